Source: an optimization exercise on an open RTL-to-GDS flow (aim: small area and few clock cycles). Production flows keep margins and buffers that such runs may drop. Function was checked by simulation only, so behaviour that the tests miss may differ from the original. The runs stand in the order in which they began. Some may have run side by side, so a run need not build on the results above it, and the first need not be the original design. The series may have gaps, and a smaller design here may also do less where the tests do not look. No activity file was given, so power comes from the tool's default toggle rates. No driver is modelled on the clock port, so clocking that relies on it looks cheaper here than on a real chip.

**flow/run.sh**
```bash
#!/bin/bash
# synth_recipe.tcl (not shown) runs the flow's synth.tcl, then flattens the netlist and writes it again
# the make line also repeats each setting of config.mk as NAME=value (left out here)
make -C /OpenROAD-flow-scripts/flow DESIGN_CONFIG=/design/flow/config.mk WORK_HOME=/design/flow/orfs CLKGATE_MAP_FILE= SYNTH_SCRIPT=/design/flow/synth_recipe.tcl finish
```
**flow/config.mk**
```make
export PLATFORM = sky130hd
export DESIGN_NAME = grouped_fifo_queue
export DESIGN_NICKNAME = grouped_fifo_queue
export VERILOG_FILES = /design/flow/design.v
export SDC_FILE = /design/flow/constraint.sdc
export NUM_CORES = 4
export LEC_CHECK = 0
export CAP_MARGIN = 20
export CORE_MARGIN = 2
export CORE_UTILIZATION = 40
export SLEW_MARGIN = 20
```
**flow/constraint.sdc**
```tcl
create_clock -name core_clock -period 8.0 [get_ports {clk}]
set_input_delay 1.6000 -clock core_clock [delete_from_list [all_inputs] [get_ports {clk}]]
set_output_delay 1.6000 -clock core_clock [all_outputs]
set_load 0.01 [all_outputs]
```
**flow/design.v**
```verilog
package gfq_pkg;
	localparam int CAPACITY    = 64;
	localparam int NUM_GROUPS  = 16;
	localparam int ID_BITS     = 16;
	localparam int GROUP_BITS  = 5;
	localparam int STATUS_BITS = 3;
	localparam int SLOT_W = (CAPACITY > 1) ? $clog2(CAPACITY) : 1;
	localparam int FCNT_W = $clog2(CAPACITY + 1);
	localparam int GRP_W  = (NUM_GROUPS > 1) ? $clog2(NUM_GROUPS) : 1;
	localparam int OCNT_W = $clog2(NUM_GROUPS + 1);
	typedef enum logic [STATUS_BITS-1:0] {
		ST_ENQUEUED = 3'd0,
		ST_IGNORED  = 3'd1,
		ST_DROPPED  = 3'd2,
		ST_DEQUEUED = 3'd3,
		ST_EMPTY    = 3'd4
	} status_t;
	function automatic logic [SLOT_W-1:0] slot_inc(input logic [SLOT_W-1:0] v);
		slot_inc = (v == SLOT_W'(CAPACITY - 1)) ? '0 : v + SLOT_W'(1);
	endfunction
	function automatic logic [GRP_W-1:0] grp_inc(input logic [GRP_W-1:0] v);
		grp_inc = (v == GRP_W'(NUM_GROUPS - 1)) ? '0 : v + GRP_W'(1);
	endfunction
endpackage
import gfq_pkg::*;
module grouped_fifo_queue (
	input  logic                           clk,
	input  logic                           arst_n,
	input  logic                           in_valid,
	output logic                           in_ready,
	input  logic                           kind,
	input  logic [gfq_pkg::ID_BITS-1:0]    member_id,
	input  logic [gfq_pkg::GROUP_BITS-1:0] group,
	output logic                           out_valid,
	input  logic                           out_ready,
	output logic [gfq_pkg::STATUS_BITS-1:0] status,
	output logic [gfq_pkg::ID_BITS-1:0]    out_id
);
	logic [ID_BITS-1:0] slot_member_q [CAPACITY];
	logic [SLOT_W-1:0]  slot_link_q   [CAPACITY];
	logic [SLOT_W-1:0]  free_slots_q  [CAPACITY];
	logic [SLOT_W-1:0]  group_first_q [NUM_GROUPS];
	logic [SLOT_W-1:0]  group_last_q  [NUM_GROUPS];
	logic [FCNT_W-1:0]  group_size_q  [NUM_GROUPS];
	logic [ID_BITS-1:0] head_member_q [NUM_GROUPS];
	logic [SLOT_W-1:0]  head_link_q   [NUM_GROUPS];
	logic [GRP_W-1:0]   order_ring_q [NUM_GROUPS];
	logic [GRP_W-1:0]   order_front_q, order_back_q;
	logic [OCNT_W-1:0]  order_size_q;
	logic [SLOT_W-1:0]  free_rd_q, free_wr_q, free_head_q;
	logic               free_wrapped_q;
	logic [FCNT_W-1:0]  free_count_q;
	logic               pend_valid_q;
	logic [GRP_W-1:0]   pend_group_q;
	logic [ID_BITS-1:0] rd_member_q;
	logic [SLOT_W-1:0]  rd_link_q;
	logic               out_valid_q;
	gfq_pkg::status_t            status_q;
	logic [ID_BITS-1:0] out_id_q;
	logic               fire, grp_ok, do_enq, do_deq, deq_last, pend_hit, fetch;
	logic               push, pop, wrapped_next;
	logic [31:0]        grp_ext;
	logic [GRP_W-1:0]   enq_g, cur_g;
	logic [FCNT_W-1:0]  cur_size;
	logic [SLOT_W-1:0]  cur_first, cur_last, eff_link, rd_next, wr_next;
	logic [ID_BITS-1:0] eff_member;
	gfq_pkg::status_t            res_status;
	assign in_ready  = !out_valid_q || out_ready;
	assign fire      = in_valid && in_ready;
	assign out_valid = out_valid_q;
	assign status    = status_q;
	assign out_id    = out_id_q;
	assign grp_ext  = 32'(group) - 32'd1;
	assign grp_ok   = (group != '0) && (32'(group) <= 32'(NUM_GROUPS));
	assign enq_g    = grp_ext[GRP_W-1:0];
	assign cur_g    = kind ? order_ring_q[order_front_q] : enq_g;
	assign cur_size  = group_size_q[cur_g];
	assign cur_first = group_first_q[cur_g];
	assign cur_last  = group_last_q[cur_g];
	assign pend_hit  = pend_valid_q && (pend_group_q == cur_g);
	assign eff_member = pend_hit ? rd_member_q : head_member_q[cur_g];
	assign eff_link   = pend_hit ? rd_link_q : head_link_q[cur_g];
	assign do_enq   = fire && !kind && grp_ok && (free_count_q != '0);
	assign do_deq   = fire && kind && (order_size_q != '0);
	assign deq_last = (cur_size == FCNT_W'(1));
	assign fetch    = do_deq && !deq_last;
	assign pop  = do_enq;
	assign push = do_deq && (free_count_q < FCNT_W'(CAPACITY));
	assign rd_next = pop ? gfq_pkg::slot_inc(free_rd_q) : free_rd_q;
	assign wr_next = push ? gfq_pkg::slot_inc(free_wr_q) : free_wr_q;
	assign wrapped_next = free_wrapped_q || (push && (free_wr_q == SLOT_W'(CAPACITY - 1)));
	always_comb begin
		if (!kind) begin
			if (!grp_ok)
				res_status = ST_IGNORED;
			else if (free_count_q == '0)
				res_status = ST_DROPPED;
			else
				res_status = ST_ENQUEUED;
		end else begin
			res_status = (order_size_q == '0) ? ST_EMPTY : ST_DEQUEUED;
		end
	end
	always_ff @(posedge clk) begin
		if (do_enq) begin
			slot_member_q[free_head_q] <= member_id;
			if (cur_size != '0)
				slot_link_q[cur_last] <= free_head_q;
		end
		if (fetch) begin
			rd_member_q <= slot_member_q[eff_link];
			rd_link_q   <= slot_link_q[eff_link];
		end
		if (push)
			free_slots_q[free_wr_q] <= cur_first;
	end
	always_ff @(posedge clk) begin
		if (pend_valid_q) begin
			head_member_q[pend_group_q] <= rd_member_q;
			if (!(do_enq && pend_hit && (cur_size == FCNT_W'(1))))
				head_link_q[pend_group_q] <= rd_link_q;
		end
		if (do_enq) begin
			if (cur_size == '0)
				head_member_q[cur_g] <= member_id;
			else if (cur_size == FCNT_W'(1))
				head_link_q[cur_g] <= free_head_q;
		end
		if (do_enq && (cur_size == '0))
			order_ring_q[order_back_q] <= cur_g;
	end
	always_ff @(posedge clk or negedge arst_n) begin
		if (!arst_n) begin
			for (int i = 0; i < NUM_GROUPS; i++) begin
				group_first_q[i] <= '0;
				group_last_q[i]  <= '0;
				group_size_q[i]  <= '0;
			end
			order_front_q  <= '0;
			order_back_q   <= '0;
			order_size_q   <= '0;
			free_rd_q      <= '0;
			free_wr_q      <= '0;
			free_wrapped_q <= 1'b0;
			free_count_q   <= FCNT_W'(CAPACITY);
			free_head_q    <= '0;
			pend_valid_q   <= 1'b0;
			pend_group_q   <= '0;
			out_valid_q    <= 1'b0;
		end else begin
			if (do_enq) begin
				if (cur_size == '0) begin
					group_first_q[cur_g] <= free_head_q;
					order_back_q <= gfq_pkg::grp_inc(order_back_q);
					order_size_q <= order_size_q + OCNT_W'(1);
				end
				group_last_q[cur_g] <= free_head_q;
				group_size_q[cur_g] <= cur_size + FCNT_W'(1);
			end
			if (do_deq) begin
				group_size_q[cur_g] <= cur_size - FCNT_W'(1);
				if (deq_last) begin
					order_front_q <= gfq_pkg::grp_inc(order_front_q);
					order_size_q  <= order_size_q - OCNT_W'(1);
				end else begin
					group_first_q[cur_g] <= eff_link;
				end
			end
			pend_valid_q <= fetch;
			pend_group_q <= cur_g;
			free_rd_q      <= rd_next;
			free_wr_q      <= wr_next;
			free_wrapped_q <= wrapped_next;
			if (push && !pop)
				free_count_q <= free_count_q + FCNT_W'(1);
			else if (pop && !push)
				free_count_q <= free_count_q - FCNT_W'(1);
			if (push && (free_wr_q == rd_next))
				free_head_q <= cur_first;
			else if (wrapped_next || (rd_next < wr_next))
				free_head_q <= free_slots_q[rd_next];
			else
				free_head_q <= rd_next;
			if (fire)
				out_valid_q <= 1'b1;
			else if (out_ready)
				out_valid_q <= 1'b0;
		end
	end
	always_ff @(posedge clk) begin
		if (fire) begin
			status_q <= res_status;
			out_id_q <= (res_status == ST_DEQUEUED) ? eff_member : '0;
		end
	end
endmodule
```
==> results of run 1 <==
area by class of cell:
cell class | count | share of cell area, %
sequential | 2598 | 60.6
antenna | 9 | 0.0179
clock buffer | 373 | 6.23
tap | 3686 | 3.66
timing repair buffer | 435 | 2.96
inverter | 37 | 0.118
clock inverter | 122 | 0.969
multi-input combinational | 5042 | 25.4
path summary, 6_finish.rpt:
kind                                                  to  slack, ns  depth (start not counted)
setup / recovery                  rd_link_q[1]$_DFFE_PP_       0.96                         19
hold / removal                  free_wrapped_q$_DFF_PN0_       0.47                          1
setup reg to reg                  rd_link_q[1]$_DFFE_PP_       0.96                         19
hold reg to reg                 free_wrapped_q$_DFF_PN0_       0.47                          1
max in group asynchronous       free_head_q[4]$_DFF_PN0_       5.81                          2
min in group asynchronous  group_size_q[11][6]$_DFF_PN0_       0.69                          1
state kept, by name (all words and copies together), names as in the netlist, 64 cells and up:
signal / flops
group_size_q: 112
head_member_q: 256
group_last_q: 96
group_first_q: 96
free_slots_q: 384
slot_member_q: 1024
order_ring_q: 64
slot_link_q: 384
head_link_q: 96
cells by family (layout without fill, tap and decap cells):
family,after synthesis,in the layout,share of synthesized area (%)
flip-flops,2598,2598,69.0
AND/OR/NAND/NOR,2903,2903,11.3
other,0,9,0
buffers and inverters,610,967,2.26
adder cells (fa/ha/maj),25,25,0.290
multiplexers,758,758,8.58
AO/OA/AOI/OAI,1317,1317,8.18
XOR/XNOR,39,39,0.309
per-stage QoR:
| stage | total power, W | hold WS [ns] | cell area [um2] | utilization, % | setup WS (ns) |
|---|---|---|---|---|---|
| after global routing | 0.0514 | 0.479 | 126000 | 45.9 | 0.590 |
| after detailed placement | 0.0365 | 0.441 | 117000 | 42.6 | 0.120 |
| final | 0.0494 | 0.474 | 126000 | 45.9 | 0.963 |
| after floorplan | 0.0289 | 0.427 | 110000 | - | 1.31 |
| after CTS | 0.0494 | 0.457 | 126000 | 45.9 | 0.879 |
| after global placement | 0.0362 | 0.436 | 117000 | 42.6 | 0.114 |
where the power goes:
part	total [W]	switching (W)	internal, W
Clock	0.0130	0.00531	0.00766
Combinational	0.0186	0.0126	0.00600
Sequential	0.0178	0.000941	0.0169
Total	0.0494	0.0189	0.0305
per-layer routing:
metal  GRT usage [%]  routed length, um
met4            8.81              12700
met5               0                 13
met2            36.5             154000
met1            33.2             141000
met3            4.25              30400
placed cells by master, fill, tap and decap left out, drive strengths merged, types with 24 or more instances in the layout:
cell type | Yosys | layout
a22o | 24 | 24
a21oi | 414 | 414
or3 | 26 | 26
edfxtp | 2249 | 2249
a32oi | 107 | 107
and2 | 38 | 38
buf | 237 | 406
nand2 | 1601 | 1601
nand4 | 54 | 54
o211ai | 31 | 31
a211oi | 57 | 57
mux2i | 194 | 194
o22ai | 34 | 34
mux4 | 105 | 105
o2111ai | 24 | 24
inv | 36 | 47
a22oi | 91 | 91
a31oi | 65 | 65
nor2 | 434 | 434
and3 | 66 | 66
a2bb2oi | 81 | 81
bufinv | 0 | 24
xnor2 | 28 | 28
mux2 | 459 | 459
clkinv | 1 | 81
nand3 | 580 | 580
clkdlybuf4s50 | 0 | 29
o22a | 58 | 58
ha | 24 | 24
dfrtp | 348 | 348
o21ai | 145 | 145
clkbuf | 336 | 373
a221oi | 48 | 48
==> impl_metrics.ini, run 1 <==
[outcome]
status = complete, no violations

[worst_setup_path]
endpoint_kind = register
path_buf_inv = 6
crit_start = order_front_q[1]$_DFFE_PN0P_
path_common_cell = buf_4
startpoint_type = register
worst-path-max-fanout = 76
timing.rr.start = order_front_q[1]$_DFFE_PN0P_
crit_type = reg2reg
max_stage_delay_ns = 0.99
crit_chain = buf_4, mux2i_1, a221oi_1, and3_1, nor2_4, inv_2, buf_4, nor2_1, and3_1, a2111oi_1, buf_4, o31a_2, buf_12, buf_4, a21oi_1, a221oi_1, a31oi_1, a311o_1, nor4b_1
path_delay_family = compound AO/OA/AOI/OAI gates
crit_path_top_delay_cell = dfrtp_1
crit_required_ns = 8.73
critPathArrivalTime_ns = 7.76

[clock_tree]
clock-root-buffer = clkbuf_16
clk_pin_slew_ns = 0.06
cts_tree = done
clock-sinks = 2598
htreeDepth = 5
cts_setup_buffers = 0
cts_made_buffers = 290
cts_resized = 0
cts_buffer_depth = 4
hold_buffers = 0
clk_latency_ns = 0.97

[sta]
slew_headroom_pct = 24.0
fin_setup_tns_ns = 0
setup_violations = 0
period_share_pct = 88.0
min_period_ns = 7.04
tightest_slew_ns = 1.14
hold_viol = 0
timing.final.max_slew_violations = 0
fmax_mhz = 142
clock_skew_ns = 0.0731
rsz0062_at_grt = no

[pwr]
ir_worst_vdd_mv = 0.427
p_leak_nw = 43.6
power_density_nw_per_um2 = 393

[routing]
wl_per_cell_um = 27.4
vias = 72566
wl_um = 337000
drc = 0
drt_iter0_markers = 9218
drtPass1Iterations = 6
ant_nets = 0
via_per_inst = 5.90

[place]
placed_cells = 11797
gp_congestion = 0.972
hpwl_um = 207000
port_buffers = 46

[min_path]
hold_path_class = reg2reg
min_from = free_wrapped_q$_DFF_PN0_

[logic_synthesis]
synth_area_leaders = edfxtp_1 61%, dfrtp_1 7.9%, nand2_1 5.4%, mux2_2 4.1%, nand3_1 2.6%
synth_common_cells = 2249 x edfxtp_1, 1591 x nand2_1, 579 x nand3_1, 422 x nor2_1, 413 x a21oi_1
yosysMostFrequentCell = edfxtp_1
ys_ff_latch = 2598
synth_nets = 8301
ys_seq_area_share_pct = 69.0
synth_top_area_share_pct = 61.1
synth_ff_type = edfxtp_1
yosys.area.top_type = edfxtp_1
synth_edf_count = 2249
netlist_area_um2 = 110000
synth_cell_types = 96
synthesis.instances = 8250
syn_area_per_cell_um2 = 13.4
synth-warning-count = 4
synth-async-reset-ratio_pct = 13.4

[layout]
multiInputGateArea_um2 = 32000
seq_area_um2 = 76300
drive_above_1_share_pct = 16.3
layoutNonFillerInstCount = 12302
fin_nets = 8455
area_delta_synth_final_pct = 13.9
fillerInstances = 24082

[global_routing]
grt_max_degree = 153
antenna_found_initial = 13
grt_usage_pct = 23.6
gr-total-overflow = 0
grt_pass1_wl_um = 489000
grt_pass1_vias = 69742

[floorplanning]
boundaryPins = 47
die_area_um2 = 280000
start_util_pct = 40.3
coreArea_um2 = 274000
dieWidth_um = 530
die_h_um = 530
rows = 192

[job]
drv_cap = 0
Testbench counts, summed over its fixed seeds: cycles 32,008.
==> inputs of run 2 (changes only) <==
==> flow/design.v (replaced) <==
package gfq_pkg;
	localparam int CAPACITY    = 64;
	localparam int NUM_GROUPS  = 16;
	localparam int ID_BITS     = 16;
	localparam int GROUP_BITS  = 5;
	localparam int STATUS_BITS = 3;
	localparam int SLOT_W = (CAPACITY > 1) ? $clog2(CAPACITY) : 1;
	localparam int FCNT_W = $clog2(CAPACITY + 1);
	localparam int GRP_W  = (NUM_GROUPS > 1) ? $clog2(NUM_GROUPS) : 1;
	localparam int OCNT_W = $clog2(NUM_GROUPS + 1);
	typedef enum logic [STATUS_BITS-1:0] {
		ST_ENQUEUED = 3'd0,
		ST_IGNORED  = 3'd1,
		ST_DROPPED  = 3'd2,
		ST_DEQUEUED = 3'd3,
		ST_EMPTY    = 3'd4
	} status_t;
	function automatic logic [SLOT_W-1:0] slot_inc(input logic [SLOT_W-1:0] v);
		slot_inc = (v == SLOT_W'(CAPACITY - 1)) ? '0 : v + SLOT_W'(1);
	endfunction
	function automatic logic [GRP_W-1:0] grp_inc(input logic [GRP_W-1:0] v);
		grp_inc = (v == GRP_W'(NUM_GROUPS - 1)) ? '0 : v + GRP_W'(1);
	endfunction
endpackage
import gfq_pkg::*;
module grouped_fifo_queue (
	input  logic                           clk,
	input  logic                           arst_n,
	input  logic                           in_valid,
	output logic                           in_ready,
	input  logic                           kind,
	input  logic [gfq_pkg::ID_BITS-1:0]    member_id,
	input  logic [gfq_pkg::GROUP_BITS-1:0] group,
	output logic                           out_valid,
	input  logic                           out_ready,
	output logic [gfq_pkg::STATUS_BITS-1:0] status,
	output logic [gfq_pkg::ID_BITS-1:0]    out_id
);
	logic [ID_BITS-1:0] data_q  [CAPACITY];
	logic [FCNT_W-1:0]  end_q   [NUM_GROUPS];
	logic [FCNT_W-1:0]  count_q;
	logic               out_valid_q;
	logic [STATUS_BITS-1:0] status_q;
	logic [ID_BITS-1:0] out_id_q;
	logic               fire, grp_ok, full, empty, do_enq, do_deq;
	logic [GRP_W-1:0]   enq_g;
	logic [FCNT_W-1:0]  g_end, ins_pos;
	logic [STATUS_BITS-1:0] res_status;
	assign in_ready  = !out_valid_q || out_ready;
	assign fire      = in_valid && in_ready;
	assign out_valid = out_valid_q;
	assign status    = status_q;
	assign out_id    = out_id_q;
	assign grp_ok = (group != '0) && (group <= GROUP_BITS'(NUM_GROUPS));
	assign enq_g  = GRP_W'(group - GROUP_BITS'(1));
	assign full   = (count_q == FCNT_W'(CAPACITY));
	assign empty  = (count_q == '0);
	assign do_enq = fire && !kind && grp_ok && !full;
	assign do_deq = fire && kind && !empty;
	assign g_end   = end_q[enq_g];
	assign ins_pos = (g_end == '0) ? count_q : g_end;
	always_comb begin
		if (!kind) begin
			if (!grp_ok)
				res_status = gfq_pkg::ST_IGNORED;
			else if (full)
				res_status = gfq_pkg::ST_DROPPED;
			else
				res_status = gfq_pkg::ST_ENQUEUED;
		end else begin
			res_status = empty ? gfq_pkg::ST_EMPTY : gfq_pkg::ST_DEQUEUED;
		end
	end
	logic [CAPACITY-1:0] sel_dn, sel_up, sel_new, sel_hold;
	always_comb begin
		for (int i = 0; i < CAPACITY; i++) begin
			sel_dn[i]   = do_deq;
			sel_up[i]   = do_enq && (FCNT_W'(i) > ins_pos);
			sel_new[i]  = do_enq && (FCNT_W'(i) == ins_pos);
			sel_hold[i] = !(sel_dn[i] || sel_up[i] || sel_new[i]);
		end
	end
	always_ff @(posedge clk) begin
		for (int i = 0; i < CAPACITY; i++) begin
			data_q[i] <= ({ID_BITS{sel_hold[i]}} & data_q[i])
			           | ({ID_BITS{sel_dn[i]}}   & ((i < CAPACITY - 1) ? data_q[(i + 1) % CAPACITY] : member_id))
			           | ({ID_BITS{sel_up[i]}}   & ((i > 0) ? data_q[(i + CAPACITY - 1) % CAPACITY] : member_id))
			           | ({ID_BITS{sel_new[i]}}  & member_id);
		end
	end
	always_ff @(posedge clk or negedge arst_n) begin
		if (!arst_n) begin
			for (int g = 0; g < NUM_GROUPS; g++)
				end_q[g] <= '0;
			count_q     <= '0;
			out_valid_q <= 1'b0;
		end else begin
			for (int g = 0; g < NUM_GROUPS; g++) begin
				if (do_deq) begin
					if (end_q[g] != '0)
						end_q[g] <= end_q[g] - FCNT_W'(1);
				end else if (do_enq) begin
					if (GRP_W'(g) == enq_g)
						end_q[g] <= ins_pos + FCNT_W'(1);
					else if (end_q[g] > ins_pos)
						end_q[g] <= end_q[g] + FCNT_W'(1);
				end
			end
			if (do_deq)
				count_q <= count_q - FCNT_W'(1);
			else if (do_enq)
				count_q <= count_q + FCNT_W'(1);
			if (fire)
				out_valid_q <= 1'b1;
			else if (out_ready)
				out_valid_q <= 1'b0;
		end
	end
	always_ff @(posedge clk) begin
		if (fire) begin
			status_q <= res_status;
			out_id_q <= (res_status == gfq_pkg::ST_DEQUEUED) ? data_q[0] : '0;
		end
	end
endmodule
==> impl_metrics.ini, run 2 <==
[place]
gp_congestion = 0.920
hpwl_um = 132000
port_buffers = 46
dp_slack_ns = 0.484

[sta]
rsz0062_at_grt = no
slew_headroom_pct = 21.2
timing.final.max_slew_violations = 0
tightest_slew_ns = 1.18
period_share_pct = 85.7
clock_skew_ns = 0.0366
fin_setup_tns_ns = 0
setup_violations = 0
min_period_ns = 6.86
fmax_mhz = 146
hold_viol = 0
fin_ws_ns = 1.14

[global_routing]
grt_use_met3_pct = 3.56
grt_pass1_vias = 51136
grt_use_met1_pct = 35.3
grt_pass1_wl_um = 309000
grt_use_met2_pct = 40.0
grt.busiest_layer = met2
gr-total-overflow = 0
grt_max_degree = 249
antenna_found_initial = 4
grt_usage_pct = 25.2

[logic_synthesis]
yosysMostFrequentCell = nand2_1
synth_nets = 6925
synth_common_cells = 1488 x nand2_1, 1024 x dfxtp_1, 566 x a222oi_1, 479 x clkbuf_1, 339 x a221o_1
synth_edf_count = 19
ys_ff_latch = 1163
synthesis.instances = 6746
yosys.area.top_type = dfxtp_1
syn_area_per_cell_um2 = 8.74
synth_top_area_share_pct = 34.8
synth_area_leaders = dfxtp_1 35%, a222oi_1 9.6%, nand2_1 9.5%, a221o_1 5.8%, dfrtp_1 5.1%
synth_cell_types = 104
synth-async-reset-ratio_pct = 10.3
ys_seq_area_share_pct = 40.8
netlist_area_um2 = 58900
synth_ff_type = dfxtp_1
synth-warning-count = 3

[clock_tree]
cts_made_buffers = 134
htreeDepth = 4
hold_buffers = 0
cts_setup_buffers = 0
cts_tree = done
clk_pin_slew_ns = 0.06
cts_buffer_depth = 3
clock-sinks = 1163
cts_resized = 0
clock-root-buffer = clkbuf_16
clk_latency_ns = 0.79

[layout]
mostFrequentLayoutCells = 1487 x nand2_1, 1024 x dfxtp_1, 566 x a222oi_1
drive_above_1_share_pct = 9.10
largest_register_ffs = 1024
regMostFlops = data_q
area_delta_synth_final_pct = 10.2
postLayoutCoreUtil_pct = 44.5
fin_nets = 6645
fillerInstances = 14123
layout_commonest_cell = nand2_1
reg.largest.list = data_q: 1024 flops, end_q: 112 flops, out_id_q: 16 flops

[worst_setup_path]
worst-path-max-fanout = 39
startpoint_type = input pin
crit_required_ns = 8.65
crit_type = in2reg
max_stage_delay_ns = 0.80
critPathArrivalTime_ns = 7.51
crit_path_top_delay_cell = nor2_2
endpoint_kind = register
crit_chain = buf_2, buf_4, mux2i_1, nor3b_1, a221oi_1, a32oi_2, nor3_4, buf_4, a31o_1, inv_4, nor2_4, nand2_1, nor2_2, nor3_2, a221o_1
path_common_cell = buf_4

[pwr]
ir_worst_vdd_mv = 0.224
combPwrFrac_pct = 29.1
power_density_nw_per_um2 = 347
p_seq_share_pct = 43.9
switching_share_pct = 38.2
power.internal_w = 0.0139
p_clk_share_pct = 26.9
p_leak_nw = 26.1
p_switching_w = 0.00860

[floorplanning]
die_h_um = 388
rows = 140
boundaryPins = 47
coreArea_um2 = 146000
dieWidth_um = 388
die_area_um2 = 150000
start_util_pct = 40.4

[outcome]
status = complete, no violations

[routing]
via_per_inst = 6.50
ant_nets = 0
drt_iter0_markers = 8143
drtPass1Iterations = 15
vias = 55200
drc = 0
wl_per_cell_um = 23.2
wl_um = 197000

[job]
drv_cap = 0

[min_path]
hold_path_class = reg2reg
[run 2: changes by cell type in the layout (fill, tap and decap cells not counted), sizes merged, moves of 206 or more]
cell    previous run  this run
a21oi            414       208
a221o              6       339
a222oi             6       566
a22o              24       283
buf              406       193
dfrtp            348       120
dfxtp              0      1024
edfxtp          2249        19
mux2             459        22
nand3            580       294
[run 2: per-stage QoR]
stage / power (W) / instances / hold slack [ns] / instance area [um2]
after global routing: 0.0239 / 8488 / 0.467 / 65000
final: 0.0225 / 8488 / 0.447 / 65000
after detailed placement: 0.0164 / 8245 / 0.448 / 60500
after floorplan: 0.0141 / 6746 / 0.430 / 58900
after global placement: 0.0162 / 8243 / 0.445 / 60500
after CTS: 0.0225 / 8484 / 0.440 / 64900
[run 2: critical path: cells and delay by family]
kind	cells	cell delay, ns
and+or+nand+nor	6	2.61
AOI/OAI and AO/OA	4	1.61
buffers and inverters	4	1.39
muxes	1	0.22
[run 2: final timing paths]
path	cells after the start	slack [ns]	endpoint	from
worst max-delay path	15	1.14	data_q[44][0]$_DFF_P_	group[1]
worst min-delay path	2	0.45	data_q[20][0]$_DFF_P_	data_q[19][0]$_DFF_P_
worst max register to register	13	2.15	data_q[44][0]$_DFF_P_	end_q[9][0]$_DFFE_PN0P_
worst min register to register	2	0.45	data_q[20][0]$_DFF_P_	data_q[19][0]$_DFF_P_
max in group asynchronous	2	5.86	end_q[6][4]$_DFFE_PN0P_	arst_n
min in group asynchronous	1	0.83	out_valid_q$_DFFE_PN0P_	arst_n
[run 2: layout make-up]
| type | count | area (um2) | area share (%) |
|---|---|---|---|
| multi-input cells | 4844 | 32000 | 49.3 |
| flip-flops and latches | 1163 | 24100 | 37.1 |
| clock buffers | 205 | 3980 | 6.12 |
| well taps | 1917 | 2400 | 3.69 |
| repair buffers | 218 | 1730 | 2.66 |
| inverters | 105 | 404 | 0.622 |
| clock inverters | 34 | 363 | 0.559 |
| diodes | 2 | 5.00 | 0.00770 |
[run 2: metal layers]
metal	wire length [um]	up-vias
met2	90000	2394
met4	4900	0
met5	0	-
li1	-	25553
met1	87900	26929
met3	14300	324
[run 2: power groups by stage]
stage	Combinational (W)	Clock, W	Sequential [W]
finish	0.00657	0.00607	0.00989
global route	0.00733	0.00642	0.0101
CTS	0.00649	0.00617	0.00981
detailed placement	0.00645	0	0.00992
global placement	0.00627	0	0.00989
floorplan	0.00523	0	0.00890
[run 2: logic make-up (layout without fill, tap and decap cells)]
| family | count (synthesis) | in the layout | synth area share (%) |
|---|---|---|---|
| other cells | 0 | 2 | 0 |
| fa+ha+maj | 153 | 153 | 3.26 |
| buf+inv | 739 | 562 | 5.21 |
| simple gates | 2416 | 2416 | 18.0 |
| xor+xnor | 31 | 31 | 0.473 |
| flops | 1163 | 1163 | 40.8 |
| compound gates | 2157 | 2157 | 30.7 |
| mux | 87 | 87 | 1.55 |
Testbench counts for the RTL of run 2, summed over its fixed seeds: cycles 32,008.
==> inputs of run 3 (changes only) <==
--- a/flow/design.v
+++ b/flow/design.v
@@ -43,7 +43,7 @@
 	logic [STATUS_BITS-1:0] status_q;
 	logic [ID_BITS-1:0] out_id_q;
-	logic               fire, grp_ok, full, empty, do_enq, do_deq;
+	logic               fire, grp_ok, full, empty, do_enq, do_deq, g_ne;
 	logic [GRP_W-1:0]   enq_g;
-	logic [FCNT_W-1:0]  g_end, ins_pos;
+	logic [FCNT_W-1:0]  g_end, ins_pos, after_pos, count_p1;
 	logic [STATUS_BITS-1:0] res_status;
 	assign in_ready  = !out_valid_q || out_ready;
@@ -58,6 +58,9 @@
 	assign do_enq = fire && !kind && grp_ok && !full;
 	assign do_deq = fire && kind && !empty;
-	assign g_end   = end_q[enq_g];
-	assign ins_pos = (g_end == '0) ? count_q : g_end;
+	assign g_end     = end_q[enq_g];
+	assign g_ne      = (g_end != '0);
+	assign ins_pos   = g_ne ? g_end : count_q;
+	assign after_pos = g_ne ? g_end - FCNT_W'(1) : count_q;
+	assign count_p1  = count_q + FCNT_W'(1);
 	always_comb begin
 		if (!kind) begin
@@ -70,4 +73,23 @@
 		end else begin
 			res_status = empty ? gfq_pkg::ST_EMPTY : gfq_pkg::ST_DEQUEUED;
+		end
+	end
+	logic [FCNT_W-1:0] end_nxt [NUM_GROUPS];
+	always_comb begin
+		for (int g = 0; g < NUM_GROUPS; g++) begin
+			logic up, dn, ld;
+			logic [FCNT_W:0] uc, dc;
+			up = do_enq && (end_q[g] > after_pos);
+			dn = do_deq && (end_q[g] != '0);
+			ld = do_enq && !g_ne && (GRP_W'(g) == enq_g);
+			uc[0] = 1'b1;
+			dc[0] = 1'b1;
+			for (int k = 0; k < FCNT_W; k++) begin
+				uc[k+1] = uc[k] & end_q[g][k];
+				dc[k+1] = dc[k] & ~end_q[g][k];
+			end
+			for (int k = 0; k < FCNT_W; k++)
+				end_nxt[g][k] = (end_q[g][k] ^ ((up & uc[k]) | (dn & dc[k])))
+				              | (ld & count_p1[k]);
 		end
 	end
@@ -96,19 +118,10 @@
 			out_valid_q <= 1'b0;
 		end else begin
-			for (int g = 0; g < NUM_GROUPS; g++) begin
-				if (do_deq) begin
-					if (end_q[g] != '0)
-						end_q[g] <= end_q[g] - FCNT_W'(1);
-				end else if (do_enq) begin
-					if (GRP_W'(g) == enq_g)
-						end_q[g] <= ins_pos + FCNT_W'(1);
-					else if (end_q[g] > ins_pos)
-						end_q[g] <= end_q[g] + FCNT_W'(1);
-				end
-			end
+			for (int g = 0; g < NUM_GROUPS; g++)
+				end_q[g] <= end_nxt[g];
 			if (do_deq)
 				count_q <= count_q - FCNT_W'(1);
 			else if (do_enq)
-				count_q <= count_q + FCNT_W'(1);
+				count_q <= count_p1;
 			if (fire)
 				out_valid_q <= 1'b1;
==> impl_metrics.ini, run 3 <==
[outcome]
status = complete, no violations

[place]
gp_congestion = 0.981
hpwl_um = 134000
port_buffers = 46
placed_cells = 8023
dp_slack_ns = 0.204

[clock_tree]
cts_made_buffers = 133
clock-root-buffer = clkbuf_16
cts_buffer_depth = 3
cts_tree = done
clk_pin_slew_ns = 0.06
hold_buffers = 0
clock-sinks = 1163
clk_latency_ns = 0.77
htreeDepth = 4
cts_setup_buffers = 0
cts_resized = 0

[pwr]
power_density_nw_per_um2 = 363
p_leak_nw = 25.3
ir_worst_vdd_mv = 0.196

[worst_setup_path]
worst-path-max-fanout = 16
endpoint = data_q[40][15]$_DFF_P_
timing.rr.start = end_q[4][0]$_DFF_PN0_
rr_worst_depth = 14
critPathArrivalTime_ns = 7.94
startpoint_type = input pin
endpoint_kind = register
reg2reg_to = data_q[40][15]$_DFF_P_
crit_start = group[2]
rrSetupSlack_ns = 1.98
crit_type = in2reg
crit_required_ns = 8.71

[logic_synthesis]
synth_common_cells = 1757 x nand2_1, 1024 x dfxtp_1, 641 x a222oi_1, 507 x clkbuf_1, 355 x nand3_1
syn_area_per_cell_um2 = 8.56
netlist_area_um2 = 55800
ys_seq_area_share_pct = 43.1
yosysMostFrequentCell = nand2_1
synthesis.instances = 6518
ys_ff_latch = 1163
yosys.area.top_type = dfxtp_1
synth_ff_type = dfxtp_1
synth-warning-count = 4
synth_top_area_share_pct = 36.7
synth_area_leaders = dfxtp_1 37%, nand2_1 12%, a222oi_1 11%, dfrtp_1 5.4%, a221o_1 3.8%
synth_nets = 6596
synth_edf_count = 19
synth-async-reset-ratio_pct = 10.3
synth_cell_types = 117

[layout]
drive_above_1_share_pct = 9.12
layout_commonest_cell = nand2_1
fin_nets = 6362
layoutNonFillerInstCount = 8258
mostFrequentLayoutCells = 1756 x nand2_1, 1024 x dfxtp_1, 641 x a222oi_1
regMostFlops = data_q
antenna_cells = 0
postLayoutCoreUtil_pct = 44.8
largest_register_ffs = 1024
fillerInstances = 13561
area_delta_synth_final_pct = 11.5
reg.largest.list = data_q: 1024 flops, end_q: 112 flops, out_id_q: 16 flops

[global_routing]
grt_pass1_vias = 51031
grt.busiest_layer = met2
gr-total-overflow = 0
grt_use_met1_pct = 38.8
antenna_found_initial = 1
grt_use_met3_pct = 4.94
grt_max_degree = 226
grt_usage_pct = 27.9
grt_pass1_wl_um = 313000
grt_use_met2_pct = 43.0

[sta]
setup_violations = 0
timing.final.max_slew_violations = 0
fin_setup_tns_ns = 0
hold_viol = 0
period_share_pct = 90.4
slew_headroom_pct = 18.0
tightest_slew_ns = 1.23
rsz0062_at_grt = no
clock_skew_ns = 0.0277
fin_ws_ns = 0.768
min_period_ns = 7.23
fmax_mhz = 138

[floorplanning]
rows = 137
start_util_pct = 40.1
coreArea_um2 = 139000
die_h_um = 377
die_area_um2 = 142000
dieWidth_um = 377
boundaryPins = 47

[routing]
vias = 54608
wl_um = 206000
wl_per_cell_um = 24.9
ant_nets = 0
via_per_inst = 6.61
drtPass1Iterations = 14
drt_iter0_markers = 9834
drc = 0

[min_path]
hold_path_class = reg2reg

[job]
drv_cap = 0
run 3: cell types whose count changed in the layout (fill, tap and decap cells not counted), sizes merged, moves of 19 or more:
cell    previous run  this run
nor2             321       231
a21oi            208       136
a222oi           566       641
ha               152        52
nand2           1490      1757
a32oi             25         3
a22oi            143       178
a221o            339       210
buf              193       218
a22o             283       145
inv              110        72
nand3            294       357
o21ai            248       199
nor2b             44        25
run 3: kinds of logic (layout without fill, tap and decap cells):
kind of cell    after synthesis  count (layout)  share of synthesized area, %
compound gates             1846            1846                          28.1
xor+xnor                     40              40                         0.628
fa+ha+maj                    57              57                          1.26
buf+inv                     682             546                          4.94
flops                      1163            1163                          43.1
mux                          94              94                          1.83
simple gates               2636            2636                          20.1
run 3: where the power goes:
part           internal (W)  switching (W)
Clock               0.00368        0.00251
Sequential          0.00763        0.00225
Combinational       0.00259        0.00392
run 3: worst min path at each step:
stage,start,endpoint,depth (start not counted)
floorplan,data_q[63][15]$_DFF_P_,data_q[63][15]$_DFF_P_,2
global placement,data_q[63][3]$_DFF_P_,data_q[63][3]$_DFF_P_,2
detailed placement,data_q[63][11]$_DFF_P_,data_q[63][11]$_DFF_P_,2
CTS,data_q[63][11]$_DFF_P_,data_q[63][11]$_DFF_P_,2
global route,data_q[63][9]$_DFF_P_,data_q[63][9]$_DFF_P_,2
finish,data_q[63][11]$_DFF_P_,data_q[63][11]$_DFF_P_,2
run 3: metrics by stage:
stage	cell area (um2)	hold slack (ns)	total power [W]
2_1_floorplan	55800	0.422	0.0138
3_3_place_gp	57700	0.431	0.0160
3_5_place_dp	57800	0.434	0.0163
4_1_cts	62200	0.445	0.0224
5_1_grt	62200	0.470	0.0237
6_report	62200	0.445	0.0226
run 3: per-layer routing:
layer / up-vias / part of all wire, %
met1: 26835 / 42
met5: - / 0
met2: 2835 / 45
met4: 0 / 3.3
met3: 447 / 9.7
li1: 24491 / -
run 3: worst max-delay path, stage by stage:
cell             delay, ns
clkdlybuf4s50_1       0.70
buf_4                 0.26
nand2_1               0.19
o311ai_0              0.69
o32a_1                0.33
clkinv_2              0.17
ha_1                  0.29
inv_1                 0.20
nor4_4                0.12
a31o_2                0.40
nor2_1                0.84
o21ai_0               0.59
buf_4                 0.33
nor2_1                0.84
a222oi_1              0.27
nand2_1               0.10
run 3: layout make-up:
class | count | area (um2) | share of cell area (%)
multi-input cells | 4673 | 29200 | 47.0
flip-flops and latches | 1163 | 24100 | 38.7
clock buffers | 203 | 3980 | 6.39
well taps | 1876 | 2350 | 3.77
repair buffers | 245 | 1950 | 3.14
clock inverters | 30 | 389 | 0.625
inverters | 68 | 256 | 0.412
Testbench counts for the RTL of run 3, summed over its fixed seeds: cycles 32,008.
==> inputs of run 4 (changes only) <==
--- a/flow/config.mk
+++ b/flow/config.mk
@@ -9,3 +9,4 @@
 export CORE_MARGIN = 2
 export CORE_UTILIZATION = 40
+export CTS_BUF_LIST = sky130_fd_sc_hd__clkbuf_4 sky130_fd_sc_hd__clkbuf_8
 export SLEW_MARGIN = 20
==> impl_metrics.ini, run 4 <==
[global_routing]
gr-total-overflow = 0
grt_pass1_vias = 51744
antenna_found_initial = 4
grt_pass1_wl_um = 315000
grt_max_degree = 226
grt_usage_pct = 28.0

[worst_setup_path]
crit_required_ns = 8.83
path_buf_inv = 5
max_stage_delay_ns = 0.86
path_delay_family = compound AO/OA/AOI/OAI gates
crit_chain = clkdlybuf4s50_1, buf_4, nand2_1, o311ai_0, o32a_1, clkinv_2, ha_1, inv_1, nor4_4, a31o_2, nor2_1, o21ai_0, buf_4, nor2_1, a222oi_1, nand2_1
critPathArrivalTime_ns = 8.00
timing.rr.start = end_q[13][0]$_DFF_PN0_
crit_start = group[2]
startpoint_type = input pin
crit_path_top_delay_cell = nor2_1
endpoint_kind = register
crit_type = in2reg
worst-path-max-fanout = 16

[sta]
tightest_slew_ns = 1.16
fin_setup_tns_ns = 0
clock_skew_ns = 0.0687
slew_headroom_pct = 22.5
timing.final.max_slew_violations = 0
rsz0062_at_grt = no
hold_viol = 0
period_share_pct = 89.6
setup_violations = 0
fmax_mhz = 139
min_period_ns = 7.17

[place]
placed_cells = 8023
postPlaceCellArea_um2 = 57800
port_buffers = 46
gp_congestion = 0.981
hpwl_um = 134000

[logic_synthesis]
synth_top_area_share_pct = 36.7
synth.area.mux_share_pct = 1.83
synth-async-reset-ratio_pct = 10.3
yosys.area_share.simple_pct = 20.1
yosysMostFrequentCell = nand2_1
synth_cell_types = 117
synth_comb_area_leader = compound AO/OA/AOI/OAI gates
ys_ff_latch = 1163
synth_nets = 6596
syn_area_per_cell_um2 = 8.56
synth_ff_type = dfxtp_1
synth_edf_count = 19
synth_area_leaders = dfxtp_1 37%, nand2_1 12%, a222oi_1 11%, dfrtp_1 5.4%, a221o_1 3.8%
ys_seq_area_share_pct = 43.1
synth_compound_area_share_pct = 28.1
synth_fa_ha_area_share_pct = 1.26
synth-xor-area-share_pct = 0.628
synth_common_cells = 1757 x nand2_1, 1024 x dfxtp_1, 641 x a222oi_1, 507 x clkbuf_1, 355 x nand3_1
netlist_area_um2 = 55800
synth-warning-count = 4
synthesis.instances = 6518
yosys.area.top_type = dfxtp_1

[floorplanning]
die_area_um2 = 142000
boundaryPins = 47
rows = 137
dieWidth_um = 377
coreArea_um2 = 139000
die_h_um = 377
start_util_pct = 40.1

[layout]
seq_area_um2 = 24100
layout_commonest_cell = nand2_1
drive_above_1_share_pct = 11.4
reg.largest.list = data_q: 1024 flops, end_q: 112 flops, out_id_q: 16 flops
layoutNonFillerInstCount = 8385
fin_nets = 6426
final_cell_area_um2 = 62200
regMostFlops = data_q
area_delta_synth_final_pct = 11.5
largest_register_ffs = 1024
fillerInstances = 13573
mostFrequentLayoutCells = 1756 x nand2_1, 1024 x dfxtp_1, 641 x a222oi_1
multiInputGateArea_um2 = 29200
postLayoutCoreUtil_pct = 44.8

[routing]
drc = 0
drtPass1Iterations = 14
via_per_inst = 6.56
ant_nets = 0
wl_per_cell_um = 24.6
vias = 55001
drt_iter0_markers = 9641
wl_um = 206000

[outcome]
status = complete, no violations

[pwr]
finalPower_w = 0.0222
p_leak_nw = 25.5
power_density_nw_per_um2 = 357
ir_worst_vdd_mv = 0.166

[clock_tree]
cts_resized = 0
clock-root-buffer = clkbuf_8
cts_made_buffers = 197
cts_tree = done
hold_buffers = 0
cts_setup_buffers = 0
clk_pin_slew_ns = 0.06
clk_latency_ns = 0.94
htreeDepth = 4
cts_buffer_depth = 3
clock-sinks = 1163

[min_path]
min_from = data_q[35][5]$_DFF_P_
hold_path_class = reg2reg

[job]
drv_cap = 0
==> run 4: path summary, 6_finish.rpt <==
kind,end,slack (ns),depth (start not counted)
max,data_q[40][15]$_DFF_P_,0.83,16
min,data_q[36][5]$_DFF_P_,0.44,2
max reg2reg,data_q[40][15]$_DFF_P_,1.94,15
min reg2reg,data_q[36][5]$_DFF_P_,0.44,2
max in group asynchronous,end_q[8][1]$_DFF_PN0_,5.93,2
min in group asynchronous,end_q[6][6]$_DFF_PN0_,0.63,1
==> run 4: layer usage <==
layer,track usage [%],part of all wire [%],vias up
met5,0,0.0063,-
met4,10.7,3.6,2
met3,5.39,9.9,514
met2,43.1,44,2986
met1,38.5,42,26869
li1,-,-,24630
==> run 4: cell type report <==
class                   instances  area share [%]
repair buffers                245            3.14
multi-input cells            4673            47.0
diodes                          2         0.00804
clock inverters                27           0.370
flip-flops and latches       1163            38.7
clock buffers                 331            6.64
inverters                      68           0.412
well taps                    1876            3.77
==> run 4: power by group <==
group | total (W) | leakage (nW) | internal [W] | switching, W
clock | 0.00585 | 2.33 | 0.00331 | 0.00255
sequential | 0.00988 | 9.95 | 0.00763 | 0.00225
combinational | 0.00651 | 13.2 | 0.00259 | 0.00392
total | 0.0222 | 25.5 | 0.0135 | 0.00872
==> run 4: logic make-up (layout without fill, tap and decap cells) <==
family,count (synthesis),count (layout)
other,0,2
AND/OR/NAND/NOR,2636,2636
multiplexers,94,94
XOR/XNOR,40,40
buffers and inverters,682,671
adder cells (fa/ha/maj),57,57
AO/OA/AOI/OAI,1846,1846
flip-flops,1163,1163
==> run 4: worst register-to-register path: cells and delay by family, from the launching register on <==
kind / cells / cell delay (ns)
fa+ha+maj: 1 / 0.28
flops: 1 / 0.48
buf+inv: 2 / 0.47
compound gates: 7 / 2.21
mux: 1 / 0.25
simple gates: 4 / 2.25
==> run 4: per-stage QoR <==
step                      hold slack, ns  setup WS, ns
after floorplan                    0.422          1.20
after global placement             0.431         0.179
after detailed placement           0.434         0.204
after CTS                          0.446          1.21
after global routing               0.470         0.773
final                              0.437         0.828
==> inputs of run 5 (changes only) <==
--- a/flow/design.v
+++ b/flow/design.v
@@ -94,11 +94,15 @@
 		end
 	end
-	logic [CAPACITY-1:0] sel_dn, sel_up, sel_new, sel_hold;
+	logic [CAPACITY-1:0] sel_dn, sel_up, sel_new, sel_hold, at_or_past;
 	always_comb begin
+		for (int i = 0; i < CAPACITY; i++)
+			at_or_past[i] = (FCNT_W'(i) >= ins_pos);
 		for (int i = 0; i < CAPACITY; i++) begin
+			logic past;
+			past        = (i > 0) ? at_or_past[(i + CAPACITY - 1) % CAPACITY] : 1'b0;
 			sel_dn[i]   = do_deq;
-			sel_up[i]   = do_enq && (FCNT_W'(i) > ins_pos);
-			sel_new[i]  = do_enq && (FCNT_W'(i) == ins_pos);
-			sel_hold[i] = !(sel_dn[i] || sel_up[i] || sel_new[i]);
+			sel_up[i]   = do_enq && past;
+			sel_new[i]  = do_enq && at_or_past[i] && !past;
+			sel_hold[i] = !(do_deq || (do_enq && at_or_past[i]));
 		end
 	end
--- a/flow/config.mk
+++ b/flow/config.mk
@@ -9,4 +9,7 @@
 export CORE_MARGIN = 2
 export CORE_UTILIZATION = 40
-export CTS_BUF_LIST = sky130_fd_sc_hd__clkbuf_4 sky130_fd_sc_hd__clkbuf_8
+export CTS_BUF_LIST = sky130_fd_sc_hd__clkbuf_16
+export CTS_CLUSTER_DIAMETER = 90
+export CTS_CLUSTER_SIZE = 24
+export PLACE_DENSITY = 0.45
 export SLEW_MARGIN = 20
==> impl_metrics.ini, run 5 <==
[sta]
period_share_pct = 87.2
fmax_mhz = 143
fin_ws_ns = 1.02
fin_setup_tns_ns = 0
timing.final.max_slew_violations = 0
tightest_slew_ns = 1.17
hold_viol = 0
clock_skew_ns = 0.0431
slew_headroom_pct = 22.1
setup_violations = 0
rsz0062_at_grt = no
min_period_ns = 6.98

[logic_synthesis]
synth_edf_count = 19
ys_seq_area_share_pct = 42.8
synth_top_area_share_pct = 36.4
ys_ff_latch = 1163
synthesis.instances = 6632
yosys.area.top_type = dfxtp_1
synth_common_cells = 1545 x nand2_1, 1024 x dfxtp_1, 506 x a222oi_1, 477 x clkbuf_1, 400 x a22oi_1
synth-async-reset-ratio_pct = 10.3
synth-warning-count = 4
synth_cell_types = 109
yosysMostFrequentCell = nand2_1
syn_area_per_cell_um2 = 8.49
synth_nets = 6710
synth_area_leaders = dfxtp_1 36%, nand2_1 10%, a222oi_1 9.0%, a22oi_1 5.3%, dfrtp_1 5.3%
synth_ff_type = dfxtp_1
netlist_area_um2 = 56300

[floorplanning]
coreArea_um2 = 140000
start_util_pct = 40.3
die_h_um = 379
boundaryPins = 47
dieWidth_um = 379
rows = 137
die_area_um2 = 144000

[worst_setup_path]
worst-path-max-fanout = 12
endpoint_kind = register
timing.rr.start = end_q[5][1]$_DFF_PN0_
crit_type = in2reg
crit_path_top_delay_cell = clkdlybuf4s50_1
rrSetupSlack_ns = 2.00
startpoint_type = input pin
path_delay_family = compound AO/OA/AOI/OAI gates
max_stage_delay_ns = 0.67
crit_required_ns = 8.60
critPathArrivalTime_ns = 7.58
rr_worst_depth = 25
reg2reg_to = end_q[5][0]$_DFF_PN0_
path_buf_inv = 5

[clock_tree]
clk_pin_slew_ns = 0.11
cts_resized = 0
cts_setup_buffers = 0
cts_buffer_depth = 3
cts_tree = done
hold_buffers = 0
clock-sinks = 1163
cts_made_buffers = 59
clock-root-buffer = clkbuf_16
htreeDepth = 2
clk_latency_ns = 0.75

[pwr]
p_switching_w = 0.00964
power_density_nw_per_um2 = 383
p_seq_share_pct = 51.5
p_clk_share_pct = 15.6
ir_worst_vdd_mv = 0.245
switching_share_pct = 41.9
power.internal_w = 0.0134
combPwrFrac_pct = 32.9
finalPower_w = 0.0230
p_leak_nw = 24.2

[layout]
postLayoutCoreUtil_pct = 43.0
fin_nets = 6381
area_delta_synth_final_pct = 6.73
reg.largest.list = data_q: 1024 flops, end_q: 112 flops, out_id_q: 16 flops
regMostFlops = data_q
antenna_cells = 0
mostFrequentLayoutCells = 1544 x nand2_1, 1024 x dfxtp_1, 506 x a222oi_1
layout_commonest_cell = nand2_1
largest_register_ffs = 1024
drive_above_1_share_pct = 7.41

[min_path]
holdPathStages = 2
min_from = data_q[42][2]$_DFF_P_
min_to = data_q[42][2]$_DFF_P_
hold_path_class = reg2reg

[global_routing]
grt_usage_pct = 28.7
grt_pass1_vias = 47987
grt_max_degree = 194
antenna_found_initial = 1
gr-total-overflow = 0
grt_pass1_wl_um = 324000

[place]
dp_slack_ns = 0.357
gp_congestion = 0.942
port_buffers = 46
hpwl_um = 143000

[routing]
wl_um = 214000
ant_nets = 0
wl_per_cell_um = 26.1
vias = 52314
drt_iter0_markers = 7479
via_per_inst = 6.38
drtPass1Iterations = 13
drc = 0

[outcome]
status = complete, no violations

[job]
drv_cap = 0
run 5: changes by cell type after synthesis, sizes merged, moves of 34 or more:
cell and change:
a21oi +106, buf +64, nand2 -206, a221o -34, a222oi -135, o21ai +112, a22o -63, a22oi +222
mux2i +76
run 5: per-layer routing:
layer | vias up | GRT usage, % | share of wire [%]
li1 | 24443 | - | -
met1 | 25912 | 42.2 | 47
met2 | 1745 | 45.3 | 45
met3 | 214 | 3.18 | 6.0
met4 | 0 | 5.55 | 1.8
met5 | - | 0 | 0
run 5: power by group through the flow:
stage / registers [W] / clock network [W] / logic, W
3_3_place_gp: 0.0119 / 0 / 0.00737
2_1_floorplan: 0.0103 / 0 / 0.00593
4_1_cts: 0.0118 / 0.00371 / 0.00754
6_report: 0.0119 / 0.00358 / 0.00758
5_1_grt: 0.0122 / 0.00387 / 0.00847
3_5_place_dp: 0.0119 / 0 / 0.00753
run 5: cells by family after synthesis:
group,after synthesis,synth area share [%]
buffers and inverters,731,5.32
AOI/OAI and AO/OA,2053,28.7
adders and majority gates,52,1.16
and+or+nand+nor,2446,18.7
xor gates and xnor gates,23,0.358
muxes,164,2.96
DFF,1163,42.8
run 5: worst register-to-register path, delay by kind of cell (launching register included):
family | cells | cell delay [ns]
mux | 1 | 0.27
compound gates | 14 | 2.45
flops | 1 | 0.54
simple gates | 4 | 1.69
fa+ha+maj | 2 | 0.39
buf+inv | 4 | 0.53
run 5: final cells by class:
class	instances	area, um2
fill	13940	79500
multi-input combinational	4738	29500
sequential	1163	24100
tap	1876	2350
timing repair buffer	258	2090
clock buffer	61	1530
inverter	83	312
clock inverter	25	231
run 5: through the flow:
step | cells | hold WS, ns | instance area [um2]
2_1_floorplan | 6632 | 0.430 | 56300
3_3_place_gp | 8117 | 0.443 | 58300
3_5_place_dp | 8118 | 0.448 | 58300
4_1_cts | 8204 | 0.464 | 60000
5_1_grt | 8204 | 0.473 | 60100
6_report | 8204 | 0.464 | 60100
run 5: worst max-delay path by stage:
| stage | startpoint | end | slack, ns | cells after the start |
|---|---|---|---|---|
| CTS | group[1] | data_q[4][10]$_DFF_P_ | 1.15 | 18 |
| global route | group[1] | end_q[7][3]$_DFF_PN0_ | 0.70 | 22 |
| detailed placement | group[1] | data_q[4][10]$_DFF_P_ | 0.36 | 18 |
| finish | group[1] | end_q[5][0]$_DFF_PN0_ | 1.02 | 26 |
| global placement | group[1] | end_q[5][0]$_DFF_PN0_ | 0.36 | 26 |
| floorplan | group[0] | end_q[5][0]$_DFF_PN0_ | 0.27 | 26 |
Testbench counts for the RTL of run 5, summed over its fixed seeds: cycles 32,008.
==> inputs of run 6 (changes only) <==
==> flow/flow/run.sh (new file) <==
#!/bin/bash
# Standard layout, except that clock tree synthesis inserts no dummy loads
# (cells added only to balance the tree) and clusters more sinks per buffer.
set -euo pipefail
export CTS_ARGS="-sink_clustering_enable -repair_clock_nets -dont_use_dummy_load -buf_list sky130_fd_sc_hd__clkbuf_16 -sink_clustering_size 24 -sink_clustering_max_diameter 90"
bash standard.sh > standard.log 2>&1
==> flow/standard.sh (new file) <==
#!/bin/bash
# synth_recipe.tcl (not shown) runs the flow's synth.tcl, then flattens the netlist and writes it again
# the make line also repeats each setting of config.mk as NAME=value (left out here)
make -C /OpenROAD-flow-scripts/flow DESIGN_CONFIG=/design/flow/config.mk WORK_HOME=/design/flow/orfs CLKGATE_MAP_FILE= SYNTH_SCRIPT=/design/flow/synth_recipe.tcl "${@:-finish}"
--- a/flow/config.mk
+++ b/flow/config.mk
@@ -9,7 +9,4 @@
 export CORE_MARGIN = 2
 export CORE_UTILIZATION = 40
-export CTS_BUF_LIST = sky130_fd_sc_hd__clkbuf_16
-export CTS_CLUSTER_DIAMETER = 90
-export CTS_CLUSTER_SIZE = 24
 export PLACE_DENSITY = 0.45
 export SLEW_MARGIN = 20
removed: flow/run.sh
==> impl_metrics.ini, run 6 <==
[outcome]
status = complete, no violations

[routing]
wl_um = 214000
vias = 52375
ant_nets = 0
drc = 0
wl_per_cell_um = 26.1
drtPass1Iterations = 9
drt_iter0_markers = 7576
via_per_inst = 6.40

[logic_synthesis]
yosysMostFrequentCell = nand2_1
synth_top_area_share_pct = 36.4
synth_common_cells = 1545 x nand2_1, 1024 x dfxtp_1, 506 x a222oi_1, 477 x clkbuf_1, 400 x a22oi_1
synth_nets = 6710
netlist_area_um2 = 56300
synth_ff_type = dfxtp_1
synth_cell_types = 109
ys_ff_latch = 1163
ys_seq_area_share_pct = 42.8
synth-async-reset-ratio_pct = 10.3
synthesis.instances = 6632
synth_area_leaders = dfxtp_1 36%, nand2_1 10%, a222oi_1 9.0%, a22oi_1 5.3%, dfrtp_1 5.3%
yosys.area.top_type = dfxtp_1
syn_area_per_cell_um2 = 8.49
synth-warning-count = 4
synth_edf_count = 19

[place]
dp_slack_ns = 0.357
port_buffers = 46
postPlaceCellArea_um2 = 58300
gp_congestion = 0.942
hpwl_um = 143000

[worst_setup_path]
crit_type = in2reg
crit_start = group[1]
timing.rr.start = end_q[5][1]$_DFF_PN0_
endpoint_kind = register
reg2reg_to = end_q[5][0]$_DFF_PN0_
crit_required_ns = 8.55
rrSetupSlack_ns = 1.96
startpoint_type = input pin
worst-path-max-fanout = 12
rr_worst_depth = 25
critPathArrivalTime_ns = 7.55

[global_routing]
grt_usage_pct = 28.7
grt_pass1_vias = 47979
antenna_found_initial = 1
grt_pass1_wl_um = 324000
grt_max_degree = 194
gr-total-overflow = 0

[sta]
period_share_pct = 87.5
fin_setup_tns_ns = 0
fmax_mhz = 143
hold_viol = 0
tightest_slew_ns = 1.17
fin_ws_ns = 0.999
slew_headroom_pct = 21.7
timing.final.max_slew_violations = 0
clock_skew_ns = 0.0951
setup_violations = 0
rsz0062_at_grt = no
min_period_ns = 7.00

[min_path]
holdPathStages = 2
min_from = data_q[34][8]$_DFF_P_
hold_path_class = reg2reg
min_to = data_q[33][8]$_DFF_P_

[floorplanning]
boundaryPins = 47
rows = 137
die_area_um2 = 144000
dieWidth_um = 379
start_util_pct = 40.3
coreArea_um2 = 140000
die_h_um = 379

[layout]
seq_area_um2 = 24100
final_cell_area_um2 = 59800
mostFrequentLayoutCells = 1544 x nand2_1, 1024 x dfxtp_1, 506 x a222oi_1
regMostFlops = data_q
area_delta_synth_final_pct = 6.23
layout_commonest_cell = nand2_1
drive_above_1_share_pct = 7.14
reg.largest.list = data_q: 1024 flops, end_q: 112 flops, out_id_q: 16 flops
fin_nets = 6381
multiInputGateArea_um2 = 29500
largest_register_ffs = 1024
fillerInstances = 13958

[pwr]
p_leak_nw = 24.0
finalPower_w = 0.0228
power_density_nw_per_um2 = 381
ir_worst_vdd_mv = 0.239

[clock_tree]
cts_buffer_depth = 3
clk_pin_slew_ns = 0.11
cts_made_buffers = 59
cts_setup_buffers = 0
cts_resized = 0
cts_tree = done
clock-root-buffer = clkbuf_16
clk_latency_ns = 0.75
htreeDepth = 2
hold_buffers = 0
clock-sinks = 1163

[job]
drv_cap = 0
-- run 6: cell counts after synthesis --
Identical to the previous run, type by type.
-- run 6: layout make-up --
class	instances	area share, %
inverters	83	0.521
well taps	1876	3.93
repair buffers	258	3.49
multi-input cells	4738	49.3
diodes	1	0.00419
clock buffers	59	2.47
flip-flops and latches	1163	40.3
-- run 6: worst max-delay path by stage --
stage / end / slack [ns] / depth (start not counted)
floorplan: end_q[5][0]$_DFF_PN0_ / 0.27 / 26
global route: end_q[7][3]$_DFF_PN0_ / 0.65 / 22
global placement: end_q[5][0]$_DFF_PN0_ / 0.36 / 26
detailed placement: data_q[4][10]$_DFF_P_ / 0.36 / 18
CTS: end_q[5][0]$_DFF_PN0_ / 1.09 / 23
finish: end_q[5][0]$_DFF_PN0_ / 1.0 / 26
-- run 6: logic make-up (layout without fill, tap and decap cells) --
family                     Yosys count  count (layout)  synth area share (%)
AOI/OAI and AO/OA                 2053            2053                  28.7
xor gates and xnor gates            23              23                 0.358
adders and majority gates           52              52                  1.16
buffers and inverters              731             400                  5.32
DFF                               1163            1163                  42.8
muxes                              164             164                  2.96
other                                0               1                     0
and+or+nand+nor                   2446            2446                  18.7
-- run 6: layer usage --
metal,vias up,track usage [%],share of wire (%)
met4,0,5.51,1.8
met5,-,0,0
met2,1778,45.3,45
met3,223,3.21,6.1
li1,24407,-,-
met1,25967,42.2,47
-- run 6: worst max-delay path, stage by stage --
cell             delay, ns
clkdlybuf4s50_1       0.78
or2_2                 0.25
a21oi_1               0.04
or4_1                 0.54
o22a_1                0.28
inv_1                 0.11
ha_1                  0.21
o221ai_2              0.16
or2_2                 0.45
o21ai_0               0.18
buf_4                 0.13
a21boi_2              0.16
buf_4                 0.24
ha_1                  0.18
inv_1                 0.04
a21o_1                0.16
a21oi_1               0.14
a31oi_1               0.07
or2_2                 0.30
a21boi_0              0.15
a2111oi_0             0.40
a211oi_1              0.14
o221ai_1              0.12
a21oi_2               0.17
or3_1                 0.33
a22o_1                0.20
-- run 6: report_power, final --
part	internal [W]	total, W	leakage (nW)	switching (W)
combinational	0.00336	0.00757	13.1	0.00421
clock	0.00131	0.00332	0.727	0.00201
sequential	0.00858	0.0119	10.1	0.00329
-- run 6: metrics by stage --
step	std cells	hold WS, ns	utilization (%)
floorplan	6632	0.430	-
global placement	8117	0.443	41.7
detailed placement	8118	0.448	41.8
CTS	8177	0.436	42.8
global route	8177	0.463	42.8
finish	8178	0.440	42.8
==> inputs of run 7 (changes only) <==
==> flow/flow/run.sh (replaced) <==
#!/bin/bash
# Standard layout, except that clock tree synthesis inserts no dummy loads
# (cells added only to balance the tree) and clusters more sinks per buffer.
set -euo pipefail
export CTS_ARGS="-sink_clustering_enable -repair_clock_nets -dont_use_dummy_load -buf_list sky130_fd_sc_hd__clkbuf_16 -sink_clustering_size 32 -sink_clustering_max_diameter 70"
bash standard.sh > standard.log 2>&1
==> impl_metrics.ini, run 7 <==
[routing]
ant_nets = 0
via_per_inst = 6.39
drtPass1Iterations = 12
wl_um = 214000
vias = 52535
drt_iter0_markers = 7478
drc = 0
wl_per_cell_um = 26.1

[logic_synthesis]
synthesis.instances = 6632
synth_nets = 6710
ys_seq_area_share_pct = 42.8
yosysMostFrequentCell = nand2_1
synth_top_area_share_pct = 36.4
syn_area_per_cell_um2 = 8.49
synth_common_cells = 1545 x nand2_1, 1024 x dfxtp_1, 506 x a222oi_1, 477 x clkbuf_1, 400 x a22oi_1
netlist_area_um2 = 56300
synth-warning-count = 4
synth_edf_count = 19
yosys.area.top_type = dfxtp_1
synth-async-reset-ratio_pct = 10.3
synth_area_leaders = dfxtp_1 36%, nand2_1 10%, a222oi_1 9.0%, a22oi_1 5.3%, dfrtp_1 5.3%
ys_ff_latch = 1163
synth_ff_type = dfxtp_1
synth_cell_types = 109

[floorplanning]
rows = 137
dieWidth_um = 379
coreArea_um2 = 140000
die_area_um2 = 144000
boundaryPins = 47
start_util_pct = 40.3
die_h_um = 379

[global_routing]
antenna_found_initial = 1
grt_usage_pct = 28.9
grt_max_degree = 194
grt_pass1_wl_um = 325000
gr-total-overflow = 0
grt_pass1_vias = 48229

[sta]
slew_headroom_pct = 23.6
fmax_mhz = 142
setup_violations = 0
timing.final.max_slew_violations = 0
min_period_ns = 7.03
hold_viol = 0
fin_ws_ns = 0.973
rsz0062_at_grt = no
period_share_pct = 87.8
fin_setup_tns_ns = 0
clock_skew_ns = 0.125
tightest_slew_ns = 1.14

[job]
drv_cap = 0

[worst_setup_path]
crit_type = in2reg
crit_chain = clkdlybuf4s50_1, or2_2, a21oi_1, or4_1, o22a_1, inv_1, ha_1, o221ai_2, or2_2, nor2_8, nor2_1, a21oi_2, buf_4, ha_1, a21oi_1, a31oi_1, a211oi_1, nor2_1, o41a_1, or2_1, a31oi_1, mux2i_1
startpoint_type = input pin
crit_path_top_delay_cell = clkdlybuf4s50_1
timing.rr.start = end_q[12][1]$_DFF_PN0_
rrSetupSlack_ns = 2.03
crit_required_ns = 8.57
rr_worst_depth = 21
critPathArrivalTime_ns = 7.60
endpoint_kind = register
worst-path-max-fanout = 10
max_stage_delay_ns = 0.79
reg2reg_to = end_q[6][2]$_DFF_PN0_

[clock_tree]
cts_made_buffers = 101
clock-sinks = 1163
htreeDepth = 3
cts_resized = 0
cts_setup_buffers = 0
clock-root-buffer = clkbuf_16
clk_latency_ns = 0.77
hold_buffers = 0
clk_pin_slew_ns = 0.09
cts_buffer_depth = 3
cts_tree = done

[layout]
regMostFlops = data_q
fin_nets = 6423
layoutNonFillerInstCount = 8220
reg.largest.list = data_q: 1024 flops, end_q: 112 flops, out_id_q: 16 flops
seq_area_um2 = 24100
layout_commonest_cell = nand2_1
area_delta_synth_final_pct = 8.10
mostFrequentLayoutCells = 1544 x nand2_1, 1024 x dfxtp_1, 506 x a222oi_1
fillerInstances = 13909
multiInputGateArea_um2 = 29500
drive_above_1_share_pct = 7.76
largest_register_ffs = 1024

[min_path]
holdPathStages = 2
min_from = data_q[28][13]$_DFF_P_
min_to = data_q[27][13]$_DFF_P_
hold_path_class = reg2reg

[place]
dp_slack_ns = 0.357
gp_congestion = 0.942
hpwl_um = 143000
port_buffers = 46
placed_cells = 8118

[pwr]
power_density_nw_per_um2 = 392
ir_worst_vdd_mv = 0.189
p_leak_nw = 24.5

[outcome]
status = complete, no violations
-- run 7: changes by cell type in the layout (fill, tap and decap cells not counted), sizes merged --
| cell | previous run | this run |
|---|---|---|
| clkbuf | 59 | 101 |
-- run 7: worst max path at each step --
| stage | to | from | slack, ns | cells past startpoint |
|---|---|---|---|---|
| floorplan | end_q[5][0]$_DFF_PN0_ | group[0] | 0.27 | 26 |
| global placement | end_q[5][0]$_DFF_PN0_ | group[1] | 0.36 | 26 |
| detailed placement | data_q[4][10]$_DFF_P_ | group[1] | 0.36 | 18 |
| CTS | end_q[7][3]$_DFF_PN0_ | group[1] | 1.08 | 22 |
| global route | end_q[7][3]$_DFF_PN0_ | group[1] | 0.64 | 22 |
| finish | end_q[6][2]$_DFF_PN0_ | group[1] | 0.97 | 22 |
-- run 7: metrics by stage --
stage	power, W	instance area, um2	util [%]	hold slack, ns
6_report	0.0239	60800	43.6	0.424
4_1_cts	0.0238	60800	43.6	0.410
3_5_place_dp	0.0194	58300	41.8	0.448
3_3_place_gp	0.0192	58300	41.7	0.443
2_1_floorplan	0.0162	56300	-	0.430
5_1_grt	0.0254	60800	43.6	0.445
-- run 7: cell families after synthesis --
| logic type | count (synthesis) | share of synthesized area [%] |
|---|---|---|
| DFF | 1163 | 42.8 |
| buffers and inverters | 731 | 5.32 |
| and+or+nand+nor | 2446 | 18.7 |
| muxes | 164 | 2.96 |
| AOI/OAI and AO/OA | 2053 | 28.7 |
| adders and majority gates | 52 | 1.16 |
| xor gates and xnor gates | 23 | 0.358 |
-- run 7: worst max-delay path: cells and delay by family --
family	cells	cell delay, ns
fa+ha+maj	2	0.48
simple gates	7	1.93
buf+inv	3	1.22
compound gates	9	2.14
mux	1	0.20
-- run 7: final cells by class --
cell class                 instances  area share [%]
timing repair buffer             258            3.43
sequential                      1163            39.6
tap                             1876            3.86
inverter                          83           0.512
multi-input combinational       4738            48.5
clock buffer                     101            4.15
antenna                            1         0.00411
-- run 7: power by group --
part	switching (W)	internal, W
Clock	0.00219	0.00221
Sequential	0.00329	0.00860
Combinational	0.00422	0.00336
-- run 7: layer usage --
metal  part of all wire (%)  global-route usage (%)  vias to the layer above
met5                      0                       0                        -
met4                    2.0                    5.94                        0
met3                    6.2                    3.83                      255
met2                     45                    45.2                     1840
met1                     47                    42.2                    25914
li1                       -                       -                    24526
==> inputs of run 8 (changes only) <==
==> flow/flow/run.sh (replaced) <==
#!/bin/bash
# Standard layout, except that clock tree synthesis inserts no dummy loads
# (cells added only to balance the tree) and clusters more sinks per buffer.
set -euo pipefail
export CTS_ARGS="-sink_clustering_enable -repair_clock_nets -dont_use_dummy_load -buf_list sky130_fd_sc_hd__clkbuf_16 -sink_clustering_size 24 -sink_clustering_max_diameter 90"
bash standard.sh > standard.log 2>&1
--- a/flow/config.mk
+++ b/flow/config.mk
@@ -8,5 +8,5 @@
 export CAP_MARGIN = 20
 export CORE_MARGIN = 2
-export CORE_UTILIZATION = 40
-export PLACE_DENSITY = 0.45
+export CORE_UTILIZATION = 55
+export PLACE_DENSITY = 0.6
 export SLEW_MARGIN = 20
==> impl_metrics.ini, run 8 <==
[layout]
mostFrequentLayoutCells = 1544 x nand2_1, 1024 x dfxtp_1, 506 x a222oi_1
reg.largest.list = data_q: 1024 flops, end_q: 112 flops, out_id_q: 16 flops
layout_commonest_cell = nand2_1
fin_nets = 6347
layoutNonFillerInstCount = 7636
area_delta_synth_final_pct = 4.57
largest_register_ffs = 1024
regMostFlops = data_q
drive_above_1_share_pct = 6.72

[job]
drv_cap = 0

[clock_tree]
cts_buffer_depth = 3
cts_tree = done
htreeDepth = 2
clock-sinks = 1163
clk_pin_slew_ns = 0.09
clock-root-buffer = clkbuf_16
clk_latency_ns = 0.73
hold_buffers = 0
cts_resized = 0
cts_made_buffers = 56
cts_setup_buffers = 0

[logic_synthesis]
synth_nets = 6710
synth.area.mux_share_pct = 2.96
ys_ff_latch = 1163
ys_seq_area_share_pct = 42.8
syn_area_per_cell_um2 = 8.49
synth_comb_area_leader = compound AO/OA/AOI/OAI gates
synth-async-reset-ratio_pct = 10.3
synth-warning-count = 4
synth_cell_types = 109
synth-xor-area-share_pct = 0.358
yosys.area_share.simple_pct = 18.7
synth_ff_type = dfxtp_1
synth_edf_count = 19
synthesis.instances = 6632
synth_area_leaders = dfxtp_1 36%, nand2_1 10%, a222oi_1 9.0%, a22oi_1 5.3%, dfrtp_1 5.3%
synth_compound_area_share_pct = 28.7
synth_fa_ha_area_share_pct = 1.16
yosysMostFrequentCell = nand2_1
netlist_area_um2 = 56300
synth_common_cells = 1545 x nand2_1, 1024 x dfxtp_1, 506 x a222oi_1, 477 x clkbuf_1, 400 x a22oi_1
synth_top_area_share_pct = 36.4
yosys.area.top_type = dfxtp_1

[worst_setup_path]
rrSetupSlack_ns = 2.18
worst-path-max-fanout = 23
endpoint_kind = register
critPathArrivalTime_ns = 7.56
path_delay_family = compound AO/OA/AOI/OAI gates
crit_type = in2reg
crit_path_top_delay_cell = clkdlybuf4s50_1
crit_required_ns = 8.61
max_stage_delay_ns = 0.72
path_buf_inv = 5
startpoint_type = input pin

[sta]
slew_headroom_pct = 25.1
hold_viol = 0
clock_skew_ns = 0.0835
tightest_slew_ns = 1.12
rsz0062_at_grt = no
fmax_mhz = 144
timing.final.max_slew_violations = 0
setup_violations = 0
fin_setup_tns_ns = 0
period_share_pct = 86.8
min_period_ns = 6.94

[outcome]
status = complete, no violations

[global_routing]
gr-total-overflow = 0
grt_pass1_vias = 47779
grt_usage_pct = 33.4
antenna_found_initial = 0
grt_pass1_wl_um = 284000
grt_max_degree = 179

[floorplanning]
start_util_pct = 55.4
coreArea_um2 = 102000
die_area_um2 = 105000
dieWidth_um = 324
rows = 117
die_h_um = 324
boundaryPins = 47

[routing]
wl_per_cell_um = 23.7
via_per_inst = 6.87
vias = 52460
ant_nets = 0
drt_iter0_markers = 8080
drtPass1Iterations = 13
drc = 0
wl_um = 181000

[place]
hpwl_um = 122000
port_buffers = 46
gp_congestion = 0.961
placed_cells = 7578

[pwr]
ir_worst_vdd_mv = 0.221
p_leak_nw = 23.8
power_density_nw_per_um2 = 375

[min_path]
hold_path_class = reg2reg
[run 8: report_power, final]
part	switching [W]	internal, W	total [W]
sequential	0.00299	0.00859	0.0116
combinational	0.00402	0.00335	0.00737
clock	0.00188	0.00125	0.00313
[run 8: final cells by class]
cell class / instances / area [um2]
Sequential cell: 1163 / 24100
Inverter: 83 / 312
Clock buffer: 56 / 1400
Antenna cell: 1 / 2.50
Timing Repair Buffer: 227 / 1850
Tap cell: 1368 / 1710
Fill cell: 9370 / 42700
Multi-Input combinational cell: 4738 / 29500
[run 8: worst reg2reg max path, delay by kind of cell, from the launching register on]
family                     cells  cell delay (ns)
and+or+nand+nor                4             1.71
adders and majority gates      2             0.37
muxes                          1             0.18
buffers and inverters          3             0.40
DFF                            1             0.52
AOI/OAI and AO/OA             14             2.54
[run 8: per-stage QoR]
| step | utilization (%) | worst slack [ns] | cell area, um2 | hold WS [ns] | power, W |
|---|---|---|---|---|---|
| after floorplan | - | 0.265 | 56300 | 0.430 | 0.0162 |
| after global placement | 56.4 | 0.474 | 57400 | 0.442 | 0.0186 |
| after detailed placement | 56.5 | 0.387 | 57400 | 0.449 | 0.0188 |
| after CTS | 57.9 | 1.12 | 58800 | 0.463 | 0.0219 |
| after global routing | 57.9 | 0.616 | 58800 | 0.476 | 0.0235 |
| final | 57.9 | 1.06 | 58800 | 0.462 | 0.0221 |
[run 8: cell families (layout without fill, tap and decap cells)]
group	after synthesis	after routing
AND/OR/NAND/NOR	2446	2446
AO/OA/AOI/OAI	2053	2053
flip-flops	1163	1163
buffers and inverters	731	366
multiplexers	164	164
adder cells (fa/ha/maj)	52	52
XOR/XNOR	23	23
other	0	1
[run 8: final timing paths]
path	startpoint	to	depth (start not counted)
max	group[1]	end_q[5][0]$_DFF_PN0_	26
min in group asynchronous	arst_n	end_q[15][1]$_DFF_PN0_	1
min reg2reg	data_q[61][0]$_DFF_P_	data_q[61][0]$_DFF_P_	2
max reg2reg	end_q[5][1]$_DFF_PN0_	end_q[5][0]$_DFF_PN0_	24
max in group asynchronous	arst_n	end_q[8][5]$_DFF_PN0_	2
min	data_q[61][0]$_DFF_P_	data_q[61][0]$_DFF_P_	2
[run 8: metal layers]
metal,global-route usage [%],wire [um],vias up
met5,0,0,-
met4,8.14,4040,0
met3,4.51,14400,247
met2,52.3,81000,2189
met1,48.6,81800,25721
li1,-,-,24303
==> inputs of run 9 (changes only) <==
--- a/flow/config.mk
+++ b/flow/config.mk
@@ -8,5 +8,5 @@
 export CAP_MARGIN = 20
 export CORE_MARGIN = 2
-export CORE_UTILIZATION = 55
-export PLACE_DENSITY = 0.6
+export CORE_UTILIZATION = 65
+export PLACE_DENSITY = 0.7
 export SLEW_MARGIN = 20
==> impl_metrics.ini, run 9 <==
[outcome]
status = complete, no violations

[clock_tree]
cts_setup_buffers = 0
cts_made_buffers = 55
clk_pin_slew_ns = 0.09
cts_buffer_depth = 3
clock-root-buffer = clkbuf_16
clock-sinks = 1163
clk_latency_ns = 0.68
cts_tree = done
hold_buffers = 0
cts_resized = 0
htreeDepth = 2

[global_routing]
grt_pass1_vias = 48942
grt_usage_pct = 37.0
grt_pass1_wl_um = 274000
gr-total-overflow = 0
grt_max_degree = 183
antenna_found_initial = 0

[logic_synthesis]
yosys.area.top_type = dfxtp_1
synth_top_area_share_pct = 36.4
synth_area_leaders = dfxtp_1 36%, nand2_1 10%, a222oi_1 9.0%, a22oi_1 5.3%, dfrtp_1 5.3%
synth-warning-count = 4
ys_seq_area_share_pct = 42.8
synth-async-reset-ratio_pct = 10.3
ys_ff_latch = 1163
synth_nets = 6710
yosysMostFrequentCell = nand2_1
synth_common_cells = 1545 x nand2_1, 1024 x dfxtp_1, 506 x a222oi_1, 477 x clkbuf_1, 400 x a22oi_1
synth_edf_count = 19
netlist_area_um2 = 56300
synth_ff_type = dfxtp_1
synth_cell_types = 109
syn_area_per_cell_um2 = 8.49
synthesis.instances = 6632

[floorplanning]
coreArea_um2 = 85500
die_h_um = 298
boundaryPins = 47
die_area_um2 = 88900
dieWidth_um = 298
start_util_pct = 65.8
rows = 107

[layout]
fin_nets = 6341
area_delta_synth_final_pct = 3.81
mostFrequentLayoutCells = 1544 x nand2_1, 1024 x dfxtp_1, 506 x a222oi_1
drive_above_1_share_pct = 6.68
layout_commonest_cell = nand2_1
reg.largest.list = data_q: 1024 flops, end_q: 112 flops, out_id_q: 16 flops
largest_register_ffs = 1024
regMostFlops = data_q
postLayoutCoreUtil_pct = 68.3
antenna_cells = 0

[worst_setup_path]
worst-path-max-fanout = 13
rrSetupSlack_ns = 2.03
critPathArrivalTime_ns = 7.70
endpoint_kind = register
crit_required_ns = 8.50
startpoint_type = input pin
crit_type = in2reg

[sta]
period_share_pct = 89.9
slew_headroom_pct = 24.1
min_period_ns = 7.20
fin_ws_ns = 0.804
fin_setup_tns_ns = 0
rsz0062_at_grt = no
setup_violations = 0
clock_skew_ns = 0.0689
timing.final.max_slew_violations = 0
hold_viol = 0
tightest_slew_ns = 1.14
fmax_mhz = 139

[routing]
ant_nets = 0
wl_um = 173000
vias = 53205
drtPass1Iterations = 13
via_per_inst = 7.19
drc = 0
drt_iter0_markers = 8668
wl_per_cell_um = 23.3

[place]
hpwl_um = 117000
gp_congestion = 0.965
dp_slack_ns = 0.322
port_buffers = 46

[pwr]
p_clk_share_pct = 13.9
power_density_nw_per_um2 = 376
p_seq_share_pct = 52.4
power.internal_w = 0.0132
switching_share_pct = 40.1
ir_worst_vdd_mv = 0.220
combPwrFrac_pct = 33.6
p_switching_w = 0.00881
p_leak_nw = 23.8

[min_path]
hold_path_class = reg2reg

[job]
drv_cap = 0
[run 9: cell counts after synthesis]
Identical to the previous run, type by type.
[run 9: logic make-up (layout without fill, tap and decap cells)]
family	Yosys count	in the layout	share of synthesized area [%]
buf+inv	731	360	5.32
flops	1163	1163	42.8
simple gates	2446	2446	18.7
fa+ha+maj	52	52	1.16
xor+xnor	23	23	0.358
compound gates	2053	2053	28.7
mux	164	164	2.96
[run 9: routing by layer]
metal,vias to the layer above,global-route usage [%],part of all wire [%]
met2,2977,57.1,44
met3,378,5.91,10
met1,25570,52.7,42
li1,24278,-,-
met4,2,12.5,3.1
met5,-,0.379,0.023
[run 9: final cells by class]
type                            count  area [um2]
Multi-Input combinational cell   4738       29500
Inverter                           83         312
Fill cell                        7063       27100
Sequential cell                  1163       24100
Clock buffer                       55        1380
Tap cell                         1144        1430
Timing Repair Buffer              222        1750
[run 9: final timing paths]
| path | depth (start not counted) | end | start |
|---|---|---|---|
| max | 24 | end_q[5][0]$_DFF_PN0_ | group[1] |
| min | 2 | data_q[62][12]$_DFF_P_ | data_q[63][12]$_DFF_P_ |
| max reg2reg | 23 | end_q[5][0]$_DFF_PN0_ | end_q[6][1]$_DFF_PN0_ |
| min reg2reg | 2 | data_q[62][12]$_DFF_P_ | data_q[63][12]$_DFF_P_ |
| max in group asynchronous | 2 | end_q[5][6]$_DFF_PN0_ | arst_n |
| min in group asynchronous | 1 | end_q[0][6]$_DFF_PN0_ | arst_n |
[run 9: through the flow]
| stage | std cells | area, um2 | hold WS, ns | power [W] |
|---|---|---|---|---|
| after global routing | 7405 | 58400 | 0.463 | 0.0233 |
| after global placement | 7349 | 56900 | 0.442 | 0.0184 |
| after detailed placement | 7349 | 57000 | 0.448 | 0.0187 |
| after CTS | 7404 | 58400 | 0.455 | 0.0217 |
| final | 7405 | 58400 | 0.443 | 0.0220 |
| after floorplan | 6632 | 56300 | 0.430 | 0.0162 |
[run 9: critical path, cell delays in order]
cell,delay [ns]
clkdlybuf4s50_1,0.78
buf_4,0.28
a211oi_1,0.08
or4_1,0.58
o22a_1,0.23
inv_1,0.21
ha_1,0.23
o221ai_2,0.15
or2_2,0.44
o21ai_0,0.29
a21boi_2,0.36
ha_1,0.20
inv_1,0.04
a21o_1,0.17
a21oi_1,0.13
a31oi_1,0.06
or2_2,0.31
a21boi_0,0.16
a2111oi_0,0.40
a211oi_1,0.14
o221ai_1,0.12
a21oi_2,0.17
or3_1,0.34
a22o_1,0.20
[run 9: power by group through the flow]
stage / registers, W / logic [W] / clock network [W]
after CTS: 0.0114 / 0.00725 / 0.00308
final: 0.0115 / 0.00739 / 0.00306
after detailed placement: 0.0115 / 0.00724 / 0
after global placement: 0.0114 / 0.00694 / 0
after global routing: 0.0118 / 0.00821 / 0.00328
after floorplan: 0.0103 / 0.00593 / 0
==> inputs of run 10 (changes only) <==
==> flow/flow/run.sh (replaced) <==
#!/bin/bash
# Standard layout, except that clock tree synthesis inserts no dummy loads
# (cells added only to balance the tree) and clusters more sinks per buffer.
set -euo pipefail
export CTS_ARGS="-sink_clustering_enable -repair_clock_nets -dont_use_dummy_load -buf_list sky130_fd_sc_hd__clkbuf_16 -sink_clustering_size 30 -sink_clustering_max_diameter 100"
bash standard.sh > standard.log 2>&1
--- a/flow/config.mk
+++ b/flow/config.mk
@@ -8,5 +8,5 @@
 export CAP_MARGIN = 20
 export CORE_MARGIN = 2
-export CORE_UTILIZATION = 65
-export PLACE_DENSITY = 0.7
+export CORE_UTILIZATION = 55
+export PLACE_DENSITY = 0.6
 export SLEW_MARGIN = 20
==> impl_metrics.ini, run 10 <==
[outcome]
status = complete, no violations

[global_routing]
gr-total-overflow = 0
grt_use_met2_pct = 52.3
grt_pass1_vias = 47826
grt_use_met1_pct = 48.5
grt.busiest_layer = met2
grt_usage_pct = 33.4
grt_pass1_wl_um = 284000
grt_max_degree = 179
grt_use_met3_pct = 4.41
antenna_found_initial = 0

[sta]
timing.final.max_slew_violations = 0
tightest_slew_ns = 1.13
fin_setup_tns_ns = 0
hold_viol = 0
period_share_pct = 87.6
clock_skew_ns = 0.0824
slew_headroom_pct = 24.6
fmax_mhz = 143
rsz0062_at_grt = no
setup_violations = 0
min_period_ns = 7.01

[job]
drv_cap = 0

[logic_synthesis]
synth_common_cells = 1545 x nand2_1, 1024 x dfxtp_1, 506 x a222oi_1, 477 x clkbuf_1, 400 x a22oi_1
yosys.area.top_type = dfxtp_1
synth_area_leaders = dfxtp_1 36%, nand2_1 10%, a222oi_1 9.0%, a22oi_1 5.3%, dfrtp_1 5.3%
synth_top_area_share_pct = 36.4
syn_area_per_cell_um2 = 8.49
synth_edf_count = 19
ys_ff_latch = 1163
synth_cell_types = 109
ys_seq_area_share_pct = 42.8
synth_nets = 6710
synth-async-reset-ratio_pct = 10.3
yosysMostFrequentCell = nand2_1
synthesis.instances = 6632
netlist_area_um2 = 56300
synth_ff_type = dfxtp_1
synth-warning-count = 4

[layout]
fillerInstances = 9408
mostFrequentLayoutCells = 1544 x nand2_1, 1024 x dfxtp_1, 506 x a222oi_1
seq_area_um2 = 24100
reg.largest.list = data_q: 1024 flops, end_q: 112 flops, out_id_q: 16 flops
largest_register_ffs = 1024
layout_commonest_cell = nand2_1
postLayoutCoreUtil_pct = 57.7
regMostFlops = data_q
antenna_cells = 0
drive_above_1_share_pct = 6.57
multiInputGateArea_um2 = 29500
fin_nets = 6337
area_delta_synth_final_pct = 4.12

[worst_setup_path]
critPathArrivalTime_ns = 7.56
crit_required_ns = 8.55
rrSetupSlack_ns = 2.13
crit_path_top_delay_cell = clkdlybuf4s50_1
startpoint_type = input pin
crit_type = in2reg
path_delay_family = compound AO/OA/AOI/OAI gates
max_stage_delay_ns = 0.72
endpoint_kind = register
path_buf_inv = 5
worst-path-max-fanout = 23

[routing]
vias = 52348
drc = 0
wl_per_cell_um = 23.8
ant_nets = 0
drtPass1Iterations = 10
via_per_inst = 6.87
wl_um = 181000
drt_iter0_markers = 7798

[pwr]
p_leak_nw = 23.7
ir_worst_vdd_mv = 0.225
power_density_nw_per_um2 = 373

[place]
hpwl_um = 122000
gp_congestion = 0.961
port_buffers = 46

[clock_tree]
hold_buffers = 0
clock-root-buffer = clkbuf_16
cts_buffer_depth = 3
cts_setup_buffers = 0
clock-sinks = 1163
cts_tree = done
clk_pin_slew_ns = 0.11
cts_made_buffers = 46
clk_latency_ns = 0.71
cts_resized = 0
htreeDepth = 2

[floorplanning]
start_util_pct = 55.4
boundaryPins = 47
rows = 117
coreArea_um2 = 102000
die_h_um = 324
dieWidth_um = 324
die_area_um2 = 105000

[min_path]
hold_path_class = reg2reg
-- run 10: cell counts after synthesis --
No cell type changed its count.
-- run 10: stage by stage --
step / std cells / worst slack [ns] / hold WS (ns) / power [W] / cell area, um2
5_1_grt: 7625 / 0.542 / 0.475 / 0.0232 / 58600
3_5_place_dp: 7578 / 0.387 / 0.449 / 0.0188 / 57400
6_report: 7625 / 0.991 / 0.451 / 0.0218 / 58600
2_1_floorplan: 6632 / 0.265 / 0.430 / 0.0162 / 56300
4_1_cts: 7624 / 1.07 / 0.455 / 0.0217 / 58500
3_3_place_gp: 7577 / 0.474 / 0.442 / 0.0186 / 57400
-- run 10: path summary, 6_finish.rpt --
| check | depth (start not counted) | start | to |
|---|---|---|---|
| min in group asynchronous | 1 | arst_n | end_q[15][4]$_DFF_PN0_ |
| max in group asynchronous | 2 | arst_n | end_q[3][5]$_DFF_PN0_ |
| max | 26 | group[1] | end_q[5][0]$_DFF_PN0_ |
| min reg2reg | 2 | data_q[0][12]$_DFF_P_ | data_q[1][12]$_DFF_P_ |
| max reg2reg | 24 | end_q[6][1]$_DFF_PN0_ | end_q[5][0]$_DFF_PN0_ |
| min | 2 | data_q[0][12]$_DFF_P_ | data_q[1][12]$_DFF_P_ |
-- run 10: power by group --
| group | total, W | switching, W | internal [W] |
|---|---|---|---|
| logic | 0.00738 | 0.00403 | 0.00335 |
| clock network | 0.00287 | 0.00183 | 0.00104 |
| registers | 0.0116 | 0.00299 | 0.00858 |
| total | 0.0218 | 0.00885 | 0.0130 |
-- run 10: cells by family (layout without fill, tap and decap cells) --
family	Yosys count	in the layout	synth area share, %
xor+xnor	23	23	0.358
mux	164	164	2.96
fa+ha+maj	52	52	1.16
flops	1163	1163	42.8
simple gates	2446	2446	18.7
compound gates	2053	2053	28.7
buf+inv	731	356	5.32
-- run 10: layout make-up --
class	instances	area share (%)
timing repair buffer	227	3.16
clock buffer	46	1.96
multi-input combinational	4738	50.3
sequential	1163	41.1
inverter	83	0.532
tap	1368	2.92
-- run 10: worst reg2reg max path: cells and delay by family, from the launching register on --
kind | cells | cell delay (ns)
and+or+nand+nor | 4 | 1.70
adders and majority gates | 2 | 0.37
DFF | 1 | 0.55
buffers and inverters | 3 | 0.40
muxes | 1 | 0.21
AOI/OAI and AO/OA | 14 | 2.54
-- run 10: metal layers --
| layer | part of all wire (%) | vias to the layer above |
|---|---|---|
| met1 | 45 | 25500 |
| met3 | 8.5 | 259 |
| met5 | 0 | - |
| met4 | 2.3 | 0 |
| met2 | 45 | 2315 |
| li1 | - | 24274 |
==> inputs of run 11 (changes only) <==
--- a/flow/config.mk
+++ b/flow/config.mk
@@ -8,5 +8,5 @@
 export CAP_MARGIN = 20
 export CORE_MARGIN = 2
-export CORE_UTILIZATION = 55
-export PLACE_DENSITY = 0.6
+export CORE_UTILIZATION = 65
+export PLACE_DENSITY = 0.7
 export SLEW_MARGIN = 20
==> impl_metrics.ini, run 11 <==
[clock_tree]
cts_resized = 0
hold_buffers = 0
clock-root-buffer = clkbuf_16
cts_tree = done
cts_setup_buffers = 0
clk_latency_ns = 0.66
htreeDepth = 2
cts_buffer_depth = 3
clock-sinks = 1163
cts_made_buffers = 46
clk_pin_slew_ns = 0.11

[worst_setup_path]
max_stage_delay_ns = 0.80
crit_chain = clkdlybuf4s50_1, buf_4, a211oi_1, or4_1, o22a_1, inv_1, ha_1, o221ai_2, or2_2, o21ai_0, a21boi_2, ha_1, inv_1, a21o_1, a21oi_1, a31oi_1, or2_2, a21boi_0, a2111oi_0, a211oi_1, o221ai_1, a21oi_2, or3_1, a22o_1
endpoint_kind = register
critPathArrivalTime_ns = 7.76
startpoint_type = input pin
crit_required_ns = 8.48
path_delay_family = compound AO/OA/AOI/OAI gates
path_buf_inv = 4
crit_type = in2reg
crit_path_top_delay_cell = clkdlybuf4s50_1
worst-path-max-fanout = 13

[sta]
slew_headroom_pct = 23.1
setup_violations = 0
fin_setup_tns_ns = 0
hold_viol = 0
fmax_mhz = 137
tightest_slew_ns = 1.15
timing.final.max_slew_violations = 0
min_period_ns = 7.28
period_share_pct = 91.0
clock_skew_ns = 0.0769
rsz0062_at_grt = no
hold_slack_ns = 0.445

[place]
gp_congestion = 0.965
hpwl_um = 117000
port_buffers = 46

[logic_synthesis]
synth_ff_type = dfxtp_1
synth_nets = 6710
netlist_area_um2 = 56300
synth_comb_area_leader = compound AO/OA/AOI/OAI gates
synth-async-reset-ratio_pct = 10.3
yosys.area_share.simple_pct = 18.7
synth_common_cells = 1545 x nand2_1, 1024 x dfxtp_1, 506 x a222oi_1, 477 x clkbuf_1, 400 x a22oi_1
yosysMostFrequentCell = nand2_1
ys_ff_latch = 1163
synth_compound_area_share_pct = 28.7
synth.area.mux_share_pct = 2.96
ys_seq_area_share_pct = 42.8
synth_area_leaders = dfxtp_1 36%, nand2_1 10%, a222oi_1 9.0%, a22oi_1 5.3%, dfrtp_1 5.3%
synth-xor-area-share_pct = 0.358
syn_area_per_cell_um2 = 8.49
synth_cell_types = 109
synth_edf_count = 19
yosys.area.top_type = dfxtp_1
synth-warning-count = 4
synthesis.instances = 6632
synth_fa_ha_area_share_pct = 1.16
synth_top_area_share_pct = 36.4

[global_routing]
grt_pass1_wl_um = 273000
gr-total-overflow = 0
grt_max_degree = 183
grt_pass1_vias = 48607
grt_usage_pct = 36.9
antenna_found_initial = 1

[job]
drv_cap = 0

[floorplanning]
rows = 107
coreArea_um2 = 85500
die_area_um2 = 88900
die_h_um = 298
boundaryPins = 47
dieWidth_um = 298
start_util_pct = 65.8

[layout]
drive_above_1_share_pct = 6.53
fin_nets = 6332
layout_commonest_cell = nand2_1
area_delta_synth_final_pct = 3.41
largest_register_ffs = 1024
reg.largest.list = data_q: 1024 flops, end_q: 112 flops, out_id_q: 16 flops
regMostFlops = data_q
mostFrequentLayoutCells = 1544 x nand2_1, 1024 x dfxtp_1, 506 x a222oi_1

[pwr]
power_density_nw_per_um2 = 373
p_leak_nw = 23.7
ir_worst_vdd_mv = 0.279
finalPower_w = 0.0217

[routing]
drtPass1Iterations = 13
drc = 0
drt_iter0_markers = 8852
wl_per_cell_um = 23.3
wl_um = 172000
via_per_inst = 7.18
ant_nets = 0
vias = 53132

[outcome]
status = complete, no violations

[min_path]
hold_path_class = reg2reg
[run 11: cell type report]
cell class,instances,area [um2]
sequential,1163,24100
tap,1144,1430
timing repair buffer,222,1750
multi-input combinational,4738,29500
clock buffer,46,1150
inverter,83,312
antenna,1,2.50
fill,7064,27400
[run 11: report_power, final]
part | leakage [nW] | internal (W) | switching (W) | total, W
clock network | 0.567 | 0.00104 | 0.00180 | 0.00284
logic | 13.0 | 0.00335 | 0.00403 | 0.00738
registers | 10.1 | 0.00858 | 0.00292 | 0.0115
[run 11: path summary, 6_finish.rpt]
kind                                       start  depth (start not counted)                endpoint  slack, ns
hold reg to reg            data_q[14][3]$_DFF_P_                          2   data_q[13][3]$_DFF_P_       0.45
hold / removal             data_q[14][3]$_DFF_P_                          2   data_q[13][3]$_DFF_P_       0.45
min in group asynchronous                 arst_n                          1  end_q[15][2]$_DFF_PN0_       1.02
max in group asynchronous                 arst_n                          2  count_q[2]$_DFFE_PN0P_       5.56
setup / recovery                        group[1]                         24   end_q[5][0]$_DFF_PN0_       0.72
setup reg to reg           end_q[6][1]$_DFF_PN0_                         23   end_q[5][0]$_DFF_PN0_       1.97
[run 11: worst min-delay path, delay by kind of cell, from the launching register on]
kind | cells | cell delay [ns]
flops | 1 | 0.33
simple gates | 2 | 0.12
[run 11: routing by layer]
layer	track usage (%)	share of wire, %	routed length, um
met2	57.2	44	76400
met5	0	0.0076	13
met4	11.7	2.9	5040
met1	53.0	43	73900
met3	5.45	9.8	16800
[run 11: cell families (layout without fill, tap and decap cells)]
group | after synthesis | in the layout
buffers and inverters | 731 | 351
flip-flops | 1163 | 1163
AO/OA/AOI/OAI | 2053 | 2053
adder cells (fa/ha/maj) | 52 | 52
XOR/XNOR | 23 | 23
AND/OR/NAND/NOR | 2446 | 2446
multiplexers | 164 | 164
other | 0 | 1
[run 11: stage by stage]
stage          cell area, um2  cells  util [%]  worst slack, ns
3_5_place_dp            57000   7349      66.6            0.322
2_1_floorplan           56300   6632         -            0.265
5_1_grt                 58200   7396      68.0            0.371
6_report                58200   7397      68.0            0.718
3_3_place_gp            56900   7349      66.6            0.396
4_1_cts                 58100   7395      68.0            0.878
==> inputs of run 12 (changes only) <==
==> flow/flow/run.sh (replaced) <==
#!/bin/bash
# Standard layout, except that clock tree synthesis inserts no dummy loads
# (cells added only to balance the tree) and clusters more sinks per buffer.
set -euo pipefail
export CTS_ARGS="-sink_clustering_enable -repair_clock_nets -dont_use_dummy_load -buf_list sky130_fd_sc_hd__clkbuf_16 -sink_clustering_size 24 -sink_clustering_max_diameter 90"
bash standard.sh > standard.log 2>&1
--- a/flow/config.mk
+++ b/flow/config.mk
@@ -6,7 +6,7 @@
 export NUM_CORES = 4
 export LEC_CHECK = 0
-export CAP_MARGIN = 20
+export CAP_MARGIN = 10
 export CORE_MARGIN = 2
 export CORE_UTILIZATION = 65
 export PLACE_DENSITY = 0.7
-export SLEW_MARGIN = 20
+export SLEW_MARGIN = 10
==> impl_metrics.ini, run 12 <==
[outcome]
status = complete, no violations

[clock_tree]
cts_resized = 0
cts_setup_buffers = 0
cts_tree = done
clock-root-buffer = clkbuf_16
hold_buffers = 0
cts_buffer_depth = 3
cts_made_buffers = 55
clk_pin_slew_ns = 0.09
htreeDepth = 2
clock-sinks = 1163
clk_latency_ns = 0.69

[global_routing]
grt_usage_pct = 37.1
gr-total-overflow = 0
grt_max_degree = 183
antenna_found_initial = 0
grt.busiest_layer = met2
grt_use_met3_pct = 6.12
grt_use_met2_pct = 56.8
grt_use_met1_pct = 53.0
grt_pass1_vias = 49030
grt_pass1_wl_um = 275000

[floorplanning]
boundaryPins = 47
die_h_um = 298
die_area_um2 = 88900
dieWidth_um = 298
rows = 107
coreArea_um2 = 85500
start_util_pct = 65.8

[logic_synthesis]
synthesis.instances = 6632
yosysMostFrequentCell = nand2_1
synth-async-reset-ratio_pct = 10.3
synth_common_cells = 1545 x nand2_1, 1024 x dfxtp_1, 506 x a222oi_1, 477 x clkbuf_1, 400 x a22oi_1
ys_seq_area_share_pct = 42.8
synth_area_leaders = dfxtp_1 36%, nand2_1 10%, a222oi_1 9.0%, a22oi_1 5.3%, dfrtp_1 5.3%
synth_nets = 6710
synth-warning-count = 4
netlist_area_um2 = 56300
synth_edf_count = 19
yosys.area.top_type = dfxtp_1
synth_ff_type = dfxtp_1
syn_area_per_cell_um2 = 8.49
ys_ff_latch = 1163
synth_top_area_share_pct = 36.4
synth_cell_types = 109

[sta]
fin_setup_tns_ns = 0
hold_viol = 0
rsz0062_at_grt = no
setup_violations = 0
slew_headroom_pct = 11.5
tightest_slew_ns = 1.32
min_period_ns = 7.19
timing.final.max_slew_violations = 0
fmax_mhz = 139
clock_skew_ns = 0.0751
period_share_pct = 89.9

[routing]
wl_per_cell_um = 23.3
drc = 0
ant_nets = 0
via_per_inst = 7.21
drt_iter0_markers = 8689
wl_um = 173000
drtPass1Iterations = 12
vias = 53435

[worst_setup_path]
critPathArrivalTime_ns = 7.70
startpoint_type = input pin
rrSetupSlack_ns = 2.06
crit_required_ns = 8.51
reg2reg_to = end_q[5][0]$_DFF_PN0_
endpoint_kind = register
crit_type = in2reg
rr_worst_depth = 23
timing.rr.start = end_q[6][1]$_DFF_PN0_
worst-path-max-fanout = 13

[layout]
regMostFlops = data_q
reg.largest.list = data_q: 1024 flops, end_q: 112 flops, out_id_q: 16 flops
largest_register_ffs = 1024
fin_nets = 6344
antenna_cells = 0
layout_commonest_cell = nand2_1
drive_above_1_share_pct = 6.45
area_delta_synth_final_pct = 3.74
mostFrequentLayoutCells = 1544 x nand2_1, 1024 x dfxtp_1, 506 x a222oi_1
postLayoutCoreUtil_pct = 68.2
fillerInstances = 7046
layoutNonFillerInstCount = 7408

[pwr]
power.internal_w = 0.0132
p_clk_share_pct = 14.0
power_density_nw_per_um2 = 376
switching_share_pct = 40.0
p_leak_nw = 23.8
ir_worst_vdd_mv = 0.289
p_seq_share_pct = 52.5
p_switching_w = 0.00879
combPwrFrac_pct = 33.6

[place]
port_buffers = 46
gp_congestion = 0.965
hpwl_um = 117000
placed_cells = 7350

[min_path]
hold_path_class = reg2reg
min_to = data_q[62][12]$_DFF_P_
min_from = data_q[63][12]$_DFF_P_
holdPathStages = 2

[job]
drv_cap = 0
-- run 12: cell counts after synthesis --
No cell type changed its count.
-- run 12: kinds of logic after synthesis --
| family | synth area share (%) |
|---|---|
| simple gates | 18.7 |
| compound gates | 28.7 |
| flops | 42.8 |
| buf+inv | 5.32 |
| mux | 2.96 |
| fa+ha+maj | 1.16 |
| xor+xnor | 0.358 |
-- run 12: final cells by class --
type	instances	area, um2	share of cell area [%]
clock buffers	55	1380	2.36
flip-flops and latches	1163	24100	41.2
well taps	1144	1430	2.45
repair buffers	225	1780	3.05
inverters	83	312	0.534
multi-input cells	4738	29400	50.4
-- run 12: how the worst max path moves through the flow --
stage,start,to,cells past startpoint
after global routing,group[1],end_q[5][0]$_DFF_PN0_,24
after detailed placement,group[1],end_q[5][0]$_DFF_PN0_,24
after floorplan,group[0],end_q[5][0]$_DFF_PN0_,26
final,group[1],end_q[5][0]$_DFF_PN0_,24
after global placement,group[1],data_q[48][2]$_DFF_P_,17
after CTS,group[1],end_q[5][0]$_DFF_PN0_,24
-- run 12: worst max-delay path, stage by stage --
cell and delay [ns]:
clkdlybuf4s50_1 0.78, buf_4 0.29, a211oi_1 0.07, or4_1 0.57, o22a_1 0.23, inv_1 0.23
ha_1 0.24, o221ai_2 0.14, or2_2 0.44, o21ai_0 0.28, a21boi_2 0.36, ha_1 0.20
inv_1 0.04, a21o_1 0.16, a21oi_1 0.14, a31oi_1 0.07, or2_2 0.31, a21boi_0 0.16
a2111oi_0 0.42, a211oi_1 0.14, o221ai_1 0.12, a21oi_2 0.16, or3_1 0.34, a22o_1 0.19
-- run 12: power by group through the flow --
stage,combinational [W],clock (W),sequential [W]
3_5_place_dp,0.00723,0,0.0115
5_1_grt,0.00821,0.00328,0.0118
3_3_place_gp,0.00694,0,0.0114
6_report,0.00737,0.00307,0.0115
4_1_cts,0.00726,0.00309,0.0114
2_1_floorplan,0.00593,0,0.0103
-- run 12: layer usage --
metal,vias up,routed length (um)
li1,24264,-
met1,25849,73400
met2,2927,76200
met3,393,17500
met4,2,5520
met5,-,34
-- run 12: per-stage QoR --
stage | power, W | hold slack, ns | cell area, um2 | setup WS [ns]
floorplan | 0.0162 | 0.430 | 56300 | 0.265
global placement | 0.0184 | 0.442 | 56900 | 0.396
detailed placement | 0.0187 | 0.448 | 57000 | 0.340
CTS | 0.0217 | 0.450 | 58300 | 0.947
global route | 0.0233 | 0.472 | 58400 | 0.381
finish | 0.0220 | 0.445 | 58400 | 0.806

[static timing again, ports no longer ideal]
In the flow no input, the clock included, has a driving cell. The finished layouts below were timed again as built, in two steps.
Step 1 assumes that a clkbuf_16 drives the clock port and a buf_2 every other input.
Step 2 moves the port delays by t, midway between the first and last clock arrival at a register: inputs arrive t later, outputs are due t later. That takes back most of the time a late clock gives input paths.
Three values: no drivers, after step 1, after step 2; two values: the first two.
| run | t, ns | setup WS [ns] | worst setup path at the end | clock arrival spread, ns | slew at the worst register clock pin (ns) |
|---|---|---|---|---|---|
| run 1 | 1.033 | 0.963 / 0.963 / 0.032 | input to register | 0.083 / 0.082 | 0.07 / 0.07 |
| run 2 | 0.855 | 1.144 / 1.150 / 0.295 | input to register | 0.037 / 0.036 | 0.06 / 0.06 |
| run 3 | 0.838 | 0.768 / 0.825 / -0.013 | input to register | 0.031 / 0.030 | 0.07 / 0.07 |
| run 4 | 0.986 | 0.828 / 0.882 / -0.105 | input to register | 0.069 / 0.069 | 0.07 / 0.07 |
| run 5 | 0.799 | 1.023 / 1.078 / 0.278 | input to register | 0.047 / 0.047 | 0.11 / 0.11 |
| run 6 | 0.779 | 0.999 / 1.054 / 0.275 | input to register | 0.095 / 0.096 | 0.11 / 0.11 |
| run 7 | 0.782 | 0.973 / 1.025 / 0.243 | input to register | 0.125 / 0.125 | 0.10 / 0.10 |
| run 8 | 0.758 | 1.056 / 1.069 / 0.311 | input to register | 0.084 / 0.084 | 0.10 / 0.10 |
| run 9 | 0.714 | 0.804 / 0.811 / 0.098 | input to register | 0.069 / 0.069 | 0.10 / 0.10 |
| run 10 | 0.743 | 0.991 / 1.002 / 0.259 | input to register | 0.082 / 0.082 | 0.12 / 0.12 |
| run 11 | 0.697 | 0.718 / 0.726 / 0.029 | input to register | 0.077 / 0.077 | 0.12 / 0.12 |
| run 12 | 0.721 | 0.806 / 0.807 / 0.087 | input to register | 0.075 / 0.075 | 0.10 / 0.10 |
With both steps, setup timing fails in run 3 and run 4, where it was met with ideal ports. For run 4, which loses most, drivers alone change the setup slack by +0.054 ns; drivers and shift together by -0.933 ns.
